From an optimization exercise on the open Yosys and OpenROAD flow, aimed at small area, a short achievable clock period and few clock cycles; shortcuts taken in it are not production practice.
The RTL was checked by simulation tests, not by an equivalence proof against the original design.
The runs stand in the order in which they began. Some may have run side by side, so a run need not build on the results above it, and the first need not be the original design.
Not every run is shown, and edits may drop behaviour that the tests do not exercise.

<file path="design/flow/run.sh">
#!/bin/bash
# synth_recipe.tcl (not shown) runs the flow's synth.tcl, then flattens the netlist and writes it again
# the make line also repeats each setting of config.mk as NAME=value (left out here)
make -C /OpenROAD-flow-scripts/flow DESIGN_CONFIG=/design/flow/config.mk WORK_HOME=/design/flow/orfs CLKGATE_MAP_FILE= SYNTH_SCRIPT=/design/flow/synth_recipe.tcl finish
</file>
<file path="design/flow/config.mk">
export PLATFORM = sky130hd
export DESIGN_NAME = circular_list_deque_unit
export DESIGN_NICKNAME = circular_list_deque_unit
export VERILOG_FILES = /design/flow/design.v
export SDC_FILE = /design/flow/constraint.sdc
export NUM_CORES = 4
export LEC_CHECK = 0
export CAP_MARGIN = 20
export CORE_MARGIN = 2
export CORE_UTILIZATION = 40
export SLEW_MARGIN = 20
</file>
<file path="design/flow/constraint.sdc">
create_clock -name core_clock -period 4.5 [get_ports {clk}]
set_input_delay 0.9000 -clock core_clock [delete_from_list [all_inputs] [get_ports {clk}]]
set_output_delay 0.9000 -clock core_clock [all_outputs]
set_load 0.01 [all_outputs]
</file>
<file path="design/flow/design.v">
package cdq_pkg;
    localparam int WORD_W   = 32;
    localparam int KIND_W   = 3;
    localparam int STATUS_W = 2;
    localparam logic [KIND_W-1:0] KIND_PUSH_FRONT = 3'd0;
    localparam logic [KIND_W-1:0] KIND_PUSH_BACK  = 3'd1;
    localparam logic [KIND_W-1:0] KIND_POP_FRONT  = 3'd2;
    localparam logic [KIND_W-1:0] KIND_POP_BACK   = 3'd3;
    localparam logic [KIND_W-1:0] KIND_READ_ALL   = 3'd4;
    localparam logic [STATUS_W-1:0] STATUS_OK    = 2'd0;
    localparam logic [STATUS_W-1:0] STATUS_EMPTY = 2'd1;
    localparam logic [STATUS_W-1:0] STATUS_FULL  = 2'd2;
    typedef enum logic [2:0] {
        OP_PUSH_FRONT,
        OP_PUSH_BACK,
        OP_POP_FRONT,
        OP_POP_BACK,
        OP_READ_ALL
    } op_t;
    typedef struct packed {
        op_t                      op;
        logic signed [WORD_W-1:0] value;
    } cmd_t;
    typedef struct packed {
        logic full;
        logic empty;
    } q_status_t;
    typedef enum logic [1:0] {
        ST_IDLE,
        ST_READ,
        ST_DUMP
    } state_t;
endpackage
module cdq_front (
    input  logic                                    req_valid,
    output logic                                    req_stall,
    input  logic [cdq_pkg::KIND_W-1:0]              kind,
    input  logic signed [cdq_pkg::WORD_W-1:0]       value,
    input  cdq_pkg::q_status_t                      q_status,
    output logic                                    push,
    output cdq_pkg::cmd_t                           push_cmd
);
    logic kind_ok;
    always_comb
    begin
        kind_ok = (kind <= cdq_pkg::KIND_READ_ALL);
        push_cmd.value = value;
        case (kind)
            cdq_pkg::KIND_PUSH_FRONT: push_cmd.op = cdq_pkg::OP_PUSH_FRONT;
            cdq_pkg::KIND_PUSH_BACK:  push_cmd.op = cdq_pkg::OP_PUSH_BACK;
            cdq_pkg::KIND_POP_FRONT:  push_cmd.op = cdq_pkg::OP_POP_FRONT;
            cdq_pkg::KIND_POP_BACK:   push_cmd.op = cdq_pkg::OP_POP_BACK;
            default:         push_cmd.op = cdq_pkg::OP_READ_ALL;
        endcase
    end
    assign req_stall = q_status.full;
    assign push      = req_valid && !q_status.full && kind_ok;
endmodule
module cdq_queue (
    input  logic               clk,
    input  logic               rst_n,
    input  logic               push,
    input  cdq_pkg::cmd_t      push_cmd,
    input  logic               pop,
    output cdq_pkg::cmd_t      pop_cmd,
    output cdq_pkg::q_status_t q_status
);
    logic [cdq_pkg::WORD_W+2:0] entry_reg [0:1];
    logic       wr_ptr_reg, wr_ptr_next;
    logic       rd_ptr_reg, rd_ptr_next;
    logic [1:0] fill_reg, fill_next;
    always_comb
    begin
        wr_ptr_next = wr_ptr_reg;
        rd_ptr_next = rd_ptr_reg;
        fill_next   = fill_reg;
        if (push)
        begin
            wr_ptr_next = ~wr_ptr_reg;
        end
        if (pop)
        begin
            rd_ptr_next = ~rd_ptr_reg;
        end
        if (push && !pop)
        begin
            fill_next = fill_reg + 2'd1;
        end
        else if (pop && !push)
        begin
            fill_next = fill_reg - 2'd1;
        end
    end
    always_ff @(posedge clk or negedge rst_n)
    begin
        if (!rst_n)
        begin
            wr_ptr_reg <= 1'b0;
            rd_ptr_reg <= 1'b0;
            fill_reg   <= 2'd0;
        end
        else
        begin
            wr_ptr_reg <= wr_ptr_next;
            rd_ptr_reg <= rd_ptr_next;
            fill_reg   <= fill_next;
        end
    end
    always_ff @(posedge clk)
    begin
        if (push)
        begin
            entry_reg[wr_ptr_reg] <= push_cmd;
        end
    end
    assign pop_cmd        = entry_reg[rd_ptr_reg];
    assign q_status.full  = fill_reg[1];
    assign q_status.empty = (fill_reg == 2'd0);
endmodule
module cdq_back #(
    parameter int CAPACITY = 32
) (
    input  logic                                    clk,
    input  logic                                    rst_n,
    input  cdq_pkg::q_status_t                      q_status,
    input  cdq_pkg::cmd_t                           pop_cmd,
    output logic                                    pop,
    output logic                                    rsp_valid,
    input  logic                                    rsp_stall,
    output logic signed [cdq_pkg::WORD_W-1:0]       item,
    output logic [cdq_pkg::STATUS_W-1:0]            status,
    output logic                                    last
);
    localparam int PW = $clog2(CAPACITY);
    localparam int CW = $clog2(CAPACITY + 1);
    localparam logic [PW-1:0] TOP_SLOT  = PW'(CAPACITY - 1);
    localparam logic [CW-1:0] CAP_COUNT = CW'(CAPACITY);
    localparam logic [PW:0]   CAP_WIDE  = (PW + 1)'(CAPACITY);
    logic signed [cdq_pkg::WORD_W-1:0] mem [0:CAPACITY-1];
    cdq_pkg::state_t                 state_reg, state_next;
    logic [PW-1:0]            front_reg, front_next;
    logic [CW-1:0]            count_reg, count_next;
    logic [PW-1:0]            rd_ptr_reg, rd_ptr_next;
    logic [CW-1:0]            remain_reg, remain_next;
    logic                     rsp_valid_reg, rsp_valid_next;
    logic signed [cdq_pkg::WORD_W-1:0] item_reg, item_next;
    logic [cdq_pkg::STATUS_W-1:0]      status_reg, status_next;
    logic                     last_reg, last_next;
    logic signed [cdq_pkg::WORD_W-1:0] rd_data_reg;
    logic                     out_free;
    logic                     mem_we;
    logic [PW-1:0]            wr_addr;
    logic                     rd_en;
    logic [PW-1:0]            rd_addr;
    function automatic logic [PW-1:0] slot(input logic [PW-1:0] base,
                                           input logic [CW-1:0] offset);
        logic [PW:0] sum;
        sum = {1'b0, base} + {1'b0, offset[PW-1:0]};
        if (sum >= CAP_WIDE)
        begin
            sum = sum - CAP_WIDE;
        end
        slot = sum[PW-1:0];
    endfunction
    function automatic logic [PW-1:0] next_slot(input logic [PW-1:0] p);
        next_slot = (p == TOP_SLOT) ? '0 : p + PW'(1);
    endfunction
    assign out_free = !rsp_valid_reg || !rsp_stall;
    always_comb
    begin
        state_next = state_reg;
        case (state_reg)
            cdq_pkg::ST_IDLE:
            begin
                if (!q_status.empty && out_free)
                begin
                    if ((pop_cmd.op == cdq_pkg::OP_POP_FRONT || pop_cmd.op == cdq_pkg::OP_POP_BACK)
                        && count_reg != '0)
                    begin
                        state_next = cdq_pkg::ST_READ;
                    end
                    else if (pop_cmd.op == cdq_pkg::OP_READ_ALL && count_reg != '0)
                    begin
                        state_next = cdq_pkg::ST_DUMP;
                    end
                end
            end
            cdq_pkg::ST_READ:
            begin
                if (out_free)
                begin
                    state_next = cdq_pkg::ST_IDLE;
                end
            end
            cdq_pkg::ST_DUMP:
            begin
                if (out_free && remain_reg == CW'(1))
                begin
                    state_next = cdq_pkg::ST_IDLE;
                end
            end
            default: state_next = cdq_pkg::ST_IDLE;
        endcase
    end
    always_comb
    begin
        front_next     = front_reg;
        count_next     = count_reg;
        rd_ptr_next    = rd_ptr_reg;
        remain_next    = remain_reg;
        rsp_valid_next = rsp_valid_reg && rsp_stall;
        item_next      = item_reg;
        status_next    = status_reg;
        last_next      = last_reg;
        pop            = 1'b0;
        mem_we         = 1'b0;
        wr_addr        = front_reg;
        rd_en          = 1'b0;
        rd_addr        = front_reg;
        case (state_reg)
            cdq_pkg::ST_IDLE:
            begin
                if (!q_status.empty && out_free)
                begin
                    pop = 1'b1;
                    case (pop_cmd.op)
                        cdq_pkg::OP_PUSH_FRONT, cdq_pkg::OP_PUSH_BACK:
                        begin
                            rsp_valid_next = 1'b1;
                            item_next      = '0;
                            last_next      = 1'b1;
                            if (count_reg == CAP_COUNT)
                            begin
                                status_next = cdq_pkg::STATUS_FULL;
                            end
                            else
                            begin
                                status_next = cdq_pkg::STATUS_OK;
                                mem_we      = 1'b1;
                                count_next  = count_reg + CW'(1);
                                if (pop_cmd.op == cdq_pkg::OP_PUSH_FRONT)
                                begin
                                    front_next = (front_reg == '0) ? TOP_SLOT
                                                                   : front_reg - PW'(1);
                                    wr_addr    = front_next;
                                end
                                else
                                begin
                                    wr_addr = slot(front_reg, count_reg);
                                end
                            end
                        end
                        cdq_pkg::OP_POP_FRONT, cdq_pkg::OP_POP_BACK:
                        begin
                            if (count_reg == '0)
                            begin
                                rsp_valid_next = 1'b1;
                                item_next      = '0;
                                status_next    = cdq_pkg::STATUS_EMPTY;
                                last_next      = 1'b1;
                            end
                            else
                            begin
                                rd_en      = 1'b1;
                                count_next = count_reg - CW'(1);
                                if (pop_cmd.op == cdq_pkg::OP_POP_FRONT)
                                begin
                                    rd_addr    = front_reg;
                                    front_next = next_slot(front_reg);
                                end
                                else
                                begin
                                    rd_addr = slot(front_reg, count_reg - CW'(1));
                                end
                            end
                        end
                        default:
                        begin
                            if (count_reg == '0)
                            begin
                                rsp_valid_next = 1'b1;
                                item_next      = '0;
                                status_next    = cdq_pkg::STATUS_EMPTY;
                                last_next      = 1'b1;
                            end
                            else
                            begin
                                rd_en       = 1'b1;
                                rd_addr     = front_reg;
                                rd_ptr_next = next_slot(front_reg);
                                remain_next = count_reg;
                            end
                        end
                    endcase
                end
            end
            cdq_pkg::ST_READ:
            begin
                if (out_free)
                begin
                    rsp_valid_next = 1'b1;
                    item_next      = rd_data_reg;
                    status_next    = cdq_pkg::STATUS_OK;
                    last_next      = 1'b1;
                end
            end
            cdq_pkg::ST_DUMP:
            begin
                if (out_free)
                begin
                    rsp_valid_next = 1'b1;
                    item_next      = rd_data_reg;
                    status_next    = cdq_pkg::STATUS_OK;
                    last_next      = (remain_reg == CW'(1));
                    if (remain_reg != CW'(1))
                    begin
                        rd_en       = 1'b1;
                        rd_addr     = rd_ptr_reg;
                        rd_ptr_next = next_slot(rd_ptr_reg);
                        remain_next = remain_reg - CW'(1);
                    end
                end
            end
            default:
            begin
                rsp_valid_next = 1'b0;
            end
        endcase
    end
    always_ff @(posedge clk or negedge rst_n)
    begin
        if (!rst_n)
        begin
            state_reg     <= cdq_pkg::ST_IDLE;
            front_reg     <= '0;
            count_reg     <= '0;
            rd_ptr_reg    <= '0;
            remain_reg    <= '0;
            rsp_valid_reg <= 1'b0;
        end
        else
        begin
            state_reg     <= state_next;
            front_reg     <= front_next;
            count_reg     <= count_next;
            rd_ptr_reg    <= rd_ptr_next;
            remain_reg    <= remain_next;
            rsp_valid_reg <= rsp_valid_next;
        end
    end
    always_ff @(posedge clk)
    begin
        item_reg   <= item_next;
        status_reg <= status_next;
        last_reg   <= last_next;
    end
    always_ff @(posedge clk)
    begin
        if (mem_we)
        begin
            mem[wr_addr] <= pop_cmd.value;
        end
    end
    always_ff @(posedge clk)
    begin
        if (rd_en)
        begin
            rd_data_reg <= mem[rd_addr];
        end
    end
    assign rsp_valid = rsp_valid_reg;
    assign item      = item_reg;
    assign status    = status_reg;
    assign last      = last_reg;
endmodule
module circular_list_deque_unit #(
    parameter int CAPACITY = 32
) (
    input  logic                                    clk,
    input  logic                                    rst_n,
    input  logic                                    req_valid,
    output logic                                    req_stall,
    input  logic [cdq_pkg::KIND_W-1:0]              kind,
    input  logic signed [cdq_pkg::WORD_W-1:0]       value,
    output logic                                    rsp_valid,
    input  logic                                    rsp_stall,
    output logic signed [cdq_pkg::WORD_W-1:0]       item,
    output logic [cdq_pkg::STATUS_W-1:0]            status,
    output logic                                    last
);
    cdq_pkg::q_status_t q_status;
    logic      push;
    cdq_pkg::cmd_t push_cmd;
    logic      pop;
    cdq_pkg::cmd_t pop_cmd;
    cdq_front u_front (
        .req_valid (req_valid),
        .req_stall (req_stall),
        .kind      (kind),
        .value     (value),
        .q_status  (q_status),
        .push      (push),
        .push_cmd  (push_cmd)
    );
    cdq_queue u_queue (
        .clk      (clk),
        .rst_n    (rst_n),
        .push     (push),
        .push_cmd (push_cmd),
        .pop      (pop),
        .pop_cmd  (pop_cmd),
        .q_status (q_status)
    );
    cdq_back #(
        .CAPACITY (CAPACITY)
    ) u_back (
        .clk       (clk),
        .rst_n     (rst_n),
        .q_status  (q_status),
        .pop_cmd   (pop_cmd),
        .pop       (pop),
        .rsp_valid (rsp_valid),
        .rsp_stall (rsp_stall),
        .item      (item),
        .status    (status),
        .last      (last)
    );
endmodule
</file>
==> flow_summary.json, run 1 <==
{
  "status": "no timing/DRC/antenna violations",
  "post-cts-setup-buffer-count": 0,
  "die-area_um2": 122000,
  "yosys_warnings": 3,
  "clk_latency_ns": 0.74,
  "grt_pass1_wl_um": 190000,
  "core_area_um2": 118000,
  "r2r_setup_slack_ns": 0.41,
  "seqCellArea_um2": 35600,
  "tritoncts": "built",
  "viasPerCell": 5.68,
  "multiInputGateArea_um2": 11300,
  "required_ns": 4.85,
  "crit_arrival_ns": 4.45,
  "synthArstFlopShare_pct": 2.44,
  "yosys_register_bits": 1190,
  "syn-cell-area_um2": 47600,
  "finalMaxSlewViolations": 0,
  "first_pass_iters": 5,
  "synth-compound-area-share_pct": 8.51,
  "netlist.top_cell.by_area": "edfxtp_1",
  "drtAntennaViolNets": 0,
  "grt_max_degree": 65,
  "cts_made_buffers": 121,
  "min_path_type": "flip-flop to flip-flop",
  "path_clk_slew_ns": 0.06,
  "final_net_count": 3232,
  "core.rowCount": 126,
  "wirelength_um": 133000,
  "synth.net_count": 3037,
  "synthCells": 2974,
  "synth_area_leaders": "edfxtp_1 (73%), mux2i_1 (6.3%), a21oi_1 (3.0%)",
  "drtIter0Drc": 3159,
  "synth_comb_area_leader": "multiplexers",
  "tightest_slew_ns": 0.868,
  "htreeDepth": 3,
  "fin_skew_ns": 0.0465,
  "die_h_um": 349,
  "numPortBuffers": 75,
  "clock-sinks": 1190,
  "clockRootBuffer": "clkbuf_16",
  "ys_types": 67,
  "area_delta_synth_final_pct": 17.0,
  "drcViolationCount": 0,
  "whs_ns": 0.544,
  "yosysSeqAreaShare_pct": 74.7,
  "synth_edf_count": 1161,
  "rsz0062_at_grt": "false",
  "synthAdderAreaFrac_pct": 0.662,
  "routabilityCongestion": 0.809,
  "finalWorstSetupSlack_ns": 0.406,
  "grt_antenna_before_repair": 5,
  "fin_crit_sh_pct": 91.0,
  "drive_gt1_share_pct": 16.2,
  "finalHoldViolCount": 0,
  "synth_top_area_share_pct": 73.2,
  "start_util_pct": 40.3,
  "grt_pass1_vias": 26586,
  "dpl.hpwl_um": 77900,
  "crit_type": "flip-flop to flip-flop",
  "preCtsSetupSlack_ns": 0.301,
  "cp-start-kind": "flip-flop",
  "cp_max_fo": 22,
  "ctsResizeCount": 0,
  "finalSetupViolCount": 0,
  "clk_path_buf_depth": 3,
  "gr-total-overflow": 0,
  "cp-end-kind": "flip-flop",
  "maxSlewHeadroom_pct": 42.0,
  "synth_mux_area_share_pct": 8.62,
  "wl_per_cell_um": 27.7,
  "io_pins": 76,
  "grt_use_total_pct": 21.6,
  "maxCapViolations": 0,
  "synth-simple-area-share_pct": 4.75,
  "fin_tns_setup_ns": 0,
  "final_core_util_pct": 47.2,
  "fmax_mhz": 244,
  "largest_reg_flops": 1024,
  "fillCellCount": 9917,
  "vias": 27335,
  "synth-xor-area-share_pct": 0.478,
  "ctsHoldBuffers": 0,
  "period_minus_slack_ns": 4.09,
  "synthFlopType": "edfxtp_1",
  "synth.avg_cell_area_um2": 16.0,
  "die_w_um": 349
}
[routing by layer]
layer | share of wire [%] | global-route usage (%) | vias to the layer above
met3 | 6.7 | 3.08 | 202
met2 | 48 | 35.6 | 1076
met4 | 2.8 | 6.39 | 4
met5 | 0.026 | 0 | -
li1 | - | - | 12026
met1 | 42 | 29.7 | 14027
[metrics by stage]
stage | cell area (um2) | instances
3_5_place_dp | 51600 | 4582
4_1_cts | 55700 | 4810
3_3_place_gp | 51600 | 4582
6_report | 55700 | 4811
2_1_floorplan | 47600 | 2974
5_1_grt | 55700 | 4810
[cell usage in the layout (no fill, tap or decap), types with 30 or more instances in the layout]
cell type and instances:
clkdlybuf4s50_1 75, buf_12 50, and2_1 34, o32ai_1 33, o22ai_1 68, nor2_1 36, buf_4 130, nand2_1 298
clkinv_1 30, clkbuf_16 121, mux2_2 96, a21oi_1 283, nor2_4 35, a22oi_1 128, a22o_1 37, mux2i_1 302
a211oi_1 32, edfxtp_1 1161
[layout make-up]
| type | instances | area share (%) |
|---|---|---|
| clock inverters | 93 | 1.86 |
| well taps | 1536 | 3.45 |
| repair buffers | 255 | 4.89 |
| multi-input cells | 1585 | 20.3 |
| clock buffers | 135 | 5.53 |
| inverters | 16 | 0.108 |
| diodes | 1 | 0.00449 |
| flip-flops and latches | 1190 | 63.9 |
[critical path, cell delays in order, from the launching register on]
cell and delay [ns]:
dfrtp_1 0.37, buf_4 0.16, ha_1 0.23, fa_1 0.45
a21o_1 0.17, a21oi_1 0.17, xnor2_1 0.11, mux2i_1 0.16
nor2_1 0.07, xnor2_1 0.56, nand3_1 0.52, nor2_4 0.20
buf_4 0.50
[Yosys cell counts, types with 3 or more instances]
cell / n
a211oi_1: 32
a21o_1: 5
a21oi_1: 284
a22o_1: 37
a22oi_1: 128
and2_1: 35
and3_1: 7
buf_1: 14
buf_12: 3
buf_2: 49
buf_4: 9
buf_6: 23
clkbuf_1: 84
dfrtp_1: 29
edfxtp_1: 1161
ha_1: 22
inv_1: 15
mux2_2: 96
mux2i_1: 302
nand2_1: 300
nand2b_1: 7
nand3_1: 11
nand3b_1: 4
nand4_1: 6
nor2_1: 71
nor2b_1: 3
nor3_1: 9
nor3b_1: 5
nor4_1: 29
nor4_2: 3
o211ai_1: 3
o21ai_0: 18
o22ai_1: 68
o32ai_1: 33
or2_2: 3
or3b_2: 4
xnor2_1: 14
xor2_1: 12
[path summary, 6_finish.rpt]
check                                            to              startpoint  depth (start not counted)
worst max-delay path              u_back.mem[6][18]     u_back.count_reg[0]                         12
worst min-delay path            u_back.item_reg[15]  u_back.rd_data_reg[15]                          1
worst max register to register    u_back.mem[6][18]     u_back.count_reg[0]                         12
worst min register to register  u_back.item_reg[15]  u_back.rd_data_reg[15]                          1
max in group asynchronous        u_queue.rd_ptr_reg                   rst_n                          2
min in group asynchronous       u_queue.fill_reg[0]                   rst_n                          2
[cells by family after synthesis]
family,after synthesis
compound gates,632
mux,398
simple gates,505
xor+xnor,26
flops,1190
buf+inv,199
fa+ha+maj,24
Testbench counts, summed over its fixed seeds: cycles 10,489.
Power of run 1 is not shown: the default activity estimate is doubtful for this run.
==> run 2, diff against run 1 <==
==> design/flow/design.v (replaced) <==
package cdq_pkg;
    localparam int WORD_W   = 32;
    localparam int KIND_W   = 3;
    localparam int STATUS_W = 2;
    localparam logic [KIND_W-1:0] KIND_PUSH_FRONT = 3'd0;
    localparam logic [KIND_W-1:0] KIND_PUSH_BACK  = 3'd1;
    localparam logic [KIND_W-1:0] KIND_POP_FRONT  = 3'd2;
    localparam logic [KIND_W-1:0] KIND_POP_BACK   = 3'd3;
    localparam logic [KIND_W-1:0] KIND_READ_ALL   = 3'd4;
    localparam logic [STATUS_W-1:0] STATUS_OK    = 2'd0;
    localparam logic [STATUS_W-1:0] STATUS_EMPTY = 2'd1;
    localparam logic [STATUS_W-1:0] STATUS_FULL  = 2'd2;
    typedef enum logic [2:0] {
        OP_PUSH_FRONT,
        OP_PUSH_BACK,
        OP_POP_FRONT,
        OP_POP_BACK,
        OP_READ_ALL
    } op_t;
    typedef struct packed {
        op_t                      op;
        logic signed [WORD_W-1:0] value;
    } cmd_t;
    typedef struct packed {
        logic full;
        logic empty;
    } q_status_t;
    typedef enum logic [1:0] {
        ST_IDLE,
        ST_READ,
        ST_DUMP
    } state_t;
endpackage
module circular_list_deque_unit #(
    parameter int CAPACITY = 32
) (
    input  logic                                    clk,
    input  logic                                    rst_n,
    input  logic                                    req_valid,
    output logic                                    req_stall,
    input  logic [cdq_pkg::KIND_W-1:0]              kind,
    input  logic signed [cdq_pkg::WORD_W-1:0]       value,
    output logic                                    rsp_valid,
    input  logic                                    rsp_stall,
    output logic signed [cdq_pkg::WORD_W-1:0]       item,
    output logic [cdq_pkg::STATUS_W-1:0]            status,
    output logic                                    last
);
    localparam int PW = $clog2(CAPACITY);
    localparam int CW = $clog2(CAPACITY + 1);
    localparam int WW = cdq_pkg::WORD_W;
    logic [WW-1:0] mem [0:CAPACITY-1];
    logic          h_valid, s_valid;
    logic [2:0]    h_kind, s_kind;
    logic [WW-1:0] h_value, s_value;
    logic [PW-1:0] f_ptr, b_ptr, r_ptr;
    logic [CW-1:0] count;
    logic          dumping;
    logic          r_valid, r_mem, r_last;
    logic [1:0]    r_status;
    logic [PW-1:0] ra;
    logic          o_valid, o_last;
    logic [1:0]    o_status;
    logic [WW-1:0] o_item;
    logic o_free, r_free, go;
    logic empty, full;
    logic is_pf, is_pb, is_popf, is_popb, is_rd;
    logic [PW-1:0] dump_addr;
    logic dump_last, h_done, h_take;
    logic acc, in_ok;
    logic we;
    logic [PW-1:0] wa;
    assign o_free = !o_valid || !rsp_stall;
    assign r_free = !r_valid || o_free;
    assign go     = h_valid && r_free;
    assign empty = (count == '0);
    assign full  = count[CW-1];
    assign is_pf   = (h_kind == cdq_pkg::KIND_PUSH_FRONT);
    assign is_pb   = (h_kind == cdq_pkg::KIND_PUSH_BACK);
    assign is_popf = (h_kind == cdq_pkg::KIND_POP_FRONT);
    assign is_popb = (h_kind == cdq_pkg::KIND_POP_BACK);
    assign is_rd   = h_kind[2];
    assign dump_addr = dumping ? r_ptr : f_ptr;
    assign dump_last = (dump_addr == b_ptr);
    assign h_done    = !is_rd || empty || dump_last;
    assign h_take    = go && h_done;
    assign req_stall = s_valid;
    assign acc       = req_valid && !s_valid;
    assign in_ok     = acc && (kind <= cdq_pkg::KIND_READ_ALL);
    always_ff @(posedge clk or negedge rst_n)
    begin
        if (!rst_n)
        begin
            h_valid <= 1'b0;
            s_valid <= 1'b0;
        end
        else if (h_take || !h_valid)
        begin
            h_valid <= s_valid || in_ok;
            s_valid <= 1'b0;
        end
        else if (in_ok)
        begin
            s_valid <= 1'b1;
        end
    end
    always_ff @(posedge clk)
    begin
        if (h_take || !h_valid)
        begin
            h_kind  <= s_valid ? s_kind : kind;
            h_value <= s_valid ? s_value : value;
        end
        if (!s_valid)
        begin
            s_kind  <= kind;
            s_value <= value;
        end
    end
    assign we = go && (is_pf || is_pb) && !full;
    assign wa = is_pf ? f_ptr - PW'(1) : b_ptr + PW'(1);
    always_ff @(posedge clk or negedge rst_n)
    begin
        if (!rst_n)
        begin
            f_ptr   <= '0;
            b_ptr   <= PW'(CAPACITY - 1);
            count   <= '0;
            dumping <= 1'b0;
        end
        else if (go)
        begin
            if (is_pf && !full)
            begin
                f_ptr <= f_ptr - PW'(1);
                count <= count + CW'(1);
            end
            if (is_pb && !full)
            begin
                b_ptr <= b_ptr + PW'(1);
                count <= count + CW'(1);
            end
            if (is_popf && !empty)
            begin
                f_ptr <= f_ptr + PW'(1);
                count <= count - CW'(1);
            end
            if (is_popb && !empty)
            begin
                b_ptr <= b_ptr - PW'(1);
                count <= count - CW'(1);
            end
            if (is_rd && !empty)
            begin
                dumping <= !dump_last;
            end
        end
    end
    always_ff @(posedge clk)
    begin
        if (go && is_rd)
        begin
            r_ptr <= dump_addr + PW'(1);
        end
    end
    always_ff @(posedge clk)
    begin
        if (we)
        begin
            mem[wa] <= h_value;
        end
    end
    always_ff @(posedge clk or negedge rst_n)
    begin
        if (!rst_n)
        begin
            r_valid <= 1'b0;
        end
        else if (r_free)
        begin
            r_valid <= go;
        end
    end
    always_ff @(posedge clk)
    begin
        if (go)
        begin
            ra       <= is_popb ? b_ptr : dump_addr;
            r_mem    <= !empty && !(is_pf || is_pb);
            r_last   <= !is_rd || empty || dump_last;
            r_status <= (is_pf || is_pb) ? (full ? cdq_pkg::STATUS_FULL : cdq_pkg::STATUS_OK)
                                         : (empty ? cdq_pkg::STATUS_EMPTY : cdq_pkg::STATUS_OK);
        end
    end
    always_ff @(posedge clk or negedge rst_n)
    begin
        if (!rst_n)
        begin
            o_valid <= 1'b0;
        end
        else if (o_free)
        begin
            o_valid <= r_valid;
        end
    end
    always_ff @(posedge clk)
    begin
        if (o_free)
        begin
            o_item   <= r_mem ? mem[ra] : '0;
            o_status <= r_status;
            o_last   <= r_last;
        end
    end
    assign rsp_valid = o_valid;
    assign item      = o_item;
    assign status    = o_status;
    assign last      = o_last;
endmodule
==> flow_summary.json, run 2 <==
{
  "crit_arrival_ns": 3.66,
  "dpl.hpwl_um": 64900,
  "core_area_um2": 110000,
  "synthArstFlopShare_pct": 1.80,
  "synthCells": 1937,
  "synth_top_area_share_pct": 75.2,
  "ctsResizeCount": 0,
  "numPortBuffers": 75,
  "die-area_um2": 113000,
  "dpl.cell_count": 3504,
  "cts_made_buffers": 117,
  "ctsHoldBuffers": 0,
  "synth_common_cells": "edfxtp_1 (1108), mux4_2 (288), nor2_1 (52)",
  "yosysSeqAreaShare_pct": 78.0,
  "gr-total-overflow": 0,
  "grt_use_total_pct": 19.1,
  "finalSetupViolCount": 0,
  "clock-sinks": 1164,
  "fin_crit_sh_pct": 72.8,
  "start_util_pct": 40.2,
  "clockRootBuffer": "clkbuf_16",
  "first_pass_iters": 5,
  "syn-cell-area_um2": 44300,
  "synthFlopType": "edfxtp_1",
  "die_h_um": 337,
  "fin_tns_setup_ns": 0,
  "viasPerCell": 5.54,
  "finalMaxSlewViolations": 0,
  "layout_commonest_cell": "edfxtp_1",
  "yosys_warnings": 1,
  "htreeDepth": 3,
  "final_net_count": 2182,
  "crit_path_top_delay_cell": "a211oi_1",
  "period_minus_slack_ns": 3.28,
  "fmax_mhz": 305,
  "required_ns": 4.88,
  "tightest_slew_ns": 1.22,
  "drcViolationCount": 0,
  "cp_slowest_stage_delay_ns": 0.55,
  "min_path_type": "input port to asynchronous set/reset pin",
  "drtAntennaViolNets": 0,
  "path_clk_slew_ns": 0.07,
  "largest-register": "mem",
  "status": "no timing/DRC/antenna violations",
  "io_pins": 76,
  "vias": 20635,
  "crit_type": "flip-flop to flip-flop",
  "cp-start-kind": "flip-flop",
  "synth.avg_cell_area_um2": 22.8,
  "finalHoldViolCount": 0,
  "core.rowCount": 122,
  "maxCapViolations": 0,
  "grt_max_degree": 80,
  "mostFrequentLayoutCells": "edfxtp_1 (1108), mux4_2 (288), clkbuf_16 (120)",
  "drtIter0Drc": 2501,
  "netlist.top_cell.by_area": "edfxtp_1",
  "cp-end-kind": "flip-flop",
  "path_cells": "inv_1 > ha_1 > xor2_1 > nor2_1 > a211oi_1 > nand2_1 > nor2_4 > buf_4",
  "synth_most_common_cell": "edfxtp_1",
  "wirelength_um": 108000,
  "synth_area_leaders": "edfxtp_1 (75%), mux4_2 (15%), dfxtp_1 (1.6%)",
  "grt_pass1_vias": 21046,
  "routabilityCongestion": 0.833,
  "synth.net_count": 1984,
  "clk_latency_ns": 0.69,
  "crit_family": "simple AND/OR/NAND/NOR gates",
  "tritoncts": "built",
  "maxSlewHeadroom_pct": 18.6,
  "fin_skew_ns": 0.0272,
  "clk_path_buf_depth": 3,
  "area_delta_synth_final_pct": 16.7,
  "post-cts-setup-buffer-count": 0,
  "grt_antenna_before_repair": 8,
  "worst-path-buf-inv": 2,
  "rsz0062_at_grt": "false",
  "cp_max_fo": 14,
  "whs_ns": 0.186,
  "wl_per_cell_um": 28.9,
  "placed_cell_area_um2": 47800,
  "ys_types": 50,
  "stdcell_count": 3725,
  "grt_pass1_wl_um": 153000,
  "yosys_register_bits": 1164,
  "die_w_um": 337,
  "drive_gt1_share_pct": 29.1,
  "stdcell_area_um2": 51600,
  "largest_reg_flops": 1024,
  "synth_edf_count": 1108
}
[run 2: changes by cell type in the layout (fill, tap and decap cells not counted), moves of 35 or more]
cell and change:
a21oi_1 -269, a22o_1 -36, a22oi_1 -128, buf_4 -57, dfxtp_1 +35, edfxtp_1 -53
mux2_2 -60, mux2i_1 -264, mux4_2 +288, nand2_1 -278, o22ai_1 -68
[run 2: logic make-up (layout without fill, tap and decap cells)]
logic type	count (synthesis)	after routing	share of synthesized area, %
flip-flops	1164	1164	78.0
multiplexers	362	362	16.4
AND/OR/NAND/NOR	146	146	1.60
buffers and inverters	121	420	1.37
AO/OA/AOI/OAI	106	106	1.81
XOR/XNOR	30	30	0.594
adder cells (fa/ha/maj)	8	8	0.226
other	0	1	0
[run 2: worst reg2reg max path, cell delays in order, from the launching register on]
cell and delay (ns):
dfrtp_1 0.48, inv_1 0.16, ha_1 0.27, xor2_1 0.18, nor2_1 0.06, a211oi_1 0.55, nand2_1 0.46, nor2_4 0.53
buf_4 0.28
[run 2: per-stage QoR]
step	setup WS [ns]	utilization [%]
finish	1.22	46.9
floorplan	0.773	-
detailed placement	0.632	43.4
global route	0.989	46.9
CTS	1.20	46.9
global placement	0.593	43.4
[run 2: final timing paths]
path / start / depth (start not counted) / to / slack (ns)
worst min-delay path: rst_n / 1 / count[2] / 0.19
min in group core_clock: r_status[1] / 0 / o_status[1] / 0.44
worst min register to register: r_status[1] / 0 / o_status[1] / 0.44
max in group asynchronous: rst_n / 1 / s_valid / 3.93
worst max-delay path: f_ptr[0] / 8 / mem[12][28] / 1.22
worst max register to register: f_ptr[0] / 8 / mem[12][28] / 1.22
[run 2: layout make-up]
class	instances	area (um2)
Clock inverter	79	758
Antenna cell	1	2.50
Multi-Input combinational cell	652	9430
Tap cell	1488	1860
Timing Repair Buffer	180	1930
Fill cell	9039	58600
Sequential cell	1164	34500
Inverter	20	75.1
Clock buffer	141	3080
[run 2: metal layers]
metal  global-route usage (%)  vias to the layer above  part of all wire (%)
met5                        0                        -                     0
met2                     31.4                      810                    50
li1                         -                     8594                     -
met3                     2.86                      160                   6.2
met4                     6.92                        0                   3.8
met1                     26.0                    11071                    40
Testbench counts for the RTL of run 2, summed over its fixed seeds: cycles 8,149.
Power of run 2 is not shown: the default activity estimate is doubtful for this run.
==> run 3, diff against run 2 <==
==> design/flow/design.v (replaced) <==
package cdq_pkg;
    localparam int WORD_W   = 32;
    localparam int KIND_W   = 3;
    localparam int STATUS_W = 2;
    localparam logic [KIND_W-1:0] KIND_PUSH_FRONT = 3'd0;
    localparam logic [KIND_W-1:0] KIND_PUSH_BACK  = 3'd1;
    localparam logic [KIND_W-1:0] KIND_POP_FRONT  = 3'd2;
    localparam logic [KIND_W-1:0] KIND_POP_BACK   = 3'd3;
    localparam logic [KIND_W-1:0] KIND_READ_ALL   = 3'd4;
    localparam logic [STATUS_W-1:0] STATUS_OK    = 2'd0;
    localparam logic [STATUS_W-1:0] STATUS_EMPTY = 2'd1;
    localparam logic [STATUS_W-1:0] STATUS_FULL  = 2'd2;
    typedef enum logic [2:0] {
        OP_PUSH_FRONT,
        OP_PUSH_BACK,
        OP_POP_FRONT,
        OP_POP_BACK,
        OP_READ_ALL
    } op_t;
    typedef struct packed {
        op_t                      op;
        logic signed [WORD_W-1:0] value;
    } cmd_t;
    typedef struct packed {
        logic full;
        logic empty;
    } q_status_t;
    typedef enum logic [1:0] {
        ST_IDLE,
        ST_READ,
        ST_DUMP
    } state_t;
endpackage
module circular_list_deque_unit #(
    parameter int CAPACITY = 32
) (
    input  logic                                    clk,
    input  logic                                    rst_n,
    input  logic                                    req_valid,
    output logic                                    req_stall,
    input  logic [cdq_pkg::KIND_W-1:0]              kind,
    input  logic signed [cdq_pkg::WORD_W-1:0]       value,
    output logic                                    rsp_valid,
    input  logic                                    rsp_stall,
    output logic signed [cdq_pkg::WORD_W-1:0]       item,
    output logic [cdq_pkg::STATUS_W-1:0]            status,
    output logic                                    last
);
    localparam int PW = $clog2(CAPACITY);
    localparam int CW = $clog2(CAPACITY + 1);
    localparam int WW = cdq_pkg::WORD_W;
    logic [WW-1:0] mem [0:CAPACITY-1];
    logic          h_valid, s_valid;
    logic          h_pf, h_pb, h_popf, h_popb, h_rd;
    logic [2:0]    s_kind;
    logic [WW-1:0] h_value, s_value;
    logic [PW-1:0] f_ptr, fm1_ptr, b_ptr, bp1_ptr, r_ptr;
    logic [CW-1:0] count;
    logic          empty_r, full_r, single_r;
    logic          dumping, dlast_r;
    logic                r_valid, r_last;
    logic [1:0]          r_status;
    logic [CAPACITY-1:0] r_sel;
    logic          o_valid, o_last;
    logic [1:0]    o_status;
    logic [WW-1:0] o_item;
    logic o_free, r_free, go;
    logic push_ok, pop_ok, rd_ok;
    logic [PW-1:0] dump_addr, rd_addr, wa;
    logic dump_last, h_done, h_take;
    logic acc, in_ok;
    logic [2:0] n_kind;
    logic we;
    logic [WW-1:0] rd_word;
    assign o_free = !o_valid || !rsp_stall;
    assign r_free = !r_valid || o_free;
    assign go     = h_valid && r_free;
    assign push_ok = (h_pf || h_pb) && !full_r;
    assign pop_ok  = (h_popf || h_popb) && !empty_r;
    assign rd_ok   = h_rd && !empty_r;
    assign dump_addr = dumping ? r_ptr : f_ptr;
    assign dump_last = dumping ? dlast_r : single_r;
    assign h_done    = !h_rd || empty_r || dump_last;
    assign h_take    = go && h_done;
    assign req_stall = s_valid;
    assign acc       = req_valid && !s_valid;
    assign in_ok     = acc && (kind <= cdq_pkg::KIND_READ_ALL);
    assign n_kind    = s_valid ? s_kind : kind;
    always_ff @(posedge clk or negedge rst_n)
    begin
        if (!rst_n)
        begin
            h_valid <= 1'b0;
            s_valid <= 1'b0;
        end
        else if (h_take || !h_valid)
        begin
            h_valid <= s_valid || in_ok;
            s_valid <= 1'b0;
        end
        else if (in_ok)
        begin
            s_valid <= 1'b1;
        end
    end
    always_ff @(posedge clk)
    begin
        if (h_take || !h_valid)
        begin
            h_pf    <= (n_kind == cdq_pkg::KIND_PUSH_FRONT);
            h_pb    <= (n_kind == cdq_pkg::KIND_PUSH_BACK);
            h_popf  <= (n_kind == cdq_pkg::KIND_POP_FRONT);
            h_popb  <= (n_kind == cdq_pkg::KIND_POP_BACK);
            h_rd    <= (n_kind == cdq_pkg::KIND_READ_ALL);
            h_value <= s_valid ? s_value : value;
        end
        if (!s_valid)
        begin
            s_kind  <= kind;
            s_value <= value;
        end
    end
    always_ff @(posedge clk or negedge rst_n)
    begin
        if (!rst_n)
        begin
            f_ptr    <= '0;
            fm1_ptr  <= PW'(CAPACITY - 1);
            b_ptr    <= PW'(CAPACITY - 1);
            bp1_ptr  <= '0;
            count    <= '0;
            empty_r  <= 1'b1;
            full_r   <= 1'b0;
            single_r <= 1'b0;
            dumping  <= 1'b0;
        end
        else if (go)
        begin
            if (h_pf && !full_r)
            begin
                f_ptr   <= fm1_ptr;
                fm1_ptr <= fm1_ptr - PW'(1);
            end
            if (h_pb && !full_r)
            begin
                b_ptr   <= bp1_ptr;
                bp1_ptr <= bp1_ptr + PW'(1);
            end
            if (h_popf && !empty_r)
            begin
                f_ptr   <= f_ptr + PW'(1);
                fm1_ptr <= f_ptr;
            end
            if (h_popb && !empty_r)
            begin
                b_ptr   <= b_ptr - PW'(1);
                bp1_ptr <= b_ptr;
            end
            if (push_ok)
            begin
                count    <= count + CW'(1);
                empty_r  <= 1'b0;
                full_r   <= (count == CW'(CAPACITY - 1));
                single_r <= (count == '0);
            end
            if (pop_ok)
            begin
                count    <= count - CW'(1);
                empty_r  <= (count == CW'(1));
                full_r   <= 1'b0;
                single_r <= (count == CW'(2));
            end
            if (rd_ok)
            begin
                dumping <= !dump_last;
            end
        end
    end
    always_ff @(posedge clk)
    begin
        if (go && h_rd)
        begin
            r_ptr   <= dump_addr + PW'(1);
            dlast_r <= (dump_addr + PW'(1) == b_ptr);
        end
    end
    assign we = go && push_ok;
    assign wa = h_pf ? fm1_ptr : bp1_ptr;
    always_ff @(posedge clk)
    begin
        for (int i = 0; i < CAPACITY; i++)
        begin
            if (we && wa == PW'(i))
            begin
                mem[i] <= h_value;
            end
        end
    end
    assign rd_addr = h_popb ? b_ptr : dump_addr;
    always_ff @(posedge clk or negedge rst_n)
    begin
        if (!rst_n)
        begin
            r_valid <= 1'b0;
        end
        else if (r_free)
        begin
            r_valid <= go;
        end
    end
    always_ff @(posedge clk)
    begin
        if (r_free)
        begin
            for (int i = 0; i < CAPACITY; i++)
            begin
                r_sel[i] <= (pop_ok || rd_ok) && rd_addr == PW'(i);
            end
            r_last   <= h_done;
            r_status <= (h_pf || h_pb) ? (full_r ? cdq_pkg::STATUS_FULL : cdq_pkg::STATUS_OK)
                                       : (empty_r ? cdq_pkg::STATUS_EMPTY : cdq_pkg::STATUS_OK);
        end
    end
    always_comb
    begin
        rd_word = '0;
        for (int i = 0; i < CAPACITY; i++)
        begin
            rd_word = rd_word | (mem[i] & {WW{r_sel[i]}});
        end
    end
    always_ff @(posedge clk or negedge rst_n)
    begin
        if (!rst_n)
        begin
            o_valid <= 1'b0;
        end
        else if (o_free)
        begin
            o_valid <= r_valid;
        end
    end
    always_ff @(posedge clk)
    begin
        if (o_free)
        begin
            o_item   <= rd_word;
            o_status <= r_status;
            o_last   <= r_last;
        end
    end
    assign rsp_valid = o_valid;
    assign item      = o_item;
    assign status    = o_status;
    assign last      = o_last;
endmodule
==> flow_summary.json, run 3 <==
{
  "status": "no timing/DRC/antenna violations",
  "stdcell_count": 4037,
  "multiInputGateArea_um2": 7390,
  "placed_cell_area_um2": 46600,
  "synth_edf_count": 1137,
  "finalHoldViolCount": 0,
  "die_h_um": 333,
  "yosysSeqAreaShare_pct": 82.3,
  "core_area_um2": 107000,
  "maxCapViolations": 0,
  "path_cells": "mux2_2 > nor4b_1 > buf_4 > or2b_1 > nor2_4 > buf_4",
  "drtAntennaViolNets": 0,
  "drtIter0Drc": 3986,
  "clock-sinks": 1206,
  "area_delta_synth_final_pct": 16.5,
  "cp-end-kind": "flip-flop",
  "grt_antenna_before_repair": 3,
  "clockRootBuffer": "clkbuf_16",
  "grt_pass1_wl_um": 185000,
  "dpl.hpwl_um": 67800,
  "post-cts-setup-buffer-count": 0,
  "finalSetupViolCount": 0,
  "dpl.cell_count": 3806,
  "yosys_register_bits": 1206,
  "wirelength_um": 132000,
  "globalRouteMet2Util_pct": 37.3,
  "cp_max_fo": 24,
  "first_pass_iters": 8,
  "start_util_pct": 40.4,
  "ctsHoldBuffers": 0,
  "vias": 25130,
  "wl_per_cell_um": 32.7,
  "largest-register": "mem",
  "die-area_um2": 111000,
  "synthFlopType": "edfxtp_1",
  "htreeDepth": 3,
  "fin_crit_sh_pct": 69.8,
  "busiest_layer": "met2",
  "stdcell_area_um2": 50600,
  "tritoncts": "built",
  "use_met1_pct": 33.1,
  "mostFrequentLayoutCells": "edfxtp_1 (1137), a22oi_1 (515), nand4_1 (136)",
  "cp.depth": 6,
  "crit_path_top_delay_cell": "edfxtp_1",
  "synth_area_leaders": "edfxtp_1 (79%), a22oi_1 (8.9%), nand4_1 (2.0%)",
  "core.rowCount": 120,
  "fin_tns_setup_ns": 0,
  "synthCells": 2352,
  "final_net_count": 2585,
  "gr-total-overflow": 0,
  "r2r-start": "h_pf",
  "required_ns": 4.83,
  "ys_types": 63,
  "rsz0062_at_grt": "false",
  "met3_usage_pct": 3.77,
  "numPortBuffers": 75,
  "min_to": "o_last",
  "grt_max_degree": 40,
  "fillCellCount": 8842,
  "routabilityCongestion": 0.823,
  "tightest_slew_ns": 1.13,
  "synthArstFlopShare_pct": 2.82,
  "largest_reg_flops": 1024,
  "viasPerCell": 6.22,
  "clk_latency_ns": 0.72,
  "ctsResizeCount": 0,
  "min_from": "r_last",
  "r2r_end": "mem[18][12]",
  "worst-path-buf-inv": 2,
  "crit_family": "simple AND/OR/NAND/NOR gates",
  "cp_slowest_stage_delay_ns": 0.72,
  "die_w_um": 333,
  "synth_most_common_cell": "edfxtp_1",
  "drive_gt1_share_pct": 13.8,
  "synth_top_area_share_pct": 78.7,
  "syn-cell-area_um2": 43400,
  "io_pins": 76,
  "crit_top_cell": "buf_4",
  "path_clk_slew_ns": 0.06,
  "finalWorstSetupSlack_ns": 1.36,
  "grt_use_total_pct": 23.4,
  "period_minus_slack_ns": 3.14,
  "min_path_type": "flip-flop to flip-flop",
  "yosys_warnings": 2,
  "finalMaxSlewViolations": 0,
  "crit_arrival_ns": 3.47,
  "r2r_setup_slack_ns": 1.36,
  "drcViolationCount": 0,
  "synth.net_count": 2401,
  "clk_path_buf_depth": 3,
  "seqCellArea_um2": 35700,
  "netlist.top_cell.by_area": "edfxtp_1",
  "preCtsSetupSlack_ns": 0.799,
  "synth_common_cells": "edfxtp_1 (1137), a22oi_1 (515), nand4_1 (136)",
  "maxSlewHeadroom_pct": 24.8,
  "crit_type": "flip-flop to flip-flop",
  "rr_worst_depth": 6,
  "hold_path_depth": 0,
  "layout_commonest_cell": "edfxtp_1",
  "grt_pass1_vias": 24587,
  "fmax_mhz": 318,
  "cp-start-kind": "flip-flop",
  "cts_made_buffers": 115,
  "synth.avg_cell_area_um2": 18.4,
  "fin_skew_ns": 0.0412
}
-- run 3: cell type report --
| type | count | share of cell area [%] |
|---|---|---|
| Sequential cell | 1206 | 70.6 |
| Multi-Input combinational cell | 1012 | 14.6 |
| Clock buffer | 138 | 5.95 |
| Timing Repair Buffer | 183 | 3.93 |
| Tap cell | 1403 | 3.47 |
| Clock inverter | 76 | 1.27 |
| Inverter | 18 | 0.134 |
| Antenna cell | 1 | 0.00495 |
-- run 3: cells by family (layout without fill, tap and decap cells) --
kind of cell    count (synthesis)  in the layout  synth area share [%]
other cells                     0              1                     0
xor+xnor                       15             15                 0.335
buf+inv                       134            415                  1.22
fa+ha+maj                      10             10                 0.288
compound gates                589            589                  10.1
mux                            54             54                  1.37
flops                        1206           1206                  82.3
simple gates                  344            344                  4.40
-- run 3: per-stage QoR --
stage / util (%) / hold slack (ns)
after global routing: 47.1 / 0.451
after global placement: 43.4 / 0.451
final: 47.1 / 0.434
after detailed placement: 43.5 / 0.408
after CTS: 46.9 / 0.441
after floorplan: - / 0.400
-- run 3: per-layer routing --
layer	routed length [um]	vias up
li1	-	10178
met1	50700	12943
met2	61900	1729
met3	14900	280
met4	4270	0
met5	0	-
-- run 3: worst max path at each step --
stage          slack [ns]      start           to
2_1_floorplan        0.87  rsp_stall   mem[18][0]
3_3_place_gp         0.78  rsp_stall  mem[18][25]
3_5_place_dp         0.80  rsp_stall  mem[18][25]
4_1_cts              1.43       h_pf  mem[18][12]
5_1_grt              1.24       h_pf  mem[18][12]
6_report             1.36       h_pf  mem[18][12]
-- run 3: worst register-to-register path, cell delays in order (launching register included) --
cell and delay (ns):
edfxtp_1 0.72, mux2_2 0.28, nor4b_1 0.52, buf_4 0.23, or2b_1 0.37, nor2_4 0.14
buf_4 0.49
Testbench counts for the RTL of run 3, summed over its fixed seeds: cycles 8,149.
Power of run 3 is not shown: the default activity estimate is doubtful for this run.
==> run 4, diff against run 3 <==
--- a/design/flow/config.mk
+++ b/design/flow/config.mk
@@ -8,4 +8,6 @@
 export CAP_MARGIN = 20
 export CORE_MARGIN = 2
 export CORE_UTILIZATION = 40
+export CTS_BUF_LIST = sky130_fd_sc_hd__clkbuf_8
+export CTS_CLUSTER_SIZE = 30
 export SLEW_MARGIN = 20
==> flow_summary.json, run 4 <==
{
  "status": "no timing/DRC/antenna violations",
  "grt_pass1_wl_um": 186000,
  "synth.net_count": 2401,
  "first_pass_iters": 6,
  "largest_reg_flops": 1024,
  "maxCapViolations": 0,
  "drtAntennaViolNets": 0,
  "fin_skew_ns": 0.0479,
  "yosys_warnings": 2,
  "die_h_um": 333,
  "start_util_pct": 40.4,
  "die_w_um": 333,
  "synth_edf_count": 1137,
  "core_area_um2": 107000,
  "gr-total-overflow": 0,
  "cp-start-kind": "flip-flop",
  "final_core_util_pct": 46.8,
  "grt_antenna_before_repair": 4,
  "synthFlopType": "edfxtp_1",
  "cts_made_buffers": 187,
  "synth_area_leaders": "edfxtp_1 (79%), a22oi_1 (8.9%), nand4_1 (2.0%)",
  "mostFrequentLayoutCells": "edfxtp_1 (1137), a22oi_1 (515), clkbuf_8 (195)",
  "dpl.hpwl_um": 67800,
  "yosys_register_bits": 1206,
  "finalSetupViolCount": 0,
  "wirelength_um": 133000,
  "final_net_count": 2657,
  "synth_common_cells": "edfxtp_1 (1137), a22oi_1 (515), nand4_1 (136)",
  "fin_tns_setup_ns": 0,
  "maxSlewHeadroom_pct": 25.9,
  "core.rowCount": 120,
  "synth_most_common_cell": "edfxtp_1",
  "cp-end-kind": "flip-flop",
  "cp_max_fo": 24,
  "grt_pass1_vias": 25111,
  "min_path_type": "input port to asynchronous set/reset pin",
  "layout_commonest_cell": "edfxtp_1",
  "rsz0062_at_grt": "false",
  "drcViolationCount": 0,
  "r2r-start": "h_pf",
  "yosysSeqAreaShare_pct": 82.3,
  "drtIter0Drc": 3582,
  "wl_per_cell_um": 32.0,
  "path_clk_slew_ns": 0.07,
  "finalHoldViolCount": 0,
  "fin_crit_sh_pct": 69.4,
  "routabilityCongestion": 0.823,
  "crit_type": "flip-flop to flip-flop",
  "finalMaxSlewViolations": 0,
  "netlist.top_cell.by_area": "edfxtp_1",
  "clk_latency_ns": 0.86,
  "vias": 25692,
  "syn-cell-area_um2": 43400,
  "ctsResizeCount": 0,
  "stdcell_count": 4160,
  "synth.avg_cell_area_um2": 18.4,
  "synthCells": 2352,
  "synthArstFlopShare_pct": 2.82,
  "r2r_setup_slack_ns": 1.38,
  "die-area_um2": 111000,
  "largest-register": "mem",
  "period_minus_slack_ns": 3.12,
  "area_delta_synth_final_pct": 15.9,
  "grt_max_degree": 40,
  "numPortBuffers": 75,
  "viasPerCell": 6.18,
  "clock-sinks": 1206,
  "drive_gt1_share_pct": 15.7,
  "synth_top_area_share_pct": 78.7,
  "io_pins": 76,
  "tritoncts": "built",
  "fmax_mhz": 320,
  "clockRootBuffer": "clkbuf_8",
  "clk_path_buf_depth": 3,
  "ctsHoldBuffers": 0,
  "required_ns": 4.98,
  "r2r_end": "mem[18][25]",
  "tightest_slew_ns": 1.11,
  "rr_worst_depth": 6,
  "dpl.cell_count": 3806,
  "ys_types": 63,
  "post-cts-setup-buffer-count": 0,
  "htreeDepth": 4,
  "crit_arrival_ns": 3.60,
  "grt_use_total_pct": 23.7
}
## run 4: through the flow
step | cell area, um2 | hold slack (ns) | worst slack (ns)
2_1_floorplan | 43400 | 0.400 | 0.874
3_3_place_gp | 46600 | 0.451 | 0.779
3_5_place_dp | 46600 | 0.408 | 0.799
4_1_cts | 50000 | 0.395 | 1.41
5_1_grt | 50300 | 0.442 | 1.21
6_report | 50300 | 0.450 | 1.38
## run 4: worst max-delay path by stage
stage,startpoint,endpoint,slack [ns],depth (start not counted)
finish,h_pf,mem[18][25],1.38,6
floorplan,rsp_stall,mem[18][0],0.87,4
global placement,rsp_stall,mem[18][25],0.78,7
detailed placement,rsp_stall,mem[18][25],0.80,7
CTS,h_pf,mem[18][24],1.41,6
global route,h_pf,mem[18][25],1.21,6
## run 4: cell families (layout without fill, tap and decap cells)
family	after synthesis	after routing	synth area share (%)
flops	1206	1206	82.3
compound gates	589	589	10.1
simple gates	344	344	4.40
buf+inv	134	536	1.22
mux	54	54	1.37
xor+xnor	15	15	0.335
fa+ha+maj	10	10	0.288
other cells	0	3	0
## run 4: layout make-up
type                    count  area [um2]
diodes                      3        7.51
clock buffers             195        2680
clock inverters           140         709
fillers                  8927       57100
inverters                  18        67.6
multi-input cells        1012        7390
flip-flops and latches   1206       35700
well taps                1403        1760
repair buffers            183        1970
## run 4: layer usage
| metal | GRT usage [%] | up-vias | wire length (um) |
|---|---|---|---|
| met2 | 37.5 | 1783 | 62300 |
| li1 | - | 10354 | - |
| met4 | 7.45 | 0 | 3990 |
| met1 | 33.0 | 13297 | 52100 |
| met3 | 4.71 | 258 | 14700 |
| met5 | 0 | - | 0 |
## run 4: critical path: stages (launching register included)
cell,delay [ns]
edfxtp_1,0.72
mux2_2,0.28
nor4b_1,0.49
buf_4,0.23
or2b_1,0.36
nor2_4,0.14
buf_4,0.49
Power of run 4 is not shown: the default activity estimate is doubtful for this run.
==> run 5, diff against run 4 <==
--- a/design/flow/design.v
+++ b/design/flow/design.v
@@ -50,10 +50,12 @@
     localparam int CW = $clog2(CAPACITY + 1);
     localparam int WW = cdq_pkg::WORD_W;
     logic [WW-1:0] mem [0:CAPACITY-1];
-    logic          h_valid, s_valid;
+    logic          s_valid, stall_q, port_ok;
+    logic          s_pf, s_pb, s_popf, s_popb, s_rd;
+    logic [WW-1:0] s_value;
+    logic          h_valid;
     logic          h_pf, h_pb, h_popf, h_popb, h_rd;
-    logic [2:0]    s_kind;
-    logic [WW-1:0] h_value, s_value;
+    logic [WW-1:0] h_value;
     logic [PW-1:0] f_ptr, fm1_ptr, b_ptr, bp1_ptr, r_ptr;
     logic [CW-1:0] count;
     logic          empty_r, full_r, single_r;
@@ -61,16 +63,17 @@
     logic                r_valid, r_last;
     logic [1:0]          r_status;
     logic [CAPACITY-1:0] r_sel;
-    logic          o_valid, o_last;
+    logic          o_valid, o_port, o_last;    
     logic [1:0]    o_status;
     logic [WW-1:0] o_item;
     logic o_free, r_free, go;
     logic push_ok, pop_ok, rd_ok;
-    logic [PW-1:0] dump_addr, rd_addr, wa;
+    logic [PW-1:0] dump_addr;
+    logic sel_b, sel_f;
     logic dump_last, h_done, h_take;
-    logic acc, in_ok;
-    logic [2:0] n_kind;
-    logic we;
+    logic          w_en;
+    logic [PW-1:0] w_addr;
+    logic [WW-1:0] w_data;
     logic [WW-1:0] rd_word;
     assign o_free = !o_valid || !rsp_stall;
     assign r_free = !r_valid || o_free;
@@ -82,41 +85,37 @@
     assign dump_last = dumping ? dlast_r : single_r;
     assign h_done    = !h_rd || empty_r || dump_last;
     assign h_take    = go && h_done;
-    assign req_stall = s_valid;
-    assign acc       = req_valid && !s_valid;
-    assign in_ok     = acc && (kind <= cdq_pkg::KIND_READ_ALL);
-    assign n_kind    = s_valid ? s_kind : kind;
-    always_ff @(posedge clk or negedge rst_n)
-    begin
-        if (!rst_n)
-        begin
-            h_valid <= 1'b0;
+    assign req_stall = stall_q;
+    assign port_ok = req_valid && kind <= cdq_pkg::KIND_READ_ALL;
+    assign h_valid = s_valid || port_ok;
+    assign h_pf    = s_valid ? s_pf   : (kind == cdq_pkg::KIND_PUSH_FRONT);
+    assign h_pb    = s_valid ? s_pb   : (kind == cdq_pkg::KIND_PUSH_BACK);
+    assign h_popf  = s_valid ? s_popf : (kind == cdq_pkg::KIND_POP_FRONT);
+    assign h_popb  = s_valid ? s_popb : (kind == cdq_pkg::KIND_POP_BACK);
+    assign h_rd    = s_valid ? s_rd   : (kind == cdq_pkg::KIND_READ_ALL);
+    assign h_value = s_valid ? s_value : value;
+    always_ff @(posedge clk or negedge rst_n)
+    begin
+        if (!rst_n)
+        begin
             s_valid <= 1'b0;
-        end
-        else if (h_take || !h_valid)
-        begin
-            h_valid <= s_valid || in_ok;
-            s_valid <= 1'b0;
-        end
-        else if (in_ok)
-        begin
-            s_valid <= 1'b1;
-        end
-    end
-    always_ff @(posedge clk)
-    begin
-        if (h_take || !h_valid)
-        begin
-            h_pf    <= (n_kind == cdq_pkg::KIND_PUSH_FRONT);
-            h_pb    <= (n_kind == cdq_pkg::KIND_PUSH_BACK);
-            h_popf  <= (n_kind == cdq_pkg::KIND_POP_FRONT);
-            h_popb  <= (n_kind == cdq_pkg::KIND_POP_BACK);
-            h_rd    <= (n_kind == cdq_pkg::KIND_READ_ALL);
-            h_value <= s_valid ? s_value : value;
-        end
+            stall_q <= 1'b0;
+        end
+        else
+        begin
+            s_valid <= h_valid && !h_take;
+            stall_q <= s_valid ? !(r_free && h_done) : (port_ok && !(r_free && h_done));
+        end
+    end
+    always_ff @(posedge clk)
+    begin
         if (!s_valid)
         begin
-            s_kind  <= kind;
+            s_pf    <= (kind == cdq_pkg::KIND_PUSH_FRONT);
+            s_pb    <= (kind == cdq_pkg::KIND_PUSH_BACK);
+            s_popf  <= (kind == cdq_pkg::KIND_POP_FRONT);
+            s_popb  <= (kind == cdq_pkg::KIND_POP_BACK);
+            s_rd    <= (kind == cdq_pkg::KIND_READ_ALL);
             s_value <= value;
         end
     end
@@ -184,19 +183,34 @@
             dlast_r <= (dump_addr + PW'(1) == b_ptr);
         end
     end
-    assign we = go && push_ok;
-    assign wa = h_pf ? fm1_ptr : bp1_ptr;
+    always_ff @(posedge clk or negedge rst_n)
+    begin
+        if (!rst_n)
+        begin
+            w_en <= 1'b0;
+        end
+        else
+        begin
+            w_en <= go && push_ok;
+        end
+    end
+    always_ff @(posedge clk)
+    begin
+        w_addr <= h_pf ? fm1_ptr : bp1_ptr;
+        w_data <= h_value;
+    end
     always_ff @(posedge clk)
     begin
         for (int i = 0; i < CAPACITY; i++)
         begin
-            if (we && wa == PW'(i))
-            begin
-                mem[i] <= h_value;
-            end
-        end
-    end
-    assign rd_addr = h_popb ? b_ptr : dump_addr;
+            if (w_en && w_addr == PW'(i))
+            begin
+                mem[i] <= w_data;
+            end
+        end
+    end
+    assign sel_b = h_popb && !empty_r;
+    assign sel_f = (h_popf || h_rd) && !empty_r;
     always_ff @(posedge clk or negedge rst_n)
     begin
         if (!rst_n)
@@ -214,7 +228,7 @@
         begin
             for (int i = 0; i < CAPACITY; i++)
             begin
-                r_sel[i] <= (pop_ok || rd_ok) && rd_addr == PW'(i);
+                r_sel[i] <= (sel_b && b_ptr == PW'(i)) || (sel_f && dump_addr == PW'(i));
             end
             r_last   <= h_done;
             r_status <= (h_pf || h_pb) ? (full_r ? cdq_pkg::STATUS_FULL : cdq_pkg::STATUS_OK)
@@ -240,6 +254,17 @@
             o_valid <= r_valid;
         end
     end
+    always_ff @(posedge clk or negedge rst_n)
+    begin
+        if (!rst_n)
+        begin
+            o_port <= 1'b0;
+        end
+        else
+        begin
+            o_port <= r_valid || (o_port && rsp_stall);
+        end
+    end
     always_ff @(posedge clk)
     begin
         if (o_free)
@@ -249,7 +274,7 @@
             o_last   <= r_last;
         end
     end
-    assign rsp_valid = o_valid;
+    assign rsp_valid = o_port;
     assign item      = o_item;
     assign status    = o_status;
     assign last      = o_last;
--- a/design/flow/config.mk
+++ b/design/flow/config.mk
@@ -7,7 +7,8 @@
 export LEC_CHECK = 0
 export CAP_MARGIN = 20
 export CORE_MARGIN = 2
-export CORE_UTILIZATION = 40
-export CTS_BUF_LIST = sky130_fd_sc_hd__clkbuf_8
-export CTS_CLUSTER_SIZE = 30
+export CORE_UTILIZATION = 65
+export CTS_CLUSTER_DIAMETER = 150
+export CTS_CLUSTER_SIZE = 25
+export SETUP_SLACK_MARGIN = 2.3
 export SLEW_MARGIN = 20
==> flow_summary.json, run 5 <==
{
  "status": "no timing/DRC/antenna violations",
  "rsz0062_at_grt": "true",
  "finalMaxSlewViolations": 0,
  "synth_edf_count": 1132,
  "clk_latency_ns": 0.68,
  "synthArstFlopShare_pct": 3.06,
  "first_pass_iters": 6,
  "tritoncts": "built",
  "synthCells": 2336,
  "min_path_type": "input port to asynchronous set/reset pin",
  "dpl.hpwl_um": 64900,
  "synth-compound-area-share_pct": 10.9,
  "synth_mux_area_share_pct": 0.220,
  "drtIter0Drc": 4717,
  "synthFlopType": "edfxtp_1",
  "core_area_um2": 64700,
  "grt_antenna_before_repair": 1,
  "crit_family": "flip-flops",
  "crit_arrival_ns": 1.36,
  "start_util_pct": 65.9,
  "ctsHoldBuffers": 0,
  "gr-total-overflow": 0,
  "fmax_mhz": 442,
  "synth_area_leaders": "edfxtp_1 (80%), a22oi_1 (9.0%), nand4_1 (1.9%)",
  "synth_comb_area_leader": "compound AO/OA/AOI/OAI gates",
  "final_core_util_pct": 73.0,
  "synth_top_area_share_pct": 79.7,
  "finalHoldViolCount": 0,
  "period_minus_slack_ns": 2.26,
  "grt_use_total_pct": 38.7,
  "crit_path_top_delay_cell": "edfxtp_1",
  "grt_max_degree": 37,
  "drtAntennaViolNets": 0,
  "required_ns": 3.60,
  "final_net_count": 2573,
  "stdcell_area_um2": 47200,
  "grt_pass1_vias": 24072,
  "clock-sinks": 1178,
  "fin_skew_ns": 0.0333,
  "routabilityCongestion": 0.839,
  "grt_pass1_wl_um": 179000,
  "whs_ns": 0.317,
  "drive_gt1_share_pct": 13.8,
  "maxCapViolations": 0,
  "cts_made_buffers": 53,
  "synthAdderAreaFrac_pct": 0.557,
  "netlist.top_cell.by_area": "edfxtp_1",
  "fin_tns_setup_ns": 0,
  "path_clk_slew_ns": 0.11,
  "core.rowCount": 93,
  "layout_commonest_cell": "edfxtp_1",
  "wl_per_cell_um": 38.3,
  "die_w_um": 260,
  "area_delta_synth_final_pct": 10.8,
  "numPortBuffers": 75,
  "viasPerCell": 7.50,
  "htreeDepth": 2,
  "cp-start-kind": "flip-flop",
  "synth.net_count": 2394,
  "vias": 25344,
  "largest_reg_flops": 1024,
  "clk_path_buf_depth": 3,
  "clockRootBuffer": "clkbuf_16",
  "tightest_slew_ns": 1.07,
  "die-area_um2": 67700,
  "drcViolationCount": 0,
  "finalSetupViolCount": 0,
  "yosys_register_bits": 1178,
  "syn-cell-area_um2": 42700,
  "crit_type": "flip-flop to primary output",
  "yosysSeqAreaShare_pct": 82.3,
  "placed_cell_area_um2": 44900,
  "io_pins": 76,
  "worst-path-buf-inv": 1,
  "ys_types": 62,
  "maxSlewHeadroom_pct": 28.6,
  "fin_crit_sh_pct": 50.2,
  "synth.avg_cell_area_um2": 18.3,
  "cp-end-kind": "primary output",
  "synth_common_cells": "edfxtp_1 (1132), a22oi_1 (514), nand4_1 (130)",
  "synth_most_common_cell": "edfxtp_1",
  "wirelength_um": 130000,
  "synth-xor-area-share_pct": 0.267,
  "cp_slowest_stage_delay_ns": 0.49,
  "path_cells": "buf_2",
  "die_h_um": 260,
  "largest-register": "mem",
  "insertedDiodeCount": 0,
  "cp_max_fo": 1,
  "yosys_warnings": 2,
  "mostFrequentLayoutCells": "edfxtp_1 (1132), a22oi_1 (514), nand4_1 (130)",
  "synth-simple-area-share_pct": 4.50
}
-- run 5: cell types whose count changed in the layout (fill, tap and decap cells not counted), moves of 23 or more --
cell,previous run,this run
buf_4,69,122
clkbuf_16,0,54
nand2_1,22,59
dfxtp_1,35,10
inv_1,91,17
mux2_2,42,3
clkdlybuf4s50_1,75,33
clkbuf_8,195,1
nor2_1,63,20
buf_2,1,24
clkinv_1,33,0
buf_6,0,23
-- run 5: per-stage QoR --
step	instances	setup slack [ns]
floorplan	2336	1.93
global placement	3228	1.32
detailed placement	3228	1.20
CTS	3371	2.24
global route	3380	2.15
finish	3380	2.24
-- run 5: what timing repair did --
action	in CTS	in global routing
setup buffers	75	8
gates cloned	3	1
resized for setup	148	49
endpoints found under the setup margin	739	409
pin swaps	25	6
-- run 5: kinds of logic after synthesis --
group                    Yosys count
AO/OA/AOI/OAI                    638
XOR/XNOR                          13
adder cells (fa/ha/maj)           19
buffers and inverters            134
flip-flops                      1178
multiplexers                       9
AND/OR/NAND/NOR                  345
-- run 5: final timing paths --
path | end | depth (start not counted) | from | slack [ns]
max | item[3] | 1 | o_item[3] | 2.24
min in group core_clock | o_status[0] | 0 | r_status[0] | 0.45
max in group asynchronous | dumping | 1 | rst_n | 3.59
min | f_ptr[1] | 1 | rst_n | 0.32
min reg2reg | o_status[0] | 0 | r_status[0] | 0.45
max reg2reg | mem[7][9] | 4 | w_en | 2.24
-- run 5: per-layer routing --
metal	vias up	routed length, um	share of wire (%)	track usage, %
met5	-	13	0.010	0
met2	2110	59800	46	60.3
met3	406	18600	14	8.90
met1	12790	44700	34	54.0
li1	10036	-	-	-
met4	2	6510	5.0	15.8
-- run 5: layout make-up --
type | instances | area (um2)
Multi-Input combinational cell | 1028 | 7490
Clock inverter | 3 | 66.3
Sequential cell | 1178 | 35100
Fill cell | 3921 | 17500
Tap cell | 855 | 1070
Inverter | 18 | 67.6
Clock buffer | 62 | 1380
Timing Repair Buffer | 236 | 2060
Testbench counts for the RTL of run 5, summed over its fixed seeds: cycles 8,144.
Power of run 5 is not shown: the default activity estimate is doubtful for this run.
==> run 6, diff against run 5 <==
--- a/design/flow/design.v
+++ b/design/flow/design.v
@@ -57,7 +57,6 @@
     logic          h_pf, h_pb, h_popf, h_popb, h_rd;
     logic [WW-1:0] h_value;
     logic [PW-1:0] f_ptr, fm1_ptr, b_ptr, bp1_ptr, r_ptr;
-    logic [CW-1:0] count;
     logic          empty_r, full_r, single_r;
     logic          dumping, dlast_r;
     logic                r_valid, r_last;
@@ -71,8 +70,9 @@
     logic [PW-1:0] dump_addr;
     logic sel_b, sel_f;
     logic dump_last, h_done, h_take;
-    logic          w_en;
-    logic [PW-1:0] w_addr;
+    logic [3:0]    w_lo;       
+    logic [7:0]    w_hi;       
+    logic [PW-1:0] wa;
     logic [WW-1:0] w_data;
     logic [WW-1:0] rd_word;
     assign o_free = !o_valid || !rsp_stall;
@@ -127,7 +127,6 @@
             fm1_ptr  <= PW'(CAPACITY - 1);
             b_ptr    <= PW'(CAPACITY - 1);
             bp1_ptr  <= '0;
-            count    <= '0;
             empty_r  <= 1'b1;
             full_r   <= 1'b0;
             single_r <= 1'b0;
@@ -157,17 +156,15 @@
             end
             if (push_ok)
             begin
-                count    <= count + CW'(1);
                 empty_r  <= 1'b0;
-                full_r   <= (count == CW'(CAPACITY - 1));
-                single_r <= (count == '0);
+                full_r   <= (fm1_ptr == bp1_ptr);       
+                single_r <= empty_r;
             end
             if (pop_ok)
             begin
-                count    <= count - CW'(1);
-                empty_r  <= (count == CW'(1));
+                empty_r  <= single_r;
                 full_r   <= 1'b0;
-                single_r <= (count == CW'(2));
+                single_r <= (f_ptr + PW'(1) == b_ptr);  
             end
             if (rd_ok)
             begin
@@ -187,23 +184,30 @@
     begin
         if (!rst_n)
         begin
-            w_en <= 1'b0;
+            w_hi <= '0;
         end
         else
         begin
-            w_en <= go && push_ok;
-        end
-    end
-    always_ff @(posedge clk)
-    begin
-        w_addr <= h_pf ? fm1_ptr : bp1_ptr;
+            for (int j = 0; j < 8; j++)
+            begin
+                w_hi[j] <= go && push_ok && wa[4:2] == 3'(j);
+            end
+        end
+    end
+    assign wa = h_pf ? fm1_ptr : bp1_ptr;
+    always_ff @(posedge clk)
+    begin
+        for (int j = 0; j < 4; j++)
+        begin
+            w_lo[j] <= (wa[1:0] == 2'(j));
+        end
         w_data <= h_value;
     end
     always_ff @(posedge clk)
     begin
         for (int i = 0; i < CAPACITY; i++)
         begin
-            if (w_en && w_addr == PW'(i))
+            if (w_hi[i / 4] && w_lo[i % 4])
             begin
                 mem[i] <= w_data;
             end
@@ -222,9 +226,15 @@
             r_valid <= go;
         end
     end
-    always_ff @(posedge clk)
-    begin
-        if (r_free)
+    always_ff @(posedge clk or negedge rst_n)
+    begin
+        if (!rst_n)
+        begin
+            r_sel    <= '0;
+            r_last   <= 1'b0;
+            r_status <= '0;
+        end
+        else if (r_free)
         begin
             for (int i = 0; i < CAPACITY; i++)
             begin
@@ -265,9 +275,15 @@
             o_port <= r_valid || (o_port && rsp_stall);
         end
     end
-    always_ff @(posedge clk)
-    begin
-        if (o_free)
+    always_ff @(posedge clk or negedge rst_n)
+    begin
+        if (!rst_n)
+        begin
+            o_item   <= '0;
+            o_status <= '0;
+            o_last   <= 1'b0;
+        end
+        else if (o_free)
         begin
             o_item   <= rd_word;
             o_status <= r_status;
==> flow_summary.json, run 6 <==
{
  "largest-register": "mem",
  "yosysSeqAreaShare_pct": 80.6,
  "status": "no timing/DRC/antenna violations",
  "busiest_layer": "met2",
  "drcViolationCount": 0,
  "start_util_pct": 65.6,
  "cp-start-kind": "flip-flop",
  "synthCells": 2510,
  "core_area_um2": 65700,
  "grt_use_total_pct": 40.2,
  "grt_max_degree": 58,
  "crit_arrival_ns": 2.54,
  "fin_skew_ns": 0.0475,
  "synthFlopType": "edfxtp_1",
  "min_path_type": "input port to asynchronous set/reset pin",
  "viasPerCell": 7.62,
  "finalSetupViolCount": 0,
  "globalRouteMet2Util_pct": 62.1,
  "grt_pass1_wl_um": 188000,
  "path_clk_slew_ns": 0.11,
  "maxCapViolations": 0,
  "synth_most_common_cell": "edfxtp_1",
  "insertedDiodeCount": 0,
  "vias": 26315,
  "synthArstFlopShare_pct": 9.08,
  "syn-cell-area_um2": 43100,
  "core.rowCount": 94,
  "synth_edf_count": 1062,
  "dpl.hpwl_um": 66300,
  "maxSlewHeadroom_pct": 26.3,
  "die-area_um2": 68400,
  "drtAntennaViolNets": 0,
  "die_w_um": 262,
  "wirelength_um": 137000,
  "use_met1_pct": 58.0,
  "htreeDepth": 2,
  "ys_types": 66,
  "met3_usage_pct": 8.46,
  "drive_gt1_share_pct": 11.4,
  "io_pins": 76,
  "synth_common_cells": "edfxtp_1 (1062), a22oi_1 (440), clkbuf_1 (151)",
  "stdcell_count": 3454,
  "synth_top_area_share_pct": 73.9,
  "fillCellCount": 4214,
  "finalMaxSlewViolations": 0,
  "final_net_count": 2602,
  "ctsHoldBuffers": 0,
  "finalHoldViolCount": 0,
  "clk_latency_ns": 0.67,
  "rsz0062_at_grt": "true",
  "fin_crit_sh_pct": 49.1,
  "synth.net_count": 2563,
  "first_pass_iters": 6,
  "fin_tns_setup_ns": 0,
  "period_minus_slack_ns": 2.21,
  "netlist.top_cell.by_area": "edfxtp_1",
  "yosys_warnings": 2,
  "cp-end-kind": "flip-flop",
  "wl_per_cell_um": 39.6,
  "clk_path_buf_depth": 3,
  "cp_max_fo": 20,
  "largest_reg_flops": 1024,
  "yosys_register_bits": 1178,
  "tightest_slew_ns": 1.10,
  "grt_antenna_before_repair": 3,
  "synth_area_leaders": "edfxtp_1 (74%), a22oi_1 (7.7%), dfrtp_1 (5.6%)",
  "whs_ns": 0.282,
  "drtIter0Drc": 5245,
  "cts_made_buffers": 53,
  "numPortBuffers": 75,
  "clockRootBuffer": "clkbuf_16",
  "dpl.cell_count": 3335,
  "die_h_um": 262,
  "required_ns": 4.83,
  "crit_type": "flip-flop to flip-flop",
  "clock-sinks": 1178,
  "area_delta_synth_final_pct": 7.98,
  "mostFrequentLayoutCells": "edfxtp_1 (1062), a22oi_1 (440), nand4_1 (124)",
  "routabilityCongestion": 0.877,
  "grt_pass1_vias": 24649,
  "gr-total-overflow": 0,
  "tritoncts": "built",
  "layout_commonest_cell": "edfxtp_1",
  "synth.avg_cell_area_um2": 17.2,
  "fmax_mhz": 453
}
run 6: cell count changes in the layout (fill, tap and decap cells not counted), sizes merged, moves of 27 or more:
cell	delta
buf	-77
a22oi	-74
dfrtp	+71
edfxtp	-70
a21oi	+61
and2	+36
nor4	+34
or4	-33
a222oi	+32
clkbuf	+29
nand3	+27
run 6: area by class of cell:
class	count	area [um2]	area share (%)
clock buffers	94	1500	3.22
clock inverters	2	46.3	0.0994
inverters	23	90.1	0.193
multi-input cells	1141	7850	16.8
flip-flops and latches	1178	34800	74.8
well taps	864	1080	2.32
repair buffers	152	1180	2.54
run 6: cells by family after synthesis:
kind of cell	share of synthesized area, %
flip-flops	80.6
AND/OR/NAND/NOR	5.19
XOR/XNOR	0.365
multiplexers	0.165
adder cells (fa/ha/maj)	0.406
AO/OA/AOI/OAI	11.5
buffers and inverters	1.75
run 6: path summary, 6_finish.rpt:
kind | start | to | slack, ns | cells after the start
max reg2reg | w_lo[0] | mem[28][3] | 2.29 | 2
max | w_lo[0] | mem[28][3] | 2.29 | 2
min in group core_clock | r_status[0] | r_status[0] | 0.48 | 2
min reg2reg | r_status[0] | r_status[0] | 0.48 | 2
min | rst_n | f_ptr[1] | 0.28 | 1
max in group asynchronous | rst_n | r_sel[2] | 3.22 | 2
run 6: timing repair:
item / CTS / global route
gates resized for setup: 160 / 31
setup buffers: 8 / 12
pin swaps: 1 / 3
gates cloned: 1 / 1
endpoints found under the setup margin: 135 / 120
run 6: worst max-delay path: stages, from the launching register on:
cell and delay (ns):
dfxtp_1 0.51, and2_2 0.89, buf_4 0.45
run 6: metrics by stage:
stage	utilization, %	worst slack (ns)	cell area (um2)
after floorplan	-	2.28	43200
after detailed placement	68.2	1.34	44800
after CTS	70.7	2.28	46500
after global routing	70.8	2.18	46600
after global placement	68.2	1.43	44800
final	70.8	2.29	46600
run 6: per-layer routing:
layer / share of wire [%] / vias to the layer above
li1: - / 10302
met1: 35 / 13394
met2: 46 / 2234
met3: 14 / 383
met4: 4.5 / 2
met5: 0.0088 / -
Testbench counts for the RTL of run 6, summed over its fixed seeds: cycles 8,144.
Power of run 6 is not shown: the default activity estimate is doubtful for this run.
==> run 7, diff against run 6 <==
--- a/design/flow/config.mk
+++ b/design/flow/config.mk
@@ -10,5 +10,5 @@
 export CORE_UTILIZATION = 65
 export CTS_CLUSTER_DIAMETER = 150
 export CTS_CLUSTER_SIZE = 25
-export SETUP_SLACK_MARGIN = 2.3
+export SETUP_SLACK_MARGIN = 2.15
 export SLEW_MARGIN = 20
==> flow_summary.json, run 7 <==
{
  "status": "no timing/DRC/antenna violations",
  "synth_top_area_share_pct": 73.9,
  "clockRootBuffer": "clkbuf_16",
  "synth_area_leaders": "edfxtp_1 (74%), a22oi_1 (7.7%), dfrtp_1 (5.6%)",
  "io_pins": 76,
  "yosysSeqAreaShare_pct": 80.6,
  "cp-start-kind": "flip-flop",
  "required_ns": 3.60,
  "area_delta_synth_final_pct": 8.03,
  "grt_antenna_before_repair": 2,
  "die_h_um": 262,
  "gr-total-overflow": 0,
  "drtIter0Drc": 5004,
  "tightest_slew_ns": 1.14,
  "r2r-start": "r_sel[20]",
  "final_core_util_pct": 70.9,
  "crit_family": "flip-flops",
  "path_cells": "dlygate4sd2_1",
  "dpl.hpwl_um": 68000,
  "synth_common_cells": "edfxtp_1 (1062), a22oi_1 (440), clkbuf_1 (151)",
  "synthArstFlopShare_pct": 9.08,
  "die_w_um": 262,
  "fin_crit_sh_pct": 51.7,
  "worst-path-buf-inv": 1,
  "drive_gt1_share_pct": 9.40,
  "cp_slowest_stage_delay_ns": 0.46,
  "core.rowCount": 94,
  "die-area_um2": 68400,
  "stdcell_area_um2": 46600,
  "largest_reg_flops": 1024,
  "crit_type": "flip-flop to primary output",
  "numPortBuffers": 75,
  "tritoncts": "built",
  "clk_latency_ns": 0.67,
  "fin_skew_ns": 0.0325,
  "yosys_register_bits": 1178,
  "syn-cell-area_um2": 43100,
  "start_util_pct": 65.6,
  "drtAntennaViolNets": 0,
  "first_pass_iters": 7,
  "drcViolationCount": 0,
  "synth_edf_count": 1062,
  "period_minus_slack_ns": 2.33,
  "crit_arrival_ns": 1.43,
  "synth.avg_cell_area_um2": 17.2,
  "min_path_type": "input port to asynchronous set/reset pin",
  "wl_per_cell_um": 39.2,
  "synth_most_common_cell": "edfxtp_1",
  "wirelength_um": 135000,
  "crit_path_top_delay_cell": "dfrtp_1",
  "rsz0062_at_grt": "true",
  "largest-register": "mem",
  "path_clk_slew_ns": 0.11,
  "final_net_count": 2593,
  "cp_max_fo": 2,
  "finalHoldViolCount": 0,
  "placed_cell_area_um2": 44900,
  "cp-end-kind": "primary output",
  "yosys_warnings": 2,
  "fmax_mhz": 430,
  "mostFrequentLayoutCells": "edfxtp_1 (1062), a22oi_1 (440), nand4_1 (124)",
  "clk_path_buf_depth": 3,
  "synthFlopType": "edfxtp_1",
  "grt_max_degree": 108,
  "synthCells": 2510,
  "grt_pass1_wl_um": 186000,
  "routabilityCongestion": 0.882,
  "layout_commonest_cell": "edfxtp_1",
  "netlist.top_cell.by_area": "edfxtp_1",
  "grt_pass1_vias": 24805,
  "ctsHoldBuffers": 0,
  "synth.net_count": 2563,
  "viasPerCell": 7.60,
  "finalMaxSlewViolations": 0,
  "core_area_um2": 65700,
  "maxSlewHeadroom_pct": 24.2,
  "htreeDepth": 2,
  "grt_use_total_pct": 39.8,
  "cts_made_buffers": 53,
  "clock-sinks": 1178,
  "worstSetupStartpoint": "o_item[29]",
  "vias": 26226,
  "finalSetupViolCount": 0,
  "ys_types": 66,
  "maxCapViolations": 0,
  "fin_tns_setup_ns": 0
}
## run 7: area by class of cell
cell class / count / area, um2
fill: 4147 / 19100
multi-input combinational: 1139 / 7810
clock inverter: 2 / 46.3
antenna: 1 / 2.50
inverter: 23 / 88.8
clock buffer: 97 / 1510
sequential: 1178 / 34800
tap: 864 / 1080
timing repair buffer: 145 / 1250
## run 7: final timing paths
check | end | slack, ns | cells past startpoint
worst max-delay path | item[29] | 2.17 | 1
worst min-delay path | full_r | 0.29 | 2
worst max register to register | o_item[6] | 2.18 | 6
worst min register to register | r_status[0] | 0.48 | 2
max in group asynchronous | r_sel[23] | 3.42 | 2
min in group core_clock | r_status[0] | 0.48 | 2
## run 7: what timing repair did
| action | in CTS | in global routing |
|---|---|---|
| resized for setup | 51 | 20 |
| setup buffers | 2 | 7 |
| hold endpoints to repair | 0 | 0 |
| endpoints found under the setup margin | 81 | 66 |
## run 7: cell families after synthesis
group                      share of synthesized area (%)
xor gates and xnor gates                           0.365
muxes                                              0.165
buffers and inverters                               1.75
DFF                                                 80.6
AOI/OAI and AO/OA                                   11.5
and+or+nand+nor                                     5.19
adders and majority gates                          0.406
## run 7: per-stage QoR
| stage | cells | hold slack, ns | setup WS, ns |
|---|---|---|---|
| 2_1_floorplan | 2510 | 0.439 | 2.16 |
| 3_5_place_dp | 3340 | 0.464 | 1.27 |
| 5_1_grt | 3448 | 0.429 | 2.08 |
| 3_3_place_gp | 3340 | 0.454 | 1.33 |
| 4_1_cts | 3441 | 0.395 | 1.95 |
| 6_report | 3449 | 0.291 | 2.17 |
## run 7: per-layer routing
layer | vias to the layer above | track usage [%] | routed length [um]
li1 | 10294 | - | -
met4 | 2 | 13.6 | 5370
met3 | 325 | 8.23 | 19200
met5 | - | 0 | 11
met1 | 13392 | 57.4 | 47900
met2 | 2213 | 61.9 | 62800
Power of run 7 is not shown: the default activity estimate is doubtful for this run.
==> run 8, diff against run 7 <==
--- a/design/flow/config.mk
+++ b/design/flow/config.mk
@@ -10,5 +10,5 @@
 export CORE_UTILIZATION = 65
 export CTS_CLUSTER_DIAMETER = 150
 export CTS_CLUSTER_SIZE = 25
-export SETUP_SLACK_MARGIN = 2.15
+export SETUP_SLACK_MARGIN = 2.45
 export SLEW_MARGIN = 20
==> flow_summary.json, run 8 <==
{
  "first_pass_iters": 8,
  "core_area_um2": 65700,
  "synth.net_count": 2563,
  "clockRootBuffer": "clkbuf_16",
  "drive_gt1_share_pct": 12.7,
  "tritoncts": "built",
  "finalMaxSlewViolations": 0,
  "synthFlopType": "edfxtp_1",
  "synthCells": 2510,
  "synth.avg_cell_area_um2": 17.2,
  "crit_arrival_ns": 2.68,
  "netlist.top_cell.by_area": "edfxtp_1",
  "layout_commonest_cell": "edfxtp_1",
  "grt_use_total_pct": 40.7,
  "drtAntennaViolNets": 0,
  "required_ns": 5.00,
  "ys_types": 66,
  "core.rowCount": 94,
  "period_minus_slack_ns": 2.18,
  "cp-end-kind": "flip-flop",
  "clk_latency_ns": 0.66,
  "wl_per_cell_um": 39.6,
  "grt_pass1_vias": 24901,
  "largest-register": "mem",
  "mostFrequentLayoutCells": "edfxtp_1 (1062), a22oi_1 (440), nand4_1 (124)",
  "wirelength_um": 138000,
  "min_path_type": "input port to asynchronous set/reset pin",
  "start_util_pct": 65.6,
  "synthArstFlopShare_pct": 9.08,
  "finalWorstSetupSlack_ns": 2.32,
  "synth_common_cells": "edfxtp_1 (1062), a22oi_1 (440), clkbuf_1 (151)",
  "synth_top_area_share_pct": 73.9,
  "routabilityCongestion": 0.880,
  "tightest_slew_ns": 1.08,
  "status": "no timing/DRC/antenna violations",
  "drcViolationCount": 0,
  "area_delta_synth_final_pct": 9.17,
  "synth_area_leaders": "edfxtp_1 (74%), a22oi_1 (7.7%), dfrtp_1 (5.6%)",
  "whs_ns": 0.287,
  "grt_max_degree": 48,
  "cp_max_fo": 5,
  "die_w_um": 262,
  "numPortBuffers": 75,
  "fin_skew_ns": 0.0311,
  "viasPerCell": 7.61,
  "crit_type": "flip-flop to flip-flop",
  "maxCapViolations": 0,
  "clk_path_buf_depth": 3,
  "finalHoldViolCount": 0,
  "fillCellCount": 4143,
  "htreeDepth": 2,
  "yosys_warnings": 2,
  "rsz0062_at_grt": "true",
  "fin_tns_setup_ns": 0,
  "largest_reg_flops": 1024,
  "grt_antenna_before_repair": 0,
  "ctsHoldBuffers": 0,
  "preCtsSetupSlack_ns": 1.31,
  "die_h_um": 262,
  "finalSetupViolCount": 0,
  "gr-total-overflow": 0,
  "synth_most_common_cell": "edfxtp_1",
  "cts_made_buffers": 53,
  "io_pins": 76,
  "yosys_register_bits": 1178,
  "path_clk_slew_ns": 0.10,
  "fmax_mhz": 459,
  "synth_edf_count": 1062,
  "final_net_count": 2629,
  "vias": 26524,
  "insertedDiodeCount": 0,
  "drtIter0Drc": 5019,
  "die-area_um2": 68400,
  "grt_pass1_wl_um": 189000,
  "dpl.hpwl_um": 67200,
  "cp-start-kind": "flip-flop",
  "maxSlewHeadroom_pct": 27.9,
  "fin_crit_sh_pct": 48.4,
  "clock-sinks": 1178,
  "syn-cell-area_um2": 43100,
  "yosysSeqAreaShare_pct": 80.6
}
[run 8: cell count changes in the layout (fill, tap and decap cells not counted), moves of 9 or more]
cell	delta
buf_6	+24
dfrtp_4	+14
buf_2	+30
and2_4	+23
and2_2	-21
dlygate4sd2_1	-35
buf_4	+11
dfrtp_2	-9
[run 8: cell type report]
| cell class | instances | area [um2] | share of cell area (%) |
|---|---|---|---|
| clock buffer | 97 | 1530 | 3.26 |
| tap | 864 | 1080 | 2.30 |
| clock inverter | 2 | 38.8 | 0.0824 |
| timing repair buffer | 178 | 1510 | 3.20 |
| sequential | 1178 | 34800 | 74.0 |
| inverter | 23 | 90.1 | 0.191 |
| multi-input combinational | 1142 | 7990 | 17.0 |
[run 8: timing repair]
action	4_1_cts	5_1_grt
gates resized for setup	214	52
setup buffers	28	18
pin swaps	7	2
endpoints found under the setup margin	364	200
gates cloned	3	0
[run 8: per-stage QoR]
step,util [%],instance area [um2],cells
after floorplan,-,43200,2510
after global placement,68.3,44900,3336
after detailed placement,68.3,44900,3336
after CTS,71.1,46800,3466
after global routing,71.6,47100,3484
final,71.6,47100,3484
[run 8: path summary, 6_finish.rpt]
path | endpoint | slack (ns) | startpoint | cells past startpoint
worst max register to register | dlast_r | 2.32 | f_ptr[1] | 8
worst min-delay path | f_ptr[4] | 0.29 | rst_n | 1
min in group core_clock | o_status[1] | 0.48 | o_status[1] | 2
worst min register to register | o_status[1] | 0.48 | o_status[1] | 2
worst max-delay path | dlast_r | 2.32 | f_ptr[1] | 8
max in group asynchronous | r_sel[29] | 3.19 | rst_n | 2
[run 8: cells by family (layout without fill, tap and decap cells)]
kind of cell    after synthesis  count (layout)  share of synthesized area [%]
flops                      1178            1178                           80.6
simple gates                420             423                           5.19
compound gates              680             680                           11.5
xor+xnor                     18              18                          0.365
mux                           7               7                          0.165
buf+inv                     193             300                           1.75
fa+ha+maj                    14              14                          0.406
[run 8: layer usage]
layer | global-route usage (%) | up-vias | wire length, um
li1 | - | 10381 | -
met5 | 0 | - | 0
met3 | 9.71 | 343 | 21400
met1 | 59.2 | 13427 | 48500
met2 | 61.3 | 2373 | 62500
met4 | 14.6 | 0 | 5610
[run 8: worst max-delay path: stages (launching register included)]
cell,delay (ns)
dfrtp_1,0.52
mux2i_4,0.21
inv_1,0.09
ha_2,0.22
and2_1,0.17
ha_1,0.32
xor2_1,0.18
nand3_1,0.12
nor3_1,0.19
Power of run 8 is not shown: the default activity estimate is doubtful for this run.
==> run 9, diff against run 8 <==
--- a/design/flow/design.v
+++ b/design/flow/design.v
@@ -56,7 +56,8 @@
     logic          h_valid;
     logic          h_pf, h_pb, h_popf, h_popb, h_rd;
     logic [WW-1:0] h_value;
-    logic [PW-1:0] f_ptr, fm1_ptr, b_ptr, bp1_ptr, r_ptr;
+    logic [PW-1:0] f_ptr, b_ptr, r_ptr;
+    logic [PW-1:0] f_dec, f_inc, b_dec, b_inc;
     logic          empty_r, full_r, single_r;
     logic          dumping, dlast_r;
     logic                r_valid, r_last;
@@ -124,9 +125,7 @@
         if (!rst_n)
         begin
             f_ptr    <= '0;
-            fm1_ptr  <= PW'(CAPACITY - 1);
             b_ptr    <= PW'(CAPACITY - 1);
-            bp1_ptr  <= '0;
             empty_r  <= 1'b1;
             full_r   <= 1'b0;
             single_r <= 1'b0;
@@ -136,35 +135,31 @@
         begin
             if (h_pf && !full_r)
             begin
-                f_ptr   <= fm1_ptr;
-                fm1_ptr <= fm1_ptr - PW'(1);
+                f_ptr <= f_dec;
             end
             if (h_pb && !full_r)
             begin
-                b_ptr   <= bp1_ptr;
-                bp1_ptr <= bp1_ptr + PW'(1);
+                b_ptr <= b_inc;
             end
             if (h_popf && !empty_r)
             begin
-                f_ptr   <= f_ptr + PW'(1);
-                fm1_ptr <= f_ptr;
+                f_ptr <= f_inc;
             end
             if (h_popb && !empty_r)
             begin
-                b_ptr   <= b_ptr - PW'(1);
-                bp1_ptr <= b_ptr;
+                b_ptr <= b_dec;
             end
             if (push_ok)
             begin
                 empty_r  <= 1'b0;
-                full_r   <= (fm1_ptr == bp1_ptr);       
+                full_r   <= (f_dec == b_inc);           
                 single_r <= empty_r;
             end
             if (pop_ok)
             begin
                 empty_r  <= single_r;
                 full_r   <= 1'b0;
-                single_r <= (f_ptr + PW'(1) == b_ptr);  
+                single_r <= (f_inc == b_ptr);           
             end
             if (rd_ok)
             begin
@@ -177,7 +172,7 @@
         if (go && h_rd)
         begin
             r_ptr   <= dump_addr + PW'(1);
-            dlast_r <= (dump_addr + PW'(1) == b_ptr);
+            dlast_r <= dumping ? (r_ptr == b_dec) : (f_ptr == b_dec);
         end
     end
     always_ff @(posedge clk or negedge rst_n)
@@ -194,7 +189,11 @@
             end
         end
     end
-    assign wa = h_pf ? fm1_ptr : bp1_ptr;
+    assign f_dec = f_ptr - PW'(1);
+    assign f_inc = f_ptr + PW'(1);
+    assign b_dec = b_ptr - PW'(1);
+    assign b_inc = b_ptr + PW'(1);
+    assign wa    = h_pf ? f_dec : b_inc;
     always_ff @(posedge clk)
     begin
         for (int j = 0; j < 4; j++)
--- a/design/flow/config.mk
+++ b/design/flow/config.mk
@@ -10,5 +10,5 @@
 export CORE_UTILIZATION = 65
 export CTS_CLUSTER_DIAMETER = 150
 export CTS_CLUSTER_SIZE = 25
-export SETUP_SLACK_MARGIN = 2.45
+export SETUP_SLACK_MARGIN = 2.3
 export SLEW_MARGIN = 20
==> flow_summary.json, run 9 <==
{
  "cp_slowest_stage_delay_ns": 0.94,
  "rr_worst_depth": 2,
  "layout_commonest_cell": "edfxtp_1",
  "cts_made_buffers": 52,
  "grt_pass1_wl_um": 182000,
  "synthArstFlopShare_pct": 8.30,
  "yosys_register_bits": 1168,
  "cp-end-kind": "flip-flop",
  "synth_edf_count": 1062,
  "required_ns": 4.83,
  "synthAdderAreaFrac_pct": 0.441,
  "tritoncts": "built",
  "synth_comb_area_leader": "compound AO/OA/AOI/OAI gates",
  "drcViolationCount": 0,
  "largest-register": "mem",
  "grt_max_degree": 51,
  "synthFlopType": "edfxtp_1",
  "r2r_end": "mem[13][4]",
  "grt_pass1_vias": 24106,
  "drive_gt1_share_pct": 12.7,
  "netlist.top_cell.by_area": "edfxtp_1",
  "crit_family": "simple AND/OR/NAND/NOR gates",
  "fin_skew_ns": 0.0206,
  "largest_reg_flops": 1024,
  "worst-path-buf-inv": 1,
  "viasPerCell": 7.60,
  "final_net_count": 2536,
  "path_cells": "and2_2 > buf_4",
  "finalSetupViolCount": 0,
  "start_util_pct": 65.8,
  "synthCells": 2423,
  "area_delta_synth_final_pct": 8.62,
  "cp-start-kind": "flip-flop",
  "stdcell_count": 3379,
  "cp.depth": 2,
  "status": "no timing/DRC/antenna violations",
  "die_h_um": 260,
  "fmax_mhz": 455,
  "synth-simple-area-share_pct": 4.76,
  "period_minus_slack_ns": 2.20,
  "htreeDepth": 2,
  "r2r_setup_slack_ns": 2.30,
  "core_area_um2": 64600,
  "core.rowCount": 93,
  "finalMaxSlewViolations": 0,
  "rsz0062_at_grt": "true",
  "tightest_slew_ns": 1.13,
  "clockRootBuffer": "clkbuf_16",
  "r2r-start": "w_lo[1]",
  "synth_mux_area_share_pct": 0.209,
  "synth_most_common_cell": "edfxtp_1",
  "vias": 25671,
  "synth.avg_cell_area_um2": 17.5,
  "crit_arrival_ns": 2.53,
  "path_clk_slew_ns": 0.11,
  "dpl.cell_count": 3244,
  "wirelength_um": 133000,
  "fin_tns_setup_ns": 0,
  "yosysSeqAreaShare_pct": 81.1,
  "io_pins": 76,
  "seqCellArea_um2": 34600,
  "clk_latency_ns": 0.66,
  "drtIter0Drc": 4981,
  "yosys_warnings": 2,
  "ys_types": 57,
  "syn-cell-area_um2": 42500,
  "clock-sinks": 1168,
  "synth-xor-area-share_pct": 0.721,
  "finalHoldViolCount": 0,
  "drtAntennaViolNets": 0,
  "maxCapViolations": 0,
  "fillCellCount": 4048,
  "routabilityCongestion": 0.850,
  "synth-compound-area-share_pct": 11.1,
  "synth_area_leaders": "edfxtp_1 (75%), a22oi_1 (7.8%), dfrtp_1 (5.4%)",
  "grt_use_total_pct": 39.6,
  "mostFrequentLayoutCells": "edfxtp_1 (1062), a22oi_1 (444), nand4_1 (97)",
  "cp_max_fo": 23,
  "clk_path_buf_depth": 3,
  "die-area_um2": 67500,
  "multiInputGateArea_um2": 7680,
  "min_path_type": "input port to asynchronous set/reset pin",
  "maxSlewHeadroom_pct": 24.5,
  "numPortBuffers": 75,
  "wl_per_cell_um": 39.4,
  "synth_common_cells": "edfxtp_1 (1062), a22oi_1 (444), clkbuf_1 (150)",
  "synth.net_count": 2477,
  "grt_antenna_before_repair": 1,
  "crit_path_top_delay_cell": "and2_2",
  "first_pass_iters": 8,
  "synth_top_area_share_pct": 75.0,
  "crit_type": "flip-flop to flip-flop",
  "die_w_um": 260,
  "dpl.hpwl_um": 65000,
  "gr-total-overflow": 0,
  "fin_crit_sh_pct": 48.8
}
[run 9: cell types whose count changed after synthesis, moves of 9 or more]
cell	delta
a221o_1	+22
buf_2	-9
nand2_1	-37
nand4_1	-27
nor2_1	+33
o211ai_1	-23
o21ai_1	-11
xnor2_1	+11
[run 9: logic make-up after synthesis]
logic type / Yosys count
compound gates: 638
xor+xnor: 35
fa+ha+maj: 15
buf+inv: 177
flops: 1168
mux: 8
simple gates: 382
[run 9: per-layer routing]
metal / track usage [%] / vias up / share of wire, %
li1: - / 10012 / -
met2: 61.4 / 2311 / 46
met3: 8.34 / 350 / 15
met1: 57.3 / 12998 / 35
met4: 13.2 / 0 / 4.0
met5: 0 / - / 0
[run 9: what timing repair did]
item                                    in CTS  in global routing
gates resized for setup                    142                 44
pin swaps                                    2                  3
hold buffers                                 0                  0
endpoints found under the setup margin     120                119
setup buffers                               22                 17
cloned                                       0                  0
[run 9: worst register-to-register path, stage by stage, from the launching register on]
cell	delay [ns]
dfxtp_1	0.46
and2_2	0.94
buf_4	0.47
[run 9: cell type report]
type	count	share of cell area, %
Antenna cell	1	0.00542
Clock buffer	93	3.24
Clock inverter	2	0.0542
Inverter	16	0.138
Multi-Input combinational cell	1078	16.6
Sequential cell	1168	74.8
Tap cell	855	2.32
Timing Repair Buffer	166	2.77
[run 9: worst max-delay path by stage]
stage	to	from
global route	w_hi[3]	rsp_stall
detailed placement	r_sel[1]	kind[2]
floorplan	w_hi[4]	kind[1]
global placement	r_sel[26]	kind[1]
CTS	r_sel[31]	dumping
finish	mem[13][4]	w_lo[1]
[run 9: through the flow]
step                instance area [um2]  worst slack (ns)  hold slack [ns]  util, %
floorplan                         42700              1.86            0.439        -
global placement                  44400              1.35            0.453     68.7
detailed placement                44400              1.27            0.457     68.7
CTS                               46100              2.29            0.381     71.3
global route                      46200              2.29            0.400     71.5
finish                            46200              2.30            0.345     71.5
Testbench counts for the RTL of run 9, summed over its fixed seeds: cycles 8,144.
Power of run 9 is not shown: the default activity estimate is doubtful for this run.
==> run 10, diff against run 9 <==
--- a/design/flow/config.mk
+++ b/design/flow/config.mk
@@ -10,5 +10,5 @@
 export CORE_UTILIZATION = 65
 export CTS_CLUSTER_DIAMETER = 150
 export CTS_CLUSTER_SIZE = 25
-export SETUP_SLACK_MARGIN = 2.3
+export SETUP_SLACK_MARGIN = 2.45
 export SLEW_MARGIN = 20
==> flow_summary.json, run 10 <==
{
  "vias": 26217,
  "netlist.top_cell.by_area": "edfxtp_1",
  "cp-end-kind": "primary output",
  "drtIter0Drc": 5672,
  "status": "no timing/DRC/antenna violations",
  "cp_max_fo": 2,
  "clk_latency_ns": 0.66,
  "dpl.hpwl_um": 68600,
  "tightest_slew_ns": 1.02,
  "r2r-start": "s_valid",
  "area_delta_synth_final_pct": 11.3,
  "synth.net_count": 2477,
  "routabilityCongestion": 0.845,
  "core_area_um2": 64600,
  "period_minus_slack_ns": 2.18,
  "fillCellCount": 3924,
  "path_cells": "buf_2",
  "worst-path-buf-inv": 1,
  "maxCapViolations": 0,
  "crit_type": "flip-flop to primary output",
  "htreeDepth": 2,
  "seqCellArea_um2": 34600,
  "finalHoldViolCount": 0,
  "yosys_warnings": 2,
  "cts_made_buffers": 52,
  "synthArstFlopShare_pct": 8.30,
  "start_util_pct": 65.8,
  "grt_use_total_pct": 40.3,
  "fin_tns_setup_ns": 0,
  "wirelength_um": 139000,
  "clockRootBuffer": "clkbuf_16",
  "preCtsSetupSlack_ns": 1.21,
  "drcViolationCount": 0,
  "crit_family": "flip-flops",
  "die-area_um2": 67500,
  "finalWorstSetupSlack_ns": 2.32,
  "cp_slowest_stage_delay_ns": 0.46,
  "yosysSeqAreaShare_pct": 81.1,
  "ys_types": 57,
  "fmax_mhz": 458,
  "r2r_setup_slack_ns": 2.35,
  "grt_max_degree": 35,
  "min_path_type": "input port to asynchronous set/reset pin",
  "fin_skew_ns": 0.0155,
  "final_net_count": 2604,
  "grt_pass1_vias": 24589,
  "mostFrequentLayoutCells": "edfxtp_1 (1062), a22oi_1 (444), buf_4 (126)",
  "yosys_register_bits": 1168,
  "die_h_um": 260,
  "multiInputGateArea_um2": 7960,
  "synth_edf_count": 1062,
  "stdcell_area_um2": 47300,
  "synth_area_leaders": "edfxtp_1 (75%), a22oi_1 (7.8%), dfrtp_1 (5.4%)",
  "layout_commonest_cell": "edfxtp_1",
  "grt_antenna_before_repair": 1,
  "numPortBuffers": 75,
  "cp-start-kind": "flip-flop",
  "synthFlopType": "edfxtp_1",
  "drive_gt1_share_pct": 16.1,
  "tritoncts": "built",
  "finalSetupViolCount": 0,
  "synth_common_cells": "edfxtp_1 (1062), a22oi_1 (444), clkbuf_1 (150)",
  "clock-sinks": 1168,
  "core.rowCount": 93,
  "ctsHoldBuffers": 0,
  "wl_per_cell_um": 40.3,
  "io_pins": 76,
  "crit_path_top_delay_cell": "dfrtp_1",
  "first_pass_iters": 8,
  "synthCells": 2423,
  "fin_crit_sh_pct": 48.5,
  "synth_most_common_cell": "edfxtp_1",
  "finalMaxSlewViolations": 0,
  "gr-total-overflow": 0,
  "largest-register": "mem",
  "clk_path_buf_depth": 3,
  "viasPerCell": 7.61,
  "drtAntennaViolNets": 0,
  "crit_arrival_ns": 1.28,
  "rsz0062_at_grt": "true",
  "synth.avg_cell_area_um2": 17.5,
  "required_ns": 3.60,
  "placed_cell_area_um2": 44400,
  "path_clk_slew_ns": 0.10,
  "synth_top_area_share_pct": 75.0,
  "maxSlewHeadroom_pct": 32.0,
  "grt_pass1_wl_um": 185000,
  "r2r_end": "w_hi[4]",
  "die_w_um": 260,
  "largest_reg_flops": 1024,
  "rr_worst_depth": 5,
  "syn-cell-area_um2": 42500
}
run 10: kinds of logic (layout without fill, tap and decap cells):
family,Yosys count,count (layout),synth area share (%)
adders and majority gates,15,15,0.441
xor gates and xnor gates,35,35,0.721
DFF,1168,1168,81.1
other,0,2,0
and+or+nand+nor,382,382,4.76
AOI/OAI and AO/OA,638,638,11.1
muxes,8,8,0.209
buffers and inverters,177,344,1.61
run 10: what timing repair did:
item | CTS | global route
gates resized for setup | 267 | 44
pin swaps | 19 | 26
cloned | 0 | 1
setup buffers | 43 | 53
setup endpoints to repair | 312 | 183
run 10: how the worst max path moves through the flow:
| stage | startpoint | endpoint | slack, ns | cells past startpoint |
|---|---|---|---|---|
| 2_1_floorplan | kind[1] | w_hi[4] | 1.86 | 7 |
| 3_3_place_gp | kind[2] | r_sel[27] | 1.34 | 6 |
| 3_5_place_dp | kind[2] | r_sel[27] | 1.21 | 6 |
| 4_1_cts | o_item[20] | item[20] | 2.30 | 1 |
| 5_1_grt | o_item[18] | item[18] | 2.31 | 1 |
| 6_report | o_item[11] | item[11] | 2.32 | 1 |
run 10: final cells by class:
type / instances / share of cell area, %
Antenna cell: 2 / 0.0106
Clock buffer: 92 / 3.16
Clock inverter: 2 / 0.0529
Inverter: 16 / 0.135
Multi-Input combinational cell: 1078 / 16.8
Sequential cell: 1168 / 73.1
Tap cell: 855 / 2.26
Timing Repair Buffer: 234 / 4.45
run 10: metal layers:
| metal | wire length, um | GRT usage (%) |
|---|---|---|
| met5 | 0 | 0 |
| met3 | 21500 | 9.72 |
| met4 | 6790 | 16.0 |
| met2 | 62800 | 60.7 |
| met1 | 47700 | 57.8 |
run 10: through the flow:
step	utilization [%]	std cells	hold WS, ns
finish	73.3	3447	0.253
global route	73.3	3445	0.274
CTS	72.2	3391	0.255
detailed placement	68.8	3254	0.459
global placement	68.8	3254	0.457
floorplan	-	2423	0.439
Power of run 10 is not shown: the default activity estimate is doubtful for this run.
==> run 11, diff against run 10 <==
--- a/design/flow/config.mk
+++ b/design/flow/config.mk
@@ -7,7 +7,7 @@
 export LEC_CHECK = 0
 export CAP_MARGIN = 20
 export CORE_MARGIN = 2
-export CORE_UTILIZATION = 65
+export CORE_UTILIZATION = 75
 export CTS_CLUSTER_DIAMETER = 150
 export CTS_CLUSTER_SIZE = 25
 export SETUP_SLACK_MARGIN = 2.45
==> flow_summary.json, run 11 <==
{
  "cp_max_fo": 2,
  "area_delta_synth_final_pct": 9.56,
  "ctsHoldBuffers": 0,
  "die-area_um2": 58600,
  "cp-end-kind": "primary output",
  "worst-path-buf-inv": 1,
  "die_w_um": 242,
  "ys_types": 57,
  "synth_common_cells": "edfxtp_1 (1062), a22oi_1 (444), clkbuf_1 (150)",
  "synth_most_common_cell": "edfxtp_1",
  "drive_gt1_share_pct": 14.2,
  "synthCells": 2423,
  "status": "no timing/DRC/antenna violations",
  "htreeDepth": 2,
  "required_ns": 3.60,
  "io_pins": 76,
  "clk_latency_ns": 0.66,
  "tightest_slew_ns": 1.04,
  "yosys_register_bits": 1168,
  "grt_pass1_vias": 25212,
  "dpl.hpwl_um": 66500,
  "grt_pass1_wl_um": 181000,
  "wirelength_um": 130000,
  "gr-total-overflow": 0,
  "tritoncts": "built",
  "start_util_pct": 75.7,
  "path_cells": "buf_2",
  "crit_type": "flip-flop to primary output",
  "synth_area_leaders": "edfxtp_1 (75%), a22oi_1 (7.8%), dfrtp_1 (5.4%)",
  "final_net_count": 2562,
  "r2r-start": "s_valid",
  "r2r_end": "w_hi[4]",
  "synth-xor-area-share_pct": 0.721,
  "fillCellCount": 2722,
  "finalHoldViolCount": 0,
  "fin_skew_ns": 0.0195,
  "finalMaxSlewViolations": 0,
  "synthAdderAreaFrac_pct": 0.441,
  "core_area_um2": 56200,
  "mostFrequentLayoutCells": "edfxtp_1 (1062), a22oi_1 (443), nand4_1 (97), buf_4 (97), nor2_1 (84)",
  "maxCapViolations": 0,
  "period_minus_slack_ns": 2.18,
  "multiInputGateArea_um2": 7840,
  "globalRouteMet2Util_pct": 67.2,
  "drcViolationCount": 0,
  "min_path_type": "input port to asynchronous set/reset pin",
  "synth_edf_count": 1062,
  "synth-compound-area-share_pct": 11.1,
  "clockRootBuffer": "clkbuf_16",
  "grt_max_degree": 56,
  "synth.avg_cell_area_um2": 17.5,
  "synth-simple-area-share_pct": 4.76,
  "synthFlopType": "edfxtp_1",
  "fin_tns_setup_ns": 0,
  "grt_use_total_pct": 44.6,
  "clock-sinks": 1168,
  "r2r_setup_slack_ns": 2.37,
  "synthArstFlopShare_pct": 8.30,
  "numPortBuffers": 75,
  "busiest_layer": "met2",
  "clk_path_buf_depth": 3,
  "yosysSeqAreaShare_pct": 81.1,
  "viasPerCell": 7.93,
  "vias": 26197,
  "seqCellArea_um2": 34600,
  "core.rowCount": 87,
  "cp_slowest_stage_delay_ns": 0.46,
  "cp-start-kind": "flip-flop",
  "die_h_um": 242,
  "crit_arrival_ns": 1.28,
  "largest_reg_flops": 1024,
  "use_met1_pct": 62.9,
  "drtIter0Drc": 5473,
  "largest-register": "mem",
  "synth_mux_area_share_pct": 0.209,
  "crit_family": "flip-flops",
  "yosys_warnings": 2,
  "routabilityCongestion": 0.897,
  "cts_made_buffers": 52,
  "wl_per_cell_um": 39.4,
  "synth_top_area_share_pct": 75.0,
  "first_pass_iters": 8,
  "met3_usage_pct": 11.5,
  "drtAntennaViolNets": 0,
  "rr_worst_depth": 5,
  "synth.net_count": 2477,
  "path_clk_slew_ns": 0.10,
  "syn-cell-area_um2": 42500,
  "netlist.top_cell.by_area": "edfxtp_1",
  "finalSetupViolCount": 0,
  "maxSlewHeadroom_pct": 30.6,
  "crit_path_top_delay_cell": "dfrtp_1",
  "synth_comb_area_leader": "compound AO/OA/AOI/OAI gates",
  "grt_antenna_before_repair": 1,
  "rsz0062_at_grt": "true",
  "fmax_mhz": 459,
  "layout_commonest_cell": "edfxtp_1",
  "fin_crit_sh_pct": 48.4
}
run 11: repair_timing:
action	in CTS	in global routing
pin swaps	7	8
setup endpoints to repair	172	270
hold endpoints to repair	0	0
gates resized for setup	222	54
setup buffers	35	21
run 11: cells by family (layout without fill, tap and decap cells):
family | after synthesis | in the layout
fa+ha+maj | 15 | 15
xor+xnor | 35 | 35
buf+inv | 177 | 302
flops | 1168 | 1168
other cells | 0 | 1
simple gates | 382 | 382
mux | 8 | 8
compound gates | 638 | 638
run 11: how the worst max path moves through the flow:
| stage | endpoint | slack (ns) | cells after the start | from |
|---|---|---|---|---|
| 2_1_floorplan | w_hi[4] | 1.86 | 7 | kind[1] |
| 3_3_place_gp | r_sel[27] | 1.34 | 6 | kind[2] |
| 3_5_place_dp | r_sel[19] | 1.24 | 6 | kind[2] |
| 4_1_cts | item[27] | 2.33 | 1 | o_item[27] |
| 5_1_grt | item[15] | 2.32 | 1 | o_item[15] |
| 6_report | item[5] | 2.32 | 1 | o_item[5] |
run 11: layer usage:
metal	share of wire [%]	routed length, um
met2	45	58800
met5	0	0
met3	18	23300
met1	31	40700
met4	5.8	7560
run 11: cell type report:
| type | count | area share, % |
|---|---|---|
| flip-flops and latches | 1168 | 74.2 |
| multi-input cells | 1078 | 16.8 |
| repair buffers | 192 | 3.52 |
| clock buffers | 92 | 3.21 |
| well taps | 756 | 2.03 |
| inverters | 16 | 0.137 |
| clock inverters | 2 | 0.0537 |
| diodes | 1 | 0.00537 |
run 11: through the flow:
step | setup WS (ns) | cell area [um2] | hold WS, ns | cells | utilization (%)
finish | 2.32 | 46600 | 0.380 | 3305 | 82.9
CTS | 2.33 | 46200 | 0.413 | 3283 | 82.3
global placement | 1.34 | 44300 | 0.453 | 3154 | 78.9
floorplan | 1.86 | 42700 | 0.439 | 2423 | -
detailed placement | 1.24 | 44300 | 0.458 | 3154 | 78.9
global route | 2.32 | 46600 | 0.446 | 3304 | 82.9
Power of run 11 is not shown: the default activity estimate is doubtful for this run.
==> run 12, diff against run 11 <==
--- a/design/flow/config.mk
+++ b/design/flow/config.mk
@@ -7,8 +7,8 @@
 export LEC_CHECK = 0
 export CAP_MARGIN = 20
 export CORE_MARGIN = 2
-export CORE_UTILIZATION = 75
+export CORE_UTILIZATION = 65
 export CTS_CLUSTER_DIAMETER = 150
 export CTS_CLUSTER_SIZE = 25
-export SETUP_SLACK_MARGIN = 2.45
+export SETUP_SLACK_MARGIN = 2.6
 export SLEW_MARGIN = 20
==> flow_summary.json, run 12 <==
{
  "cts_made_buffers": 52,
  "syn-cell-area_um2": 42500,
  "io_pins": 76,
  "status": "no timing/DRC/antenna violations",
  "numPortBuffers": 75,
  "drcViolationCount": 0,
  "fin_tns_setup_ns": 0,
  "min_path_type": "input port to asynchronous set/reset pin",
  "netlist.top_cell.by_area": "edfxtp_1",
  "clockRootBuffer": "clkbuf_16",
  "worstSetupStartpoint": "o_item[31]",
  "finalMaxSlewViolations": 0,
  "drtIter0Drc": 5102,
  "r2r_end": "r_sel[25]",
  "finalHoldViolCount": 0,
  "crit_type": "flip-flop to primary output",
  "cp_max_fo": 2,
  "synthArstFlopShare_pct": 8.30,
  "die-area_um2": 67500,
  "yosys_register_bits": 1168,
  "path_cells": "buf_2",
  "worst-path-buf-inv": 1,
  "crit_path_top_delay_cell": "dfrtp_1",
  "ys_types": 57,
  "die_h_um": 260,
  "synth_area_leaders": "edfxtp_1 (75%), a22oi_1 (7.8%), dfrtp_1 (5.4%)",
  "dpl.hpwl_um": 68200,
  "tightest_slew_ns": 1.06,
  "gr-total-overflow": 0,
  "cp-start-kind": "flip-flop",
  "synthCells": 2423,
  "clk_latency_ns": 0.66,
  "yosys_warnings": 2,
  "whs_ns": 0.251,
  "rsz0062_at_grt": "true",
  "final_net_count": 2657,
  "tritoncts": "built",
  "wirelength_um": 144000,
  "rr_worst_depth": 6,
  "fin_skew_ns": 0.0178,
  "drive_gt1_share_pct": 18.5,
  "first_pass_iters": 7,
  "r2r_setup_slack_ns": 2.32,
  "area_delta_synth_final_pct": 13.2,
  "period_minus_slack_ns": 2.18,
  "wl_per_cell_um": 41.1,
  "cp.depth": 1,
  "viasPerCell": 7.63,
  "finalSetupViolCount": 0,
  "die_w_um": 260,
  "synth_top_area_share_pct": 75.0,
  "grt_pass1_wl_um": 194000,
  "largest_reg_flops": 1024,
  "synth.net_count": 2477,
  "routabilityCongestion": 0.875,
  "fmax_mhz": 458,
  "synth_edf_count": 1062,
  "synthFlopType": "edfxtp_1",
  "maxSlewHeadroom_pct": 29.6,
  "crit_arrival_ns": 1.28,
  "layout_commonest_cell": "edfxtp_1",
  "start_util_pct": 65.8,
  "synth_most_common_cell": "edfxtp_1",
  "path_clk_slew_ns": 0.10,
  "core_area_um2": 64600,
  "yosysSeqAreaShare_pct": 81.1,
  "grt_antenna_before_repair": 2,
  "core.rowCount": 93,
  "vias": 26702,
  "drtAntennaViolNets": 0,
  "r2r-start": "s_valid",
  "mostFrequentLayoutCells": "edfxtp_1 (1062), a22oi_1 (442), buf_4 (155)",
  "grt_max_degree": 76,
  "cp-end-kind": "primary output",
  "synth_common_cells": "edfxtp_1 (1062), a22oi_1 (444), clkbuf_1 (150)",
  "grt_use_total_pct": 42.5,
  "htreeDepth": 2,
  "clock-sinks": 1168,
  "grt_pass1_vias": 25067,
  "maxCapViolations": 0,
  "clk_path_buf_depth": 3,
  "fin_crit_sh_pct": 48.5,
  "synth.avg_cell_area_um2": 17.5,
  "required_ns": 3.60,
  "crit_family": "flip-flops",
  "cp_slowest_stage_delay_ns": 0.45,
  "largest-register": "mem"
}
## run 12: layer usage
metal	global-route usage (%)	wire [um]
met3	10.7	22300
met4	18.9	8890
met1	58.7	47400
met5	0	13
met2	65.2	65200
## run 12: per-stage QoR
stage	worst slack, ns	instance area, um2	util (%)	instances
finish	2.32	48100	74.5	3501
global route	2.32	48100	74.5	3499
CTS	2.32	47400	73.4	3462
detailed placement	1.16	44500	68.8	3251
global placement	1.24	44400	68.8	3250
floorplan	1.86	42800	-	2423
## run 12: worst register-to-register path: stages (launching register included)
cell	delay (ns)
dfrtp_2	0.46
buf_4	0.16
or4b_4	0.56
a41oi_4	0.39
nand3_4	0.19
nor2_4	0.18
a221o_1	0.18
## run 12: repair_timing
item / CTS / global route
setup buffers: 116 / 35
resized for setup: 289 / 78
hold buffers: 0 / 0
gates cloned: 0 / 2
setup endpoints to repair: 413 / 185
pin swaps: 30 / 37
## run 12: final cells by class
| type | instances | area, um2 |
|---|---|---|
| diodes | 2 | 5.00 |
| clock buffers | 94 | 1480 |
| clock inverters | 1 | 8.76 |
| fillers | 3797 | 16500 |
| inverters | 16 | 70.1 |
| multi-input cells | 1079 | 8140 |
| flip-flops and latches | 1168 | 34600 |
| well taps | 855 | 1070 |
| repair buffers | 286 | 2710 |
## run 12: cell families (layout without fill, tap and decap cells)
family,count (synthesis),after routing,share of synthesized area (%)
and+or+nand+nor,382,383,4.76
other,0,2,0
xor gates and xnor gates,35,35,0.721
muxes,8,8,0.209
buffers and inverters,177,397,1.61
AOI/OAI and AO/OA,638,638,11.1
adders and majority gates,15,15,0.441
DFF,1168,1168,81.1
## run 12: worst max path at each step
stage	slack [ns]	to
2_1_floorplan	1.86	w_hi[4]
3_3_place_gp	1.24	r_sel[27]
3_5_place_dp	1.16	r_sel[11]
4_1_cts	2.32	item[31]
5_1_grt	2.32	w_hi[6]
6_report	2.32	item[31]
Power of run 12 is not shown: the default activity estimate is doubtful for this run.
==> run 13, diff against run 12 <==
--- a/design/flow/config.mk
+++ b/design/flow/config.mk
@@ -7,8 +7,8 @@
 export LEC_CHECK = 0
 export CAP_MARGIN = 20
 export CORE_MARGIN = 2
-export CORE_UTILIZATION = 65
+export CORE_UTILIZATION = 80
 export CTS_CLUSTER_DIAMETER = 150
 export CTS_CLUSTER_SIZE = 25
-export SETUP_SLACK_MARGIN = 2.6
+export SETUP_SLACK_MARGIN = 2.45
 export SLEW_MARGIN = 20
==> flow_summary.json, run 13 <==
{
  "synth_common_cells": "edfxtp_1 (1062), a22oi_1 (444), clkbuf_1 (150)",
  "finalHoldViolCount": 0,
  "clock-sinks": 1168,
  "fin_tns_setup_ns": 0,
  "die_w_um": 235,
  "io_pins": 76,
  "core_area_um2": 52600,
  "finalSetupViolCount": 0,
  "first_pass_iters": 6,
  "yosys_warnings": 2,
  "synth_top_area_share_pct": 75.0,
  "yosys_register_bits": 1168,
  "fin_crit_sh_pct": 50.0,
  "min_path_type": "input port to asynchronous set/reset pin",
  "synthArstFlopShare_pct": 8.30,
  "worstSetupStartpoint": "o_item[18]",
  "status": "no timing/DRC/antenna violations",
  "clk_latency_ns": 0.67,
  "synth.net_count": 2477,
  "grt_use_total_pct": 49.7,
  "synth_mux_area_share_pct": 0.209,
  "synth_area_leaders": "edfxtp_1 (75%), a22oi_1 (7.8%), dfrtp_1 (5.4%)",
  "die_h_um": 235,
  "wl_per_cell_um": 41.7,
  "clk_path_buf_depth": 3,
  "synth-xor-area-share_pct": 0.721,
  "largest-register": "mem",
  "fin_skew_ns": 0.0302,
  "path_cells": "buf_2",
  "routabilityCongestion": 0.878,
  "viasPerCell": 8.40,
  "cp.depth": 1,
  "clockRootBuffer": "clkbuf_16",
  "syn-cell-area_um2": 42500,
  "core.rowCount": 84,
  "vias": 27343,
  "cp-start-kind": "flip-flop",
  "numPortBuffers": 75,
  "cp_slowest_stage_delay_ns": 0.50,
  "drtIter0Drc": 6400,
  "die-area_um2": 55000,
  "grt_antenna_before_repair": 0,
  "yosysSeqAreaShare_pct": 81.1,
  "htreeDepth": 2,
  "synthCells": 2423,
  "r2r_setup_slack_ns": 2.35,
  "grt_pass1_vias": 26558,
  "final_net_count": 2581,
  "largest_reg_flops": 1024,
  "crit_path_top_delay_cell": "dfrtp_1",
  "synth.avg_cell_area_um2": 17.5,
  "path_clk_slew_ns": 0.10,
  "r2r_end": "w_hi[7]",
  "fmax_mhz": 445,
  "crit_arrival_ns": 1.35,
  "stdcell_area_um2": 46800,
  "r2r-start": "s_valid",
  "area_delta_synth_final_pct": 10.0,
  "synth_edf_count": 1062,
  "crit_family": "flip-flops",
  "cp-end-kind": "primary output",
  "drtAntennaViolNets": 0,
  "synth_comb_area_leader": "compound AO/OA/AOI/OAI gates",
  "drive_gt1_share_pct": 15.4,
  "grt_pass1_wl_um": 185000,
  "grt_max_degree": 64,
  "layout_commonest_cell": "edfxtp_1",
  "ys_types": 57,
  "synth-simple-area-share_pct": 4.76,
  "synth-compound-area-share_pct": 11.1,
  "rsz0062_at_grt": "true",
  "mostFrequentLayoutCells": "edfxtp_1 (1062), a22oi_1 (443), buf_4 (114)",
  "cts_made_buffers": 52,
  "crit_type": "flip-flop to primary output",
  "synthFlopType": "edfxtp_1",
  "synthAdderAreaFrac_pct": 0.441,
  "netlist.top_cell.by_area": "edfxtp_1",
  "required_ns": 3.60,
  "placed_cell_area_um2": 44300,
  "dpl.hpwl_um": 67400,
  "maxSlewHeadroom_pct": 23.4,
  "rr_worst_depth": 5,
  "maxCapViolations": 0,
  "synth_most_common_cell": "edfxtp_1",
  "drcViolationCount": 0,
  "wirelength_um": 136000,
  "finalMaxSlewViolations": 0,
  "tritoncts": "built",
  "cp_max_fo": 2,
  "worst-path-buf-inv": 1,
  "start_util_pct": 80.9,
  "period_minus_slack_ns": 2.25,
  "gr-total-overflow": 0,
  "tightest_slew_ns": 1.15
}
==> run 13: logic make-up after synthesis <==
| logic type | Yosys count |
|---|---|
| xor gates and xnor gates | 35 |
| muxes | 8 |
| AOI/OAI and AO/OA | 638 |
| adders and majority gates | 15 |
| buffers and inverters | 177 |
| and+or+nand+nor | 382 |
| DFF | 1168 |
==> run 13: worst max path at each step <==
stage / endpoint / slack, ns
global route: item[18] / 2.31
CTS: item[18] / 2.31
floorplan: w_hi[4] / 1.86
global placement: r_sel[11] / 1.32
finish: item[18] / 2.25
detailed placement: r_sel[24] / 1.19
==> run 13: cell type report <==
class | count | area [um2]
Sequential cell | 1168 | 34600
Multi-Input combinational cell | 1078 | 7960
Fill cell | 1898 | 5760
Timing Repair Buffer | 211 | 1790
Clock buffer | 91 | 1490
Tap cell | 688 | 861
Inverter | 16 | 68.8
Clock inverter | 2 | 25.0
Antenna cell | 2 | 5.00
==> run 13: what timing repair did <==
item | in CTS | in global routing
hold buffers | 0 | 0
setup buffers | 37 | 33
pin swaps | 13 | 13
endpoints found under the setup margin | 226 | 288
gates resized for setup | 250 | 64
gates cloned | 0 | 0
==> run 13: per-stage QoR <==
stage               instances  hold slack [ns]  worst slack [ns]  util (%)
floorplan                2423            0.439              1.86         -
global placement         3091            0.452              1.32      84.2
detailed placement       3091            0.462              1.19      84.2
CTS                      3221            0.242              2.31      88.1
global route             3254            0.274              2.31      89.0
finish                   3256            0.250              2.25      89.0
==> run 13: routing by layer <==
layer,share of wire [%],up-vias,wire [um],track usage [%]
li1,-,10096,-,-
met1,28,12954,38500,63.4
met2,43,3409,58900,72.3
met3,20,882,26800,19.5
met4,8.4,2,11400,32.2
met5,0.044,-,60,0.179
Power of run 13 is not shown: the default activity estimate is doubtful for this run.
==> run 14, diff against run 13 <==
--- a/design/flow/config.mk
+++ b/design/flow/config.mk
@@ -7,7 +7,7 @@
 export LEC_CHECK = 0
 export CAP_MARGIN = 20
 export CORE_MARGIN = 2
-export CORE_UTILIZATION = 80
+export CORE_UTILIZATION = 85
 export CTS_CLUSTER_DIAMETER = 150
 export CTS_CLUSTER_SIZE = 25
 export SETUP_SLACK_MARGIN = 2.45
==> flow_summary.json, run 14 <==
{
  "status": "did not finish",
  "failing_step": "global routing (5_1_grt)",
  "stop_error": "[ERROR GRT-0232] Routing congestion too high. Check the congestion heatmap in the GUI.",
  "netlist.top_cell.by_area": "edfxtp_1",
  "synth.avg_cell_area_um2": 17.5,
  "grt_max_degree": 52,
  "synthFlopType": "edfxtp_1",
  "htreeDepth": 2,
  "clock-sinks": 1168,
  "ctsHoldBuffers": 0,
  "synth_area_leaders": "edfxtp_1 (75%), a22oi_1 (7.8%), dfrtp_1 (5.4%)",
  "io_pins": 76,
  "yosys_register_bits": 1168,
  "routabilityCongestion": 0.894,
  "synth_common_cells": "edfxtp_1 (1062), a22oi_1 (444), clkbuf_1 (150)",
  "crit_endpoint": "mem[0][6]$_DFFE_PP_/DE",
  "start_util_pct": 86.5,
  "worst_endpoint_kind": "register data pin",
  "syn-cell-area_um2": 42500,
  "synth_most_common_cell": "edfxtp_1",
  "clk_path_buf_depth": 3,
  "clockRootBuffer": "clkbuf_16",
  "core.rowCount": 81,
  "die_h_um": 228,
  "yosys_warnings": 2,
  "ys_types": 57,
  "numPortBuffers": 75,
  "dpl.hpwl_um": 70800,
  "synth_top_area_share_pct": 75.0,
  "synthArstFlopShare_pct": 8.30,
  "cts_made_buffers": 52,
  "die_w_um": 228,
  "yosysSeqAreaShare_pct": 81.1,
  "gr-total-overflow": 1614,
  "synthCells": 2423,
  "synth_edf_count": 1062,
  "synth.net_count": 2477,
  "grt_use_total_pct": 97.6
}
-- run 14: cells by family after synthesis --
group / after synthesis / synth area share (%)
simple gates: 382 / 4.76
xor+xnor: 35 / 0.721
fa+ha+maj: 15 / 0.441
flops: 1168 / 81.1
compound gates: 638 / 11.1
buf+inv: 177 / 1.61
mux: 8 / 0.209
-- run 14: through the flow --
step,utilization (%),area [um2],worst slack [ns],cells
CTS,94.8,46600,2.31,3217
detailed placement,90.0,44200,1.20,3070
global placement,90.0,44200,1.31,3070
floorplan,-,42700,1.86,2423
-- run 14: how the worst min path moves through the flow --
| stage | from | endpoint | slack (ns) | cells past startpoint |
|---|---|---|---|---|
| 2_1_floorplan | r_status[0] | r_status[0] | 0.44 | 2 |
| 3_3_place_gp | r_status[0] | r_status[0] | 0.45 | 2 |
| 3_5_place_dp | o_status[0] | o_status[0] | 0.46 | 2 |
| 4_1_cts | rst_n | single_r | 0.38 | 1 |
-- run 14: repair_timing --
action	in CTS
gates resized for setup	290
gates cloned	1
setup buffers	56
pin swaps	17
setup endpoints to repair	281
-- run 14: routing by layer --
layer,GRT overflow,track usage [%]
met4,484,102
met1,213,95.0
met3,189,92.0
met5,35,81.0
met2,693,104
==> run 15, diff against run 14 <==
--- a/design/flow/config.mk
+++ b/design/flow/config.mk
@@ -7,8 +7,8 @@
 export LEC_CHECK = 0
 export CAP_MARGIN = 20
 export CORE_MARGIN = 2
-export CORE_UTILIZATION = 85
+export CORE_UTILIZATION = 75
 export CTS_CLUSTER_DIAMETER = 150
 export CTS_CLUSTER_SIZE = 25
-export SETUP_SLACK_MARGIN = 2.45
+export SETUP_SLACK_MARGIN = 2.5
 export SLEW_MARGIN = 20
==> flow_summary.json, run 15 <==
{
  "maxSlewHeadroom_pct": 33.1,
  "finalHoldViolCount": 0,
  "required_ns": 3.60,
  "vias": 26480,
  "tritoncts": "built",
  "dpl.hpwl_um": 65800,
  "fin_skew_ns": 0.0238,
  "viasPerCell": 7.94,
  "cp-start-kind": "flip-flop",
  "r2r-start": "s_valid",
  "start_util_pct": 75.7,
  "rsz0062_at_grt": "true",
  "fin_tns_setup_ns": 0,
  "fin_crit_sh_pct": 48.5,
  "yosysSeqAreaShare_pct": 81.1,
  "synth_common_cells": "edfxtp_1 (1062), a22oi_1 (444), clkbuf_1 (150)",
  "synth_most_common_cell": "edfxtp_1",
  "period_minus_slack_ns": 2.18,
  "numPortBuffers": 75,
  "clk_latency_ns": 0.66,
  "die-area_um2": 58600,
  "largest_reg_flops": 1024,
  "cp-end-kind": "primary output",
  "layout_commonest_cell": "edfxtp_1",
  "die_h_um": 242,
  "io_pins": 76,
  "ys_types": 57,
  "finalSetupViolCount": 0,
  "drcViolationCount": 0,
  "synthArstFlopShare_pct": 8.30,
  "drtIter0Drc": 5480,
  "drive_gt1_share_pct": 15.2,
  "synth_area_leaders": "edfxtp_1 (75%), a22oi_1 (7.8%), dfrtp_1 (5.4%)",
  "area_delta_synth_final_pct": 10.3,
  "core_area_um2": 56200,
  "synthFlopType": "edfxtp_1",
  "core.rowCount": 87,
  "crit_arrival_ns": 1.28,
  "final_net_count": 2587,
  "fmax_mhz": 459,
  "path_cells": "buf_2",
  "synth.net_count": 2477,
  "htreeDepth": 2,
  "status": "no timing/DRC/antenna violations",
  "routabilityCongestion": 0.861,
  "first_pass_iters": 6,
  "netlist.top_cell.by_area": "edfxtp_1",
  "maxCapViolations": 0,
  "min_path_type": "input port to asynchronous set/reset pin",
  "path_clk_slew_ns": 0.10,
  "crit_family": "flip-flops",
  "cp_max_fo": 2,
  "clockRootBuffer": "clkbuf_16",
  "cp_slowest_stage_delay_ns": 0.45,
  "crit_path_top_delay_cell": "dfrtp_1",
  "largest-register": "mem",
  "clock-sinks": 1168,
  "tightest_slew_ns": 1.00,
  "syn-cell-area_um2": 42500,
  "grt_pass1_vias": 25560,
  "yosys_warnings": 2,
  "yosys_register_bits": 1168,
  "mostFrequentLayoutCells": "edfxtp_1 (1062), a22oi_1 (444), buf_4 (117)",
  "synth_edf_count": 1062,
  "finalMaxSlewViolations": 0,
  "wl_per_cell_um": 39.7,
  "worst-path-buf-inv": 1,
  "die_w_um": 242,
  "clk_path_buf_depth": 3,
  "grt_pass1_wl_um": 184000,
  "synth.avg_cell_area_um2": 17.5,
  "worstSetupStartpoint": "o_item[28]",
  "drtAntennaViolNets": 0,
  "cts_made_buffers": 52,
  "grt_use_total_pct": 45.4,
  "r2r_setup_slack_ns": 2.38,
  "grt_antenna_before_repair": 0,
  "wirelength_um": 132000,
  "gr-total-overflow": 0,
  "grt_max_degree": 54,
  "crit_type": "flip-flop to primary output",
  "synth_top_area_share_pct": 75.0,
  "synthCells": 2423
}
==> run 15: layer usage <==
| metal | vias up | wire length, um | global-route usage [%] |
|---|---|---|---|
| met4 | 0 | 7760 | 20.0 |
| met3 | 555 | 23000 | 13.1 |
| met5 | - | 0 | 0 |
| met1 | 12958 | 41700 | 63.4 |
| li1 | 10101 | - | - |
| met2 | 2866 | 59800 | 68.5 |
==> run 15: path summary, 6_finish.rpt <==
check / endpoint / cells past startpoint
worst max-delay path: item[28] / 1
worst min-delay path: single_r / 1
worst max register to register: w_hi[6] / 5
worst min register to register: r_status[0] / 2
max in group asynchronous: r_sel[18] / 2
min in group core_clock: r_status[0] / 2
==> run 15: layout make-up <==
class / count / area (um2)
diodes: 3 / 7.51
repair buffers: 217 / 1850
well taps: 756 / 946
fillers: 2671 / 9280
clock inverters: 2 / 25.0
multi-input cells: 1078 / 7890
inverters: 16 / 66.3
flip-flops and latches: 1168 / 34600
clock buffers: 94 / 1500
==> run 15: logic make-up after synthesis <==
group                    share of synthesized area, %
buffers and inverters                            1.61
AND/OR/NAND/NOR                                  4.76
multiplexers                                    0.209
adder cells (fa/ha/maj)                         0.441
flip-flops                                       81.1
XOR/XNOR                                        0.721
AO/OA/AOI/OAI                                    11.1
==> run 15: repair_timing <==
item | 4_1_cts | 5_1_grt
hold endpoints to repair | 0 | 0
gates resized for setup | 250 | 42
pin swaps | 6 | 17
hold buffers | 0 | 0
setup buffers | 47 | 35
endpoints found under the setup margin | 391 | 190
==> run 15: metrics by stage <==
step           utilization [%]  cells  hold slack [ns]  instance area (um2)  worst slack (ns)
6_report                  83.5   3334            0.397                46900              2.32
5_1_grt                   83.5   3331            0.429                46900              2.34
4_1_cts                   82.6   3296            0.408                46400              2.34
3_5_place_dp              78.9   3153            0.458                44300              1.22
3_3_place_gp              78.9   3153            0.450                44300              1.35
2_1_floorplan                -   2423            0.439                42700              1.86
Power of run 15 is not shown: the default activity estimate is doubtful for this run.

[port drivers added, routing unchanged]
The results above use ideal ports. As a check the final layouts listed here were re-extracted and re-timed, cells and wires unchanged. Step 1, drivers: a clkbuf_16 drives clk and a buf_2 each remaining input, both assumed. Step 2 times the ports against the registers' clock, not the clock port: input delays grow and output delays shrink by t, the midpoint of the rising clock arrivals with the driver on. Slacks: ideal ports / drivers / drivers and shift; pairs: ideal ports / drivers.
| run | shift t [ns] | setup WS [ns] | worst setup path at the end | worst data-port slew with drivers (ns) | cell pins on the clock port's net |
|---|---|---|---|---|---|
| run 1 | 0.788 | 0.406 / 0.406 / 0.202 | input to register | 0.08 | 1 |
| run 2 | 0.752 | 1.222 / 1.222 / 0.645 | input to register | 0.03 | 1 |
| run 3 | 0.764 | 1.360 / 1.360 / 0.707 | input to register | 0.04 | 1 |
| run 4 | 0.909 | 1.376 / 1.376 / 0.750 | input to register | 0.05 | 1 |
| run 5 | 0.727 | 2.240 / 2.175 / 1.730 | input to register | 0.04 | 1 |
| run 6 | 0.708 | 2.291 / 2.239 / 1.738 | input to register | 0.04 | 1 |
| run 7 | 0.712 | 2.174 / 2.107 / 1.578 | input to register | 0.05 | 1 |
| run 8 | 0.708 | 2.320 / 2.255 / 1.839 | input to register | 0.05 | 1 |
| run 9 | 0.712 | 2.303 / 2.256 / 1.674 | input to register | 0.07 | 1 |
| run 10 | 0.724 | 2.316 / 2.244 / 1.678 | input to register | 0.05 | 1 |
| run 11 | 0.711 | 2.320 / 2.256 / 1.704 | input to register | 0.07 | 1 |
| run 12 | 0.717 | 2.317 / 2.249 / 1.677 | input to register | 0.06 | 1 |
| run 13 | 0.728 | 2.252 / 2.183 / 1.772 | input to register | 0.05 | 1 |
| run 15 | 0.713 | 2.320 / 2.252 / 1.703 | input to register | 0.05 | 1 |
After both steps setup and hold are still met in every run listed. For run 3, which loses most, drivers alone change the setup slack by 0.000 ns; drivers and shift together by -0.653 ns.
